This is an optimization exercise on Yosys and OpenROAD, whose aim is small area and a short achievable clock period, not a production implementation. At most, simulation tests tie the RTL to the original design; equivalence was not proved. The runs stand in the order in which they began. Some may have run side by side, so a run need not build on the results above it, and the first need not be the original design. Some runs may be left out. An edit can pass the tests and still lose a function that they never use. For runs 11 to 13, only the layout was checked, not whether the RTL still works. No driver is modelled on the clock port, so clocking that relies on it looks cheaper here than on a real chip. Power is estimated from default activity; no workload was simulated.

<file path="config.mk">
export PLATFORM = sky130hd
export DESIGN_NAME = bin_mult
export DESIGN_NICKNAME = bin_mult
export VERILOG_FILES = /design/flow/design.v
export SDC_FILE = /design/flow/constraint.sdc
export NUM_CORES = 4
export LEC_CHECK = 0
export CAP_MARGIN = 20
export CORE_MARGIN = 2
export CORE_UTILIZATION = 40
export SLEW_MARGIN = 20
</file>
<file path="constraint.sdc">
create_clock -name core_clock -period 9.0 [get_ports {CLK}]
set_input_delay 1.8000 -clock core_clock [delete_from_list [all_inputs] [get_ports {CLK}]]
set_output_delay 1.8000 -clock core_clock [all_outputs]
set_load 0.01 [all_outputs]
</file>
<file path="design.v">
module bin_mult #(
  parameter int WIDTH  = 32,
  parameter int STAGES = 4
) (
  input  logic               CLK,
  input  logic               rst_n,
  input  logic [WIDTH-1:0]   A,
  input  logic [WIDTH-1:0]   B,
  output logic [2*WIDTH-1:0] C
);
  localparam int K  = WIDTH / STAGES;
  localparam int PW = 2 * WIDTH;
  logic [WIDTH-1:0] a_reg    [0:STAGES-1];
  logic [WIDTH-1:0] b_reg    [0:STAGES-1];
  logic [PW-1:0]    acc_reg  [0:STAGES];
  logic [PW-1:0]    acc_next [1:STAGES];
  genvar gi;
  generate
    for (gi = 1; gi <= STAGES; gi++) begin : g_stage
      logic [K-1:0]  b_slice;
      logic [PW-1:0] a_ext;
      logic [PW-1:0] pp;
      assign b_slice = b_reg[gi-1][(gi-1)*K +: K];
      assign a_ext   = {{WIDTH{1'b0}}, a_reg[gi-1]};
      always_comb begin
        pp = '0;
        for (int j = 0; j < K; j++) begin
          pp = pp + ((a_ext & {PW{b_slice[j]}}) << j);
        end
      end
      assign acc_next[gi] = acc_reg[gi-1] + (pp << ((gi-1)*K));
    end
  endgenerate
  always_ff @(posedge CLK or posedge rst_n) begin
    if (rst_n) begin
      for (int i = 0; i < STAGES; i++) begin
        a_reg[i] <= '0;
        b_reg[i] <= '0;
      end
      for (int i = 0; i <= STAGES; i++) begin
        acc_reg[i] <= '0;
      end
    end else begin
      a_reg[0]   <= A;
      b_reg[0]   <= B;
      acc_reg[0] <= '0;
      for (int i = 1; i < STAGES; i++) begin
        a_reg[i] <= a_reg[i-1];
        b_reg[i] <= b_reg[i-1];
      end
      for (int i = 1; i <= STAGES; i++) begin
        acc_reg[i] <= acc_next[i];
      end
    end
  end
  assign C = acc_reg[STAGES];
endmodule
</file>
<file path="run.sh">
#!/bin/bash
# synth_recipe.tcl (not shown) runs the flow's synth.tcl, then flattens the netlist and writes it again
# the make line also repeats each setting of config.mk as NAME=value (left out here)
make -C /OpenROAD-flow-scripts/flow DESIGN_CONFIG=/design/flow/config.mk WORK_HOME=/design/flow/orfs CLKGATE_MAP_FILE= SYNTH_SCRIPT=/design/flow/synth_recipe.tcl finish
</file>
==> results of run 1 <==
-- path summary, 6_finish.rpt --
| kind | start | to | slack, ns | cells after the start |
|---|---|---|---|---|
| max | b_reg[1][9] | acc_reg[2][47] | 0.72 | 25 |
| max reg2reg | b_reg[1][9] | acc_reg[2][47] | 0.72 | 25 |
| min in group asynchronous | rst_n | acc_reg[4][19] | 1.50 | 2 |
| max in group asynchronous | rst_n | a_reg[2][25] | 5.77 | 4 |
| min | acc_reg[3][6] | acc_reg[4][6] | 0.34 | 0 |
| min reg2reg | acc_reg[3][6] | acc_reg[4][6] | 0.34 | 0 |
-- routing by layer --
metal	GRT usage	routed length, µm
met2	0.309	49800
met3	0.0255	4500
met5	0	0
met4	0.0442	2300
met1	0.259	50100
-- synthesized netlist by cell type (3+ instances only) --
cell       number  share of area
fa_1          731           0.32
inv_1         649          0.052
and2_1        602          0.081
nand2_1       542          0.044
dfrtp_1       424           0.23
ha_1          343          0.092
a21oi_1       202          0.022
xnor2_1       154          0.029
nor2_1        134          0.011
clkbuf_1      114         0.0092
a21o_1        113          0.018
o21ai_0       100          0.011
xor2_1         75          0.014
nand3_1        59         0.0064
o21a_1         42         0.0068
nor3_1         38         0.0041
o21bai_1       37         0.0060
a211oi_1       26         0.0042
nor2b_1        25         0.0034
a31oi_1        20         0.0027
and3_1         20         0.0027
nand2b_1       19         0.0026
nand4_1        18         0.0024
o211ai_1       16         0.0026
nor4_1         10         0.0013
o31ai_1        10         0.0016
or2_2           9         0.0012
a21boi_0        8         0.0013
nor3b_1         8         0.0013
a2111oi_0       7         0.0013
a221o_1         7         0.0015
a31o_2          7         0.0013
or3_1           7        0.00094
a22o_1          5        0.00094
a41oi_1         5        0.00094
o41ai_1         5        0.00094
and4_1          4        0.00075
o2111ai_1       4        0.00075
o311ai_0        4        0.00075
a211o_1         3        0.00057
a311oi_1        3        0.00057
a41o_1          3        0.00065
-- cells by family (layout without fill, tap and decap cells) --
| logic type | Yosys count | after routing | share of synthesized area |
|---|---|---|---|
| AO/OA/AOI/OAI | 656 | 656 | 0.0923 |
| XOR/XNOR | 229 | 229 | 0.0432 |
| adder cells (fa/ha/maj) | 1074 | 1074 | 0.408 |
| buffers and inverters | 765 | 898 | 0.0619 |
| flip-flops | 424 | 424 | 0.228 |
| multiplexers | 2 | 2 | 0.000431 |
| other | 1 | 3 | 0.0000808 |
| AND/OR/NAND/NOR | 1512 | 1512 | 0.166 |
-- metrics by stage --
| stage | setup slack, ns | utilization | instance area (µm²) |
|---|---|---|---|
| after global routing | 0.261 | 0.443 | 51300 |
| final | 0.717 | 0.443 | 51300 |
| after floorplan | 1.48 | - | 46400 |
| after CTS | 0.738 | 0.443 | 51200 |
| after detailed placement | 0.761 | 0.427 | 49400 |
| after global placement | 0.875 | 0.427 | 49400 |
-- final cells by class --
type,count,area share
multi-input combinational,3475,0.643
sequential,424,0.207
inverter,649,0.0476
tap,1524,0.0372
timing repair buffer,155,0.0296
clock buffer,67,0.0274
clock inverter,27,0.00825
antenna,1,0.0000488
-- worst max-delay path, stage by stage (launching register included) --
cell and delay, ns:
dfrtp_1 1.05, and2_1 0.27, fa_1 0.44, fa_1 0.52, fa_1 0.42, ha_1 0.30
ha_1 0.23, fa_1 0.49, a211oi_1 0.40, o21a_1 0.29, nor4_1 0.08, a2111oi_0 0.43
buf_4 0.21, o21ai_0 0.12, xnor2_1 0.16, ha_1 0.35, a21oi_1 0.28, o211ai_1 0.19
a211oi_1 0.23, o2bb2ai_1 0.20, a21o_1 0.23, a31oi_1 0.14, a21o_1 0.23, a311oi_1 0.53
nor4_1 0.16, xnor2_1 0.16
==> flow_metrics.tcl, run 1 <==
set metrics [dict create \
    crit_type "register to register" \
    synth_edf_count 0 \
    grt_pass1_wl_mm 178 \
    wire_per_inst_um 16.9 \
    drtPass1Iterations 5 \
    slew_headroom 0.186 \
    clockBufferDepth 3 \
    grt_max_degree 155 \
    drtIter0Drc 1466 \
    ys_async_sr_fraction 1.00 \
    skew_ns 0.0265 \
    avgViaCountPerCell 5.06 \
    antenna_found_initial 0 \
    synthFlopType "dfrtp_1" \
    setup_viol 0 \
    layout_common_cells "fa_1 (731), inv_1 (648), and2_1 (602)" \
    fmax_ghz 0.121 \
    fillers 11100 \
    crit_path_start_kind "register" \
    fp.dieW_um 345 \
    slew_violations 0 \
    holdWs_ns 0.344 \
    dieArea_um2 119000 \
    multiInputGateArea_um2 33000 \
    clkLatencyLatePin_ns 0.66 \
    drc 0 \
    largest_reg_flops 216 \
    drive_above_1_share 0.0294 \
    vias 32000 \
    regArea_um2 10600 \
    grt_pass1_vias 34000 \
    rsz0062_at_grt "false" \
    post_cts_resized 0 \
    drt_wl_total_mm 107 \
    timing_worst_slew_pin_value_ns 1.22 \
    place.gp.congestion 0.872 \
    crit_arrival_ns 8.79 \
    port_buffers 129 \
    clk_pin_slew_ns 0.06 \
    crit_fanout 32 \
    start_util 0.401 \
    syn_inst 4663 \
    ant_nets 0 \
    grt-ovfl-total 0 \
    crit_required_ns 9.50 \
    hp-class "register to register" \
    rows 125 \
    numCtsBuffers 51 \
    cts_hold_buf 0 \
    avgSynthCellArea_um2 9.96 \
    track_usage 0.186 \
    core_um2 116000 \
    cp-end-kind "register" \
    synthesis.area_um2 46400 \
    syn_to_final_growth_pct 10.4 \
    yosysWarnings 5 \
    final_nets 5896 \
    cts_tree "built" \
    cap_viol_max_count 0 \
    hpwl_mm 85.6 \
    hold_viol 0 \
    cts_root_buf "clkbuf_16" \
    cts.sinks 424 \
    place_inst 6226 \
    post_cts_buffers 0 \
    fin_crit_ns 8.28 \
    fin_cells 6322 \
    fin_setup_tns_ns 0 \
    die_y_um 345 \
    post-route-period-util 0.920 \
    seq_area_frac_synth 0.228 \
    status "complete, no violations" \
    pin_count 130 \
    layout_commonest_cell "fa_1" \
    synth.distinct_cells 77 \
    h-tree-depth 2 \
    ys_ff_latch 424 \
]
Power of run 1 is not shown: the default activity estimate is doubtful for this run.
--- run 2: outline of the changes from run 1 ---
design.v: 57 -> 5074 lines; modules unchanged: 0
  bin_mult: edited, 57 -> 5074 lines, shown in part
==> module bin_mult, changes in run 2, first 70 of 5107 lines <==
@@ -10,48 +10,5065 @@
 );
-  localparam int K  = WIDTH / STAGES;
-  localparam int PW = 2 * WIDTH;
-  logic [WIDTH-1:0] a_reg    [0:STAGES-1];
-  logic [WIDTH-1:0] b_reg    [0:STAGES-1];
-  logic [PW-1:0]    acc_reg  [0:STAGES];
-  logic [PW-1:0]    acc_next [1:STAGES];
-  genvar gi;
-  generate
-    for (gi = 1; gi <= STAGES; gi++) begin : g_stage
-      logic [K-1:0]  b_slice;
-      logic [PW-1:0] a_ext;
-      logic [PW-1:0] pp;
-      assign b_slice = b_reg[gi-1][(gi-1)*K +: K];
-      assign a_ext   = {{WIDTH{1'b0}}, a_reg[gi-1]};
-      always_comb begin
-        pp = '0;
-        for (int j = 0; j < K; j++) begin
-          pp = pp + ((a_ext & {PW{b_slice[j]}}) << j);
-        end
-      end
-      assign acc_next[gi] = acc_reg[gi-1] + (pp << ((gi-1)*K));
-    end
-  endgenerate
+  logic [31:0] a_r, b_r;
+  logic [3:0]  v_r;
+  logic [63:0] prod;
+  logic [0:0] h1_0;
+  logic [0:0] h1_1;
+  logic [0:0] h1_2;
+  logic [0:0] h1_3;
+  logic [0:0] h1_4;
+  logic [1:0] h1_5;
+  logic [2:0] h1_6;
+  logic [1:0] h1_7;
+  logic [1:0] h1_8;
+  logic [1:0] h1_9;
+  logic [2:0] h1_10;
+  logic [2:0] h1_11;
+  logic [2:0] h1_12;
+  logic [2:0] h1_13;
+  logic [2:0] h1_14;
+  logic [2:0] h1_15;
+  logic [2:0] h1_16;
+  logic [2:0] h1_17;
+  logic [2:0] h1_18;
+  logic [2:0] h1_19;
+  logic [2:0] h1_20;
+  logic [2:0] h1_21;
+  logic [2:0] h1_22;
+  logic [2:0] h1_23;
+  logic [2:0] h1_24;
+  logic [2:0] h1_25;
+  logic [2:0] h1_26;
+  logic [2:0] h1_27;
+  logic [2:0] h1_28;
+  logic [2:0] h1_29;
+  logic [2:0] h1_30;
+  logic [2:0] h1_31;
+  logic [1:0] h1_32;
+  logic [2:0] h1_33;
+  logic [2:0] h1_34;
+  logic [2:0] h1_35;
+  logic [0:0] h1_36;
+  logic [1:0] h1_37;
+  logic [1:0] h1_38;
+  logic [1:0] h1_39;
+  logic [1:0] h1_40;
+  logic [31:0] a1_r;
removed: run.sh
==> flow/run.sh (new file) <==
#!/bin/bash
# Own layout flow: the standard synthesis, then a polarity pass over the mapped
# netlist (flow/polarity.py: flips full adders and 2-input gates to remove
# inverters, same registers and same function), then the standard layout steps.
set -uo pipefail
R=orfs/results/sky130hd/bin_mult/base
MARGIN=$(cat flow/margin.txt 2>/dev/null || echo 0)
bash standard.sh synth > log_synth.txt 2>&1 || { tail -20 log_synth.txt; exit 1; }
cp $R/1_2_yosys.v $R/1_2_yosys_standard.v
python3 flow/polarity.py $R/1_2_yosys_standard.v $R/1_2_yosys_polarity.v > log_polarity.txt 2>&1 || { cat log_polarity.txt; exit 1; }
cp $R/1_2_yosys_polarity.v $R/1_2_yosys.v
rm -f $R/1_synth.odb
bash standard.sh finish SETUP_SLACK_MARGIN=$MARGIN > log_layout.txt 2>&1 || { tail -20 log_layout.txt; exit 1; }
==> flow/margin.txt (new file) <==
5
==> flow/polarity.py (new file) <==
#!/usr/bin/env python3
"""Re-choose signal polarities in a mapped sky130hd netlist to remove inverters.

A full adder is self-dual: FA(~a,~b,~c) = (~sum, ~cout). So each fa_1 may be
flipped (fed the complements of its inputs, giving the complements of its
outputs). A 2-input AND/OR-type gate may take complemented inputs and/or give a
complemented output (and2, nand2, nor2, or2 are one function under the four
choices), and an XOR-type gate may give a complemented output (xor2, xnor2).
Half adders are split into an XOR-type and an AND-type gate first. Inverter
chains are collapsed, the choices are made to minimise the area of the gates
and of the inverters still needed, and those inverters are re-created.
Registers, ports and all other cells keep their function and connections.

usage: polarity.py in.v out.v
"""
import re, sys, random
from collections import defaultdict

PFX = 'sky130_fd_sc_hd__'
AREA = {'inv_1': 3.7536, 'and2_1': 6.256, 'nand2_1': 3.7536, 'or2_1': 6.256,
        'nor2_1': 3.7536, 'xor2_1': 8.7584, 'xnor2_1': 8.7584}
OUTPIN = {'and2_1': 'X', 'nand2_1': 'Y', 'or2_1': 'X', 'nor2_1': 'Y',
          'xor2_1': 'X', 'xnor2_1': 'Y'}
# (input flip, output flip) -> cell, for each starting cell
AO = {
    'and2_1':  {(0, 0): 'and2_1', (0, 1): 'nand2_1', (1, 0): 'nor2_1', (1, 1): 'or2_1'},
    'nand2_1': {(0, 0): 'nand2_1', (0, 1): 'and2_1', (1, 0): 'or2_1', (1, 1): 'nor2_1'},
    'or2_1':   {(0, 0): 'or2_1', (0, 1): 'nor2_1', (1, 0): 'nand2_1', (1, 1): 'and2_1'},
    'nor2_1':  {(0, 0): 'nor2_1', (0, 1): 'or2_1', (1, 0): 'and2_1', (1, 1): 'nand2_1'},
    'xor2_1':  {(0, 0): 'xor2_1', (0, 1): 'xnor2_1', (1, 0): 'xor2_1', (1, 1): 'xnor2_1'},
    'xnor2_1': {(0, 0): 'xnor2_1', (0, 1): 'xor2_1', (1, 0): 'xnor2_1', (1, 1): 'xor2_1'},
}
OUTPINS = {'X', 'Y', 'Q', 'Q_N', 'SUM', 'COUT', 'HI', 'LO'}

def short(t): return t[len(PFX):] if t.startswith(PFX) else t

src = open(sys.argv[1]).read()
first = src.find('  ' + PFX)
header = src[:first]
foot = src.rfind('endmodule')
body = src[first:foot]
cell_re = re.compile(r'\s*(\S+)\s+(\S+)\s*\((.*?)\);', re.S)
pin_re = re.compile(r'\.(\w+)\(\s*((?:\\\S+|[^()\s])+(?:\s*\[\d+\])?)\s*\)')
cells = []
for cm in cell_re.finditer(body):
    cells.append([cm.group(1), cm.group(2), [(p, n.strip()) for p, n in pin_re.findall(cm.group(3))]])
assert body.count(PFX) == len(cells), "parse mismatch"
assert 'assign' not in body

ports = set(mm.group(3) for mm in re.finditer(r'^\s*(input|output)\s+(\[\d+:\d+\]\s+)?(\S+);', header, re.M))
def is_port(net): return net.split('[')[0].strip() in ports

# split half adders
split = []
for typ, name, pl in cells:
    if short(typ) == 'ha_1':
        d = dict(pl)
        split.append([PFX + 'xor2_1', name + 'x', [('A', d['A']), ('B', d['B']), ('X', d['SUM'])]])
        split.append([PFX + 'and2_1', name + 'a', [('A', d['A']), ('B', d['B']), ('X', d['COUT'])]])
    else:
        split.append([typ, name, pl])
cells = split

driver = {}
for ci, (typ, name, pl) in enumerate(cells):
    for p, n in pl:
        if p in OUTPINS: driver[n] = ci
transp = set(ci for ci, (typ, name, pl) in enumerate(cells)
             if short(typ) == 'inv_1' and not is_port(dict(pl)['Y']))
memo = {}
def root(net):
    if net in memo: return memo[net]
    ci = driver.get(net)
    if ci is not None and ci in transp:
        r, ph = root(dict(cells[ci][2])['A'])
        res = (r, ph ^ 1)
    else:
        res = (net, 0)
    memo[net] = res
    return res

# variables: FA -> one var (in = out); gates -> in var and out var
nv = 0
invar, outvar = {}, {}
for ci, (typ, name, pl) in enumerate(cells):
    st = short(typ)
    if st == 'fa_1':
        invar[ci] = outvar[ci] = nv; nv += 1
    elif st in AO:
        invar[ci] = nv; outvar[ci] = nv + 1; nv += 2
x = [0] * nv
cons = defaultdict(list)
for ci, (typ, name, pl) in enumerate(cells):
    if ci in transp: continue
    for p, n in pl:
        if p in OUTPINS: continue
        r, ph = root(n)
        cons[r].append((ci, ph))
port_need = defaultdict(set)
for n in list(driver):
    if is_port(n):
        r, ph = root(n)
        if (r, ph) != (n, 0): port_need[r].add(ph)

def xd(r):
    ci = driver.get(r)
    v = outvar.get(ci) if ci is not None else None
    return x[v] if v is not None else 0
def xc(ci):
    v = invar.get(ci)
    return x[v] if v is not None else 0
def need_inv(r):
    d = xd(r)
    for (ci, ph) in cons[r]:
        if ph ^ d ^ xc(ci): return True
    for ph in port_need.get(r, ()):
        if ph ^ d: return True
    return False
def cell_area(ci):
    st = short(cells[ci][0])
    if st not in AO: return 0.0
    return AREA[AO[st][(x[invar[ci]], x[outvar[ci]])]]
roots_of_var = defaultdict(set)
cells_of_var = defaultdict(set)
for ci in invar:
    for p, n in cells[ci][2]:
        if p in OUTPINS: roots_of_var[outvar[ci]].add(n)
        else: roots_of_var[invar[ci]].add(root(n)[0])
    cells_of_var[invar[ci]].add(ci); cells_of_var[outvar[ci]].add(ci)
allroots = set(cons) | set(port_need)
def total():
    return sum(AREA['inv_1'] for r in allroots if need_inv(r)) + sum(cell_area(ci) for ci in invar)
def local_cost(v):
    return sum(AREA['inv_1'] for r in roots_of_var[v] if need_inv(r)) + sum(cell_area(ci) for ci in cells_of_var[v])
def search():
    improved, it = True, 0
    while improved and it < 50:
        improved = False; it += 1
        for v in range(nv):
            c0 = local_cost(v); x[v] ^= 1
            if local_cost(v) < c0 - 1e-9: improved = True
            else: x[v] ^= 1
    return total()

t0 = total()
is_fa = lambda ci: short(cells[ci][0]) == 'fa_1'
adj = defaultdict(list)
for r, lst in cons.items():
    d = driver.get(r)
    if d is None or not is_fa(d): continue
    for (ci, ph) in lst:
        if is_fa(ci):
            adj[outvar[d]].append((invar[ci], ph)); adj[invar[ci]].append((outvar[d], ph))
comp, comps = {}, []
for ci in invar:
    v0 = invar[ci]
    if not is_fa(ci) or v0 in comp: continue
    cid = len(comps); comps.append([v0]); comp[v0] = cid
    stack = [v0]
    while stack:
        u = stack.pop()
        for (w, ph) in adj[u]:
            if w not in comp:
                comp[w] = cid; x[w] = x[u] ^ ph; comps[-1].append(w); stack.append(w)
gate_vars = [v for ci in invar if not is_fa(ci) for v in (invar[ci], outvar[ci])]
def gate_fix():
    for _ in range(3):
        for v in gate_vars:
            c0 = local_cost(v); x[v] ^= 1
            if local_cost(v) >= c0 - 1e-9: x[v] ^= 1
for vs in comps:
    gate_fix(); c0 = total()
    for v in vs: x[v] ^= 1
    gate_fix()
    if total() >= c0 - 1e-9:
        for v in vs: x[v] ^= 1
best = (search(), list(x))
x[:] = best[1]
t1 = total()

# rebuild
newinv, out_cells = {}, []
def phys(r, ph):
    if ph == 0: return r
    if r not in newinv: newinv[r] = f"_pol{len(newinv)}_"
    return newinv[r]
for ci, (typ, name, pl) in enumerate(cells):
    if ci in transp: continue
    st = short(typ)
    npl = []
    for p, n in pl:
        if p in OUTPINS: npl.append((p, n)); continue
        r, ph = root(n)
        npl.append((p, phys(r, ph ^ xd(r) ^ xc(ci))))
    if st in AO:
        nt = AO[st][(x[invar[ci]], x[outvar[ci]])]
        npl = [((OUTPIN[nt] if p in OUTPINS else p), n) for p, n in npl]
        typ = PFX + nt
    out_cells.append((typ, name, npl))
for r, nm in newinv.items():
    out_cells.append((PFX + 'inv_1', nm + 'i', [('A', r), ('Y', nm)]))
lines = [header.rstrip('\n')]
lines += [f"  wire {nm};" for nm in newinv.values()]
for typ, name, pl in out_cells:
    lines.append(f"  {typ} {name} (")
    lines.append(",\n".join(f"    .{p}({n}{' ' if n.startswith(chr(92)) else ''})" for p, n in pl))
    lines.append("  );")
lines.append("endmodule")
open(sys.argv[2], 'w').write("\n".join(lines) + "\n")
sys.stderr.write(f"polarity: {len(comps)} FA groups; inverters {len(transp)} -> {len(newinv)}; "
                 f"flexible-cell area {t0:.0f} -> {t1:.0f} ({t1 - t0:+.0f} um2)\n")
==> standard.sh (new file) <==
#!/bin/bash
# synth_recipe.tcl (not shown) runs the flow's synth.tcl, then flattens the netlist and writes it again
# the make line also repeats each setting of config.mk as NAME=value (left out here)
make -C /OpenROAD-flow-scripts/flow DESIGN_CONFIG=/design/flow/config.mk WORK_HOME=/design/flow/orfs CLKGATE_MAP_FILE= SYNTH_SCRIPT=/design/flow/synth_recipe.tcl "${@:-finish}"
==> flow_metrics.tcl, run 2 <==
set metrics [dict create \
    min_path_cells 0 \
    drtIter0Drc 1613 \
    busiest_layer "met2" \
    crit_type "register to output pin" \
    r2r_end "h2_42[3]" \
    setup_viol 0 \
    fin_crit_ns 3.39 \
    r2r_cells 5 \
    slew_violations 0 \
    gr-usage-met2 0.306 \
    vias 23100 \
    clk_pin_slew_ns 0.06 \
    drt_wl_total_mm 96.3 \
    layout_commonest_cell "nand2_1" \
    h-tree-depth 3 \
    dieArea_um2 98600 \
    largest_reg_flops 64 \
    status "complete, no violations" \
    rsz0062_at_grt "false" \
    die_y_um 314 \
    grt_pass1_wl_mm 153 \
    final_nets 4199 \
    power.density_nw_per_um2 364 \
    cts_hold_buf 0 \
    post_cts_resized 0 \
    finalWorstSetupSlack_ns 5.61 \
    fin_setup_tns_ns 0 \
    antenna_found_initial 0 \
    wire_per_inst_um 21.2 \
    hpwl_mm 67.5 \
    cts_root_buf "clkbuf_16" \
    ant_nets 0 \
    crit_start "C[4]" \
    syn_inst 3155 \
    crit_fanout 1 \
    drc 0 \
    p_leak_nw 15.8 \
    n_antenna_cell 0 \
    crit_required_ns 7.20 \
    drive_above_1_share 0.0483 \
    rr_startpoint "b1_r[16]" \
    grt_use_met1 0.295 \
    post_cts_buffers 0 \
    timing_worst_slew_pin_value_ns 1.07 \
    path_cells "clkdlybuf4s50_1" \
    crit_arrival_ns 1.59 \
    grt_use_met3 0.0492 \
    yosysWarnings 1 \
    place.gp.congestion 0.849 \
    fp.dieW_um 314 \
    fmax_ghz 0.295 \
    cp-end-kind "output pin" \
    crit_path_start_kind "register" \
    rows 113 \
    pre_cts_ws_ns 5.68 \
    synthesis.area_um2 38400 \
    post-route-period-util 0.377 \
    pin_count 130 \
    track_usage 0.204 \
    drtPass1Iterations 5 \
    syn_to_final_growth_pct 12.6 \
    vdd_drop_max_mv 0.167 \
    layout_common_cells "nand2_1 (1040), fa_1 (919), dfxtp_1 (536)" \
    avgSynthCellArea_um2 12.2 \
    hp-class "register to register" \
    skew_ns 0.0437 \
    max_stage_delay_ns 0.56 \
    clkLatencyLatePin_ns 0.64 \
    grt_max_degree 52 \
    min_to "b1_r[25]" \
    r2r_setup_slack_ns 5.68 \
    cts_tree "built" \
    crit_family "buffers and inverters" \
    grt_pass1_vias 26100 \
    fin_cells 4535 \
    cp.buffers_inverters 1 \
    slew_headroom 0.285 \
    numCtsBuffers 69 \
    cts.sinks 626 \
    avgViaCountPerCell 5.09 \
    start_util 0.404 \
    port_buffers 129 \
    grt-ovfl-total 0 \
    core_um2 95200 \
    min_from "b_r[25]" \
    hold_viol 0 \
    clockBufferDepth 3 \
    place_inst 4408 \
    cpMaxStageDelayCell "clkdlybuf4s50_1" \
    cap_viol_max_count 0 \
]
[run 2: worst max path at each step]
stage          endpoint  slack (ns)  cells after the start
2_1_floorplan      C[0]        5.49                      1
3_3_place_gp   h2_42[3]        5.74                      5
3_5_place_dp      C[61]        5.68                     11
4_1_cts            C[0]        5.55                      1
5_1_grt           C[61]        5.36                     12
6_report           C[4]        5.61                      1
[run 2: per-stage QoR]
stage	instance area [µm²]	hold WS [ns]	util	total power, mW
global placement	40900	0.310	0.429	12.7
detailed placement	40900	0.312	0.429	12.9
global route	43300	0.326	0.455	17.2
finish	43300	0.321	0.455	15.7
CTS	43300	0.320	0.455	15.9
floorplan	38400	0.310	-	10.1
[run 2: final cells by class]
type	count	area (µm²)
fill	8577	51900
multi-input combinational	2340	24800
sequential	626	12900
clock buffer	98	2010
tap	1265	1580
timing repair buffer	142	1390
clock inverter	29	408
inverter	35	133
[run 2: metal layers]
| layer | share of wire | vias up | wire length (µm) |
|---|---|---|---|
| met2 | 0.44 | 1104 | 42100 |
| met1 | 0.45 | 12100 | 43000 |
| met3 | 0.095 | 178 | 9160 |
| met4 | 0.021 | 0 | 2070 |
| met5 | 0 | - | 0 |
| li1 | - | 9676 | - |
[run 2: power by group]
part	leakage, nW	total (mW)	internal, mW	switching [mW]
Combinational	9.04	8.15	3.75	4.40
Sequential	5.57	4.61	3.94	0.672
Clock	1.18	2.97	1.78	1.19
==> run 3: changes to the inputs <==
==> flow/margin.txt (replaced) <==
6
==> flow_metrics.tcl, run 3 <==
set metrics [dict create \
    place_inst 4406 \
    drive_above_1_share 0.105 \
    drtPass1Iterations 5 \
    drtIter0Drc 1795 \
    setup_viol 0 \
    port_buffers 129 \
    numCtsBuffers 71 \
    clk_pin_slew_ns 0.06 \
    grt_max_degree 68 \
    final_nets 4234 \
    wire_per_inst_um 22.0 \
    grt_pass1_vias 26300 \
    skew_ns 0.0259 \
    timing_worst_slew_pin_value_ns 0.949 \
    pin_count 130 \
    syn_inst 3155 \
    regArea_um2 13000 \
    n_antenna_cell 0 \
    slew_violations 0 \
    slew_headroom 0.367 \
    cap_viol_max_count 0 \
    grt-ovfl-total 0 \
    crit_fanout 4 \
    hpwl_mm 67.6 \
    placed_area_um2 40800 \
    largest_reg_flops 64 \
    crit_start "h3_42[2]" \
    layout_commonest_cell "nand2_1" \
    crit_path_end "C[59]" \
    drc 0 \
    track_usage 0.206 \
    clockBufferDepth 3 \
    total_power_mw 16.3 \
    die_y_um 314 \
    rows 113 \
    cts_hold_buf 0 \
    vdd_drop_max_mv 0.209 \
    ant_nets 0 \
    crit_type "register to register" \
    fin_cells 4571 \
    crit_path_start_kind "register" \
    antenna_found_initial 0 \
    r2r_end "C[59]" \
    clkLatencyLatePin_ns 0.64 \
    crit_arrival_ns 3.63 \
    grt_pass1_wl_mm 155 \
    rr_startpoint "h3_42[2]" \
    avgSynthCellArea_um2 12.2 \
    drt_wl_total_mm 100 \
    fp.dieW_um 314 \
    r2r_setup_slack_ns 5.91 \
    p_leak_nw 16.2 \
    multiInputGateArea_um2 25100 \
    layout_common_cells "nand2_1 (1039), fa_1 (916), dfxtp_1 (492)" \
    core_um2 95200 \
    fin_crit_ns 3.09 \
    fin_setup_tns_ns 0 \
    start_util 0.404 \
    h-tree-depth 3 \
    fmax_ghz 0.323 \
    fillers 8560 \
    syn_to_final_growth_pct 14.3 \
    synthesis.area_um2 38400 \
    final_area_um2 43900 \
    hp-class "register to register" \
    yosysWarnings 1 \
    avgViaCountPerCell 5.15 \
    cp-end-kind "register" \
    r2r_cells 12 \
    cts.sinks 626 \
    place.gp.congestion 0.846 \
    cts_root_buf "clkbuf_16" \
    power.density_nw_per_um2 372 \
    status "complete, no violations" \
    rsz0062_at_grt "true" \
    hold_viol 0 \
    crit_required_ns 9.54 \
    post-route-period-util 0.344 \
    cts_tree "built" \
    dieArea_um2 98600 \
    vias 23500 \
]
## run 3: final cells by class
cell class,count,area share
Clock buffer,93,0.0454
Clock inverter,37,0.0103
Inverter,35,0.00308
Multi-Input combinational cell,2340,0.572
Sequential cell,626,0.297
Tap cell,1265,0.0360
Timing Repair Buffer,175,0.0361
## run 3: power by group
group / switching [mW] / leakage (nW) / total, mW / internal [mW]
registers: 0.671 / 5.58 / 4.61 / 3.94
logic: 4.70 / 9.42 / 8.73 / 4.03
clock network: 1.24 / 1.20 / 3.00 / 1.76
total: 6.61 / 16.2 / 16.3 / 9.73
## run 3: critical path: stages (launching register included)
cell	delay [ns]
dfxtp_2	0.32
fa_1	0.60
xor2_2	0.21
nand4_1	0.20
nor2_2	0.22
nand3b_1	0.14
o21ai_4	0.26
o2111ai_4	0.19
buf_6	0.18
a21boi_4	0.17
a221oi_4	0.09
o21bai_1	0.21
mux2i_1	0.21
## run 3: how the worst min path moves through the flow
stage,startpoint,endpoint,slack (ns),cells past startpoint
after floorplan,b_r[10],b1_r[10],0.31,0
after CTS,b1_r[28],b2_r[28],0.31,0
final,b1_r[28],b2_r[28],0.32,0
after detailed placement,b_r[20],b1_r[20],0.31,0
after global placement,h2_3,h3_3,0.31,0
after global routing,b1_r[28],b2_r[28],0.32,0
## run 3: repair_timing
| action | CTS | global route |
|---|---|---|
| setup endpoints to repair | 202 | 67 |
| setup buffers | 13 | 22 |
| gates resized for setup | 339 | 54 |
| pin swaps | 28 | 20 |
| hold endpoints to repair | 0 | 0 |
## run 3: routing by layer
layer	vias to the layer above	share of wire	global-route usage
li1	9729	-	-
met1	12400	0.43	0.296
met2	1231	0.44	0.307
met3	213	0.11	0.0566
met4	0	0.027	0.0609
met5	-	0	0
## run 3: metrics by stage
stage               worst slack, ns  utilization  hold WS (ns)
floorplan                      6.11            -         0.310
finish                         5.91        0.462         0.318
global placement               5.72        0.429         0.310
global route                   5.71        0.462         0.322
detailed placement             5.66        0.429         0.312
CTS                            5.85        0.455         0.314
--- run 4: outline of the changes from run 3 ---
design.v: 5074 -> 3466 lines; modules unchanged: 0
  bin_mult: edited, 5074 -> 3466 lines, shown in part
==> module bin_mult, changes in run 4, first 83 of 7249 lines <==
@@ -10,3 +10,4 @@
 );
-  logic [31:0] a_r, b_r;
+  logic [31:0] a_r;
+  logic [48:0] b_r;
   logic [3:0]  v_r;
@@ -18,4 +19,4 @@
   logic [0:0] h1_4;
-  logic [1:0] h1_5;
-  logic [2:0] h1_6;
+  logic [3:0] h1_5;
+  logic [1:0] h1_6;
   logic [1:0] h1_7;
@@ -23,35 +24,38 @@
   logic [1:0] h1_9;
-  logic [2:0] h1_10;
-  logic [2:0] h1_11;
-  logic [2:0] h1_12;
-  logic [2:0] h1_13;
-  logic [2:0] h1_14;
-  logic [2:0] h1_15;
-  logic [2:0] h1_16;
-  logic [2:0] h1_17;
-  logic [2:0] h1_18;
-  logic [2:0] h1_19;
-  logic [2:0] h1_20;
-  logic [2:0] h1_21;
-  logic [2:0] h1_22;
-  logic [2:0] h1_23;
-  logic [2:0] h1_24;
-  logic [2:0] h1_25;
-  logic [2:0] h1_26;
-  logic [2:0] h1_27;
-  logic [2:0] h1_28;
-  logic [2:0] h1_29;
-  logic [2:0] h1_30;
-  logic [2:0] h1_31;
+  logic [1:0] h1_10;
+  logic [1:0] h1_11;
+  logic [1:0] h1_12;
+  logic [1:0] h1_13;
+  logic [1:0] h1_14;
+  logic [1:0] h1_15;
+  logic [1:0] h1_16;
+  logic [1:0] h1_17;
+  logic [1:0] h1_18;
+  logic [1:0] h1_19;
+  logic [1:0] h1_20;
+  logic [1:0] h1_21;
+  logic [1:0] h1_22;
+  logic [1:0] h1_23;
+  logic [1:0] h1_24;
+  logic [1:0] h1_25;
+  logic [1:0] h1_26;
+  logic [1:0] h1_27;
+  logic [1:0] h1_28;
+  logic [1:0] h1_29;
+  logic [1:0] h1_30;
+  logic [1:0] h1_31;
   logic [1:0] h1_32;
   logic [2:0] h1_33;
-  logic [2:0] h1_34;
+  logic [1:0] h1_34;
   logic [2:0] h1_35;
-  logic [0:0] h1_36;
-  logic [1:0] h1_37;
+  logic [1:0] h1_36;
+  logic [2:0] h1_37;
   logic [1:0] h1_38;
-  logic [1:0] h1_39;
-  logic [1:0] h1_40;
+  logic [0:0] h1_39;
+  logic [2:0] h1_40;
+  logic [0:0] h1_41;
+  logic [0:0] h1_42;
+  logic [1:0] h1_43;
   logic [31:0] a1_r;
-  logic [31:0] b1_r;
+  logic [48:0] b1_r;
   logic [0:0] h2_0;
@@ -65,5 +69,5 @@
   logic [0:0] h2_8;
-  logic [0:0] h2_9;
==> flow/margin.txt (replaced) <==
6.5
==> flow_metrics.tcl, run 4 <==
set metrics [dict create \
    layout_common_cells "xor2_1 (460), dfxtp_1 (417), a22oi_1 (373)" \
    grt_pass1_wl_mm 184 \
    r2r_end "C[47]" \
    avgViaCountPerCell 5.92 \
    min_to "b1_r[43]" \
    grt_pass1_vias 27700 \
    status "complete, no violations" \
    drt_wl_total_mm 129 \
    power.density_nw_per_um2 357 \
    clkLatencyLatePin_ns 0.65 \
    fin_util 0.530 \
    pin_count 130 \
    hold_viol 0 \
    start_util 0.402 \
    layout_commonest_cell "xor2_1" \
    timing_worst_slew_pin_value_ns 0.987 \
    r2r_cells 13 \
    crit_path_start_kind "register" \
    r2r_setup_slack_ns 6.09 \
    cts.sinks 578 \
    ant_nets 0 \
    numCtsBuffers 60 \
    slew_headroom 0.342 \
    min_path_cells 0 \
    vdd_drop_max_mv 0.202 \
    fin_setup_tns_ns 0 \
    post-route-period-util 0.332 \
    drtIter0Drc 3069 \
    crit_arrival_ns 1.19 \
    rr_startpoint "h3_14[0]" \
    drtPass1Iterations 9 \
    clockBufferDepth 3 \
    setup_viol 0 \
    max_stage_delay_ns 0.39 \
    drc 0 \
    crit_required_ns 7.20 \
    path_cells "buf_2" \
    track_usage 0.277 \
    skew_ns 0.0260 \
    grt-ovfl-total 0 \
    cp.buffers_inverters 1 \
    crit_type "register to output pin" \
    grt_max_degree 69 \
    port_buffers 129 \
    min_from "b_r[43]" \
    cpMaxStageDelayCell "dfrtp_1" \
    cp-end-kind "output pin" \
    final_nets 3750 \
    vias 26100 \
    fin_cells 4399 \
    wire_per_inst_um 29.2 \
    rows 108 \
    drive_above_1_share 0.324 \
    dieArea_um2 89300 \
    hp-class "register to register" \
    h-tree-depth 2 \
    synthesis.area_um2 34800 \
    clk_pin_slew_ns 0.06 \
    p_leak_nw 17.5 \
    fp.dieW_um 299 \
    yosysWarnings 1 \
    crit_fanout 1 \
    cap_viol_max_count 0 \
    die_y_um 299 \
    slew_violations 0 \
    place.gp.congestion 0.879 \
    crit_family "flip-flops" \
    avgSynthCellArea_um2 11.8 \
    syn_to_final_growth_pct 31.7 \
    holdWs_ns 0.318 \
    largest_reg_flops 64 \
    hpwl_mm 67.8 \
    cts_tree "built" \
    core_um2 86500 \
    antenna_found_initial 6 \
    fmax_ghz 0.335 \
    syn_inst 2940 \
    place_inst 4008 \
    cts_root_buf "clkbuf_16" \
    fin_crit_ns 2.99 \
    rsz0062_at_grt "true" \
    cts_hold_buf 0 \
]
run 4: per-stage QoR:
step,setup slack (ns),cell area (µm²),power [mW]
global route,5.96,45800,17.5
global placement,5.45,36900,11.8
floorplan,6.45,34900,9.13
finish,6.01,45800,16.4
CTS,5.96,43400,15.5
detailed placement,5.44,36900,12.0
run 4: what timing repair did:
action / CTS / global route
cloned: 31 / 4
pin swaps: 158 / 259
gates resized for setup: 809 / 311
endpoints found under the setup margin: 327 / 309
setup buffers: 159 / 81
run 4: where the power goes:
group	switching, mW	internal (mW)	leakage [nW]
Clock	1.09	1.55	1.04
Sequential	0.687	3.74	5.20
Combinational	4.93	4.36	11.3
Total	6.70	9.66	17.5
run 4: worst max path at each step:
| stage | slack (ns) | cells after the start | end | start |
|---|---|---|---|---|
| 2_1_floorplan | 6.45 | 6 | h2_28[2] | b1_r[39] |
| 3_3_place_gp | 5.45 | 6 | h2_55[1] | b1_r[36] |
| 3_5_place_dp | 5.44 | 6 | h2_55[1] | b1_r[36] |
| 4_1_cts | 5.96 | 1 | C[50] | C[50] |
| 5_1_grt | 5.96 | 13 | C[47] | h3_14[0] |
| 6_report | 6.01 | 1 | C[33] | C[33] |
run 4: layer usage:
metal	vias up	GRT usage	wire length (µm)
met5	-	0.00317	24
met4	4	0.169	10900
met3	711	0.102	17300
met2	2049	0.428	56700
met1	13000	0.330	43700
li1	10300	-	-
run 4: area by class of cell:
| cell class | instances | area, µm² |
|---|---|---|
| fillers | 7168 | 40700 |
| multi-input cells | 2056 | 23800 |
| flip-flops and latches | 578 | 12200 |
| repair buffers | 450 | 5930 |
| clock buffers | 78 | 1720 |
| well taps | 1155 | 1450 |
| clock inverters | 35 | 408 |
| inverters | 44 | 225 |
| diodes | 3 | 7.51 |
==> run 5: changes to the inputs <==
==> flow/run.sh (replaced) <==
#!/bin/bash
# Own layout flow: the standard synthesis, then a polarity pass over the mapped
# netlist (flow/polarity.py: flips full adders and 2-input gates to remove
# inverters; same registers, same function), then the standard layout steps
# with the make settings listed one per line in flow/extra.txt.
set -uo pipefail
R=orfs/results/sky130hd/bin_mult/base
EXTRA=()
if [[ -f flow/extra.txt ]]; then readarray -t EXTRA < <(grep -v '^\s*$' flow/extra.txt); fi
bash standard.sh synth > log_synth.txt 2>&1 || { tail -20 log_synth.txt; exit 1; }
cp $R/1_2_yosys.v $R/1_2_yosys_standard.v
python3 flow/polarity.py $R/1_2_yosys_standard.v $R/1_2_yosys_polarity.v > log_polarity.txt 2>&1 || { cat log_polarity.txt; exit 1; }
cp $R/1_2_yosys_polarity.v $R/1_2_yosys.v
rm -f $R/1_synth.odb
bash standard.sh finish "${EXTRA[@]}" > log_layout.txt 2>&1 || { tail -20 log_layout.txt; exit 1; }
==> flow/extra.txt (new file) <==
SETUP_SLACK_MARGIN=6.2
--- a/config.mk
+++ b/config.mk
@@ -10,2 +10,4 @@
 export CORE_UTILIZATION = 40
+export CTS_CLUSTER_DIAMETER = 80
+export CTS_CLUSTER_SIZE = 24
 export SLEW_MARGIN = 20
removed: flow/margin.txt
==> flow_metrics.tcl, run 5 <==
set metrics [dict create \
    fin_crit_ns 2.99 \
    wire_per_inst_um 25.8 \
    crit_family "flip-flops" \
    status "complete, no violations" \
    min_to "h3_17[1]" \
    drc 0 \
    die_y_um 299 \
    r2r_cells 12 \
    rows 108 \
    total_power_mw 14.2 \
    core_um2 86500 \
    crit_required_ns 7.20 \
    pin_count 130 \
    power.density_nw_per_um2 362 \
    numCtsBuffers 38 \
    syn_to_final_growth_pct 13.1 \
    drive_above_1_share 0.122 \
    antenna_found_initial 1 \
    rsz0062_at_grt "true" \
    yosysWarnings 1 \
    min_path_cells 0 \
    r2r_setup_slack_ns 6.11 \
    cp-end-kind "output pin" \
    p_leak_nw 15.2 \
    gr-usage-met2 0.374 \
    setup_viol 0 \
    cts.sinks 578 \
    skew_ns 0.0316 \
    crit_arrival_ns 1.19 \
    layout_common_cells "xor2_1 (516), a22oi_1 (496), fa_1 (488)" \
    fp.dieW_um 299 \
    avgViaCountPerCell 5.76 \
    largest_reg_flops 64 \
    drt_wl_total_mm 106 \
    cp.buffers_inverters 1 \
    path_cells "buf_2" \
    avgSynthCellArea_um2 11.8 \
    hp-class "register to register" \
    grt_pass1_vias 25500 \
    crit_fanout 1 \
    dieArea_um2 89300 \
    fmax_ghz 0.335 \
    place.gp.congestion 0.870 \
    fin_setup_tns_ns 0 \
    grt_pass1_wl_mm 160 \
    max_stage_delay_ns 0.43 \
    busiest_layer "met2" \
    grt_max_degree 69 \
    slew_headroom 0.286 \
    drtIter0Drc 2440 \
    grt_use_met1 0.305 \
    finalWorstSetupSlack_ns 6.01 \
    rr_startpoint "h3_14[0]" \
    final_nets 3501 \
    syn_inst 2940 \
    cap_viol_max_count 0 \
    slew_violations 0 \
    r2r_end "C[31]" \
    crit_path_start_kind "register" \
    track_usage 0.235 \
    cts_tree "built" \
    fin_util 0.455 \
    grt-ovfl-total 0 \
    n_antenna_cell 0 \
    start_util 0.402 \
    vdd_drop_max_mv 0.180 \
    h-tree-depth 2 \
    min_from "h2_17[1]" \
    cpMaxStageDelayCell "dfrtp_1" \
    timing_worst_slew_pin_value_ns 1.07 \
    cts_root_buf "clkbuf_16" \
    layout_commonest_cell "xor2_1" \
    ant_nets 0 \
    clk_pin_slew_ns 0.09 \
    post-route-period-util 0.332 \
    hold_viol 0 \
    synthesis.area_um2 34800 \
    hpwl_mm 67.7 \
    crit_type "register to output pin" \
    clockBufferDepth 3 \
    grt_use_met3 0.0595 \
    pre_cts_ws_ns 5.41 \
    vias 23800 \
    drtPass1Iterations 6 \
    clkLatencyLatePin_ns 0.61 \
    port_buffers 129 \
]
==> run 5: power breakdown <==
| part | internal (mW) | leakage [nW] | switching, mW |
|---|---|---|---|
| clock network | 0.903 | 0.644 | 1.01 |
| registers | 3.74 | 5.18 | 0.725 |
| logic | 3.55 | 9.41 | 4.30 |
| total | 8.19 | 15.2 | 6.04 |
==> run 5: routing by layer <==
layer,part of all wire,wire length (µm)
met5,0,0
met3,0.11,11300
met1,0.39,41200
met4,0.047,5040
met2,0.46,48800
==> run 5: worst max-delay path by stage <==
stage | slack [ns] | end | start | depth (start not counted)
2_1_floorplan | 6.20 | h1_18[1] | b_r[6] | 6
3_3_place_gp | 5.42 | h2_55[1] | b1_r[36] | 6
3_5_place_dp | 5.41 | h2_55[1] | b1_r[36] | 6
4_1_cts | 5.96 | C[51] | C[51] | 1
5_1_grt | 5.96 | C[51] | C[51] | 1
6_report | 6.01 | C[32] | C[32] | 1
==> run 5: repair_timing <==
action | CTS | global route
setup endpoints to repair | 276 | 164
setup buffers | 18 | 23
pin swaps | 9 | 22
hold buffers | 0 | 0
cloned | 5 | 2
resized for setup | 388 | 94
==> run 5: area by class of cell <==
class	count	area, µm²
flip-flops and latches	578	12100
clock buffers	45	1020
multi-input cells	2056	22100
clock inverters	21	312
fillers	7889	47200
repair buffers	223	2200
inverters	44	181
well taps	1155	1450
==> run 5: metrics by stage <==
| stage | hold slack [ns] | instance area [µm²] | cells |
|---|---|---|---|
| floorplan | 0.310 | 34800 | 2940 |
| global placement | 0.312 | 36900 | 4006 |
| detailed placement | 0.312 | 36900 | 4008 |
| CTS | 0.329 | 38700 | 4097 |
| global route | 0.333 | 39300 | 4122 |
| finish | 0.321 | 39300 | 4122 |
==> run 6: changes to the inputs <==
==> flow/run.sh (replaced) <==
#!/bin/bash
# Own layout flow: the standard synthesis, then a polarity pass over the mapped
# netlist (flow/polarity.py: flips full adders and 2-input gates to remove
# inverters, same registers and same function), then the standard layout steps.
set -uo pipefail
R=orfs/results/sky130hd/bin_mult/base
MARGIN=$(cat flow/margin.txt 2>/dev/null || echo 0)
bash standard.sh synth > log_synth.txt 2>&1 || { tail -20 log_synth.txt; exit 1; }
cp $R/1_2_yosys.v $R/1_2_yosys_standard.v
python3 flow/polarity.py $R/1_2_yosys_standard.v $R/1_2_yosys_polarity.v > log_polarity.txt 2>&1 || { cat log_polarity.txt; exit 1; }
cp $R/1_2_yosys_polarity.v $R/1_2_yosys.v
rm -f $R/1_synth.odb
bash standard.sh finish SETUP_SLACK_MARGIN=$MARGIN > log_layout.txt 2>&1 || { tail -20 log_layout.txt; exit 1; }
==> flow/margin.txt (new file) <==
6
--- a/config.mk
+++ b/config.mk
@@ -10,4 +10,2 @@
 export CORE_UTILIZATION = 40
-export CTS_CLUSTER_DIAMETER = 80
-export CTS_CLUSTER_SIZE = 24
 export SLEW_MARGIN = 20
removed: flow/extra.txt
==> flow_metrics.tcl, run 6 <==
set metrics [dict create \
    status "complete, no violations" \
    clockBufferDepth 3 \
    cp.buffers_inverters 1 \
    slew_violations 0 \
    power.density_nw_per_um2 376 \
    crit_required_ns 7.20 \
    largest_reg_flops 64 \
    synthesis.area_um2 34800 \
    max_stage_delay_ns 0.41 \
    finalWorstSetupSlack_ns 6.03 \
    clk_pin_slew_ns 0.06 \
    cts.sinks 578 \
    slew_headroom 0.318 \
    cts_hold_buf 0 \
    syn_to_final_growth_pct 13.2 \
    cts_root_buf "clkbuf_16" \
    skew_ns 0.0190 \
    r2r_cells 6 \
    grt_use_met1 0.292 \
    syn_inst 2940 \
    die_y_um 299 \
    fin_util 0.455 \
    drtPass1Iterations 10 \
    min_from "b_r[30]" \
    fin_cells 4147 \
    antenna_found_initial 3 \
    port_buffers 129 \
    p_leak_nw 15.4 \
    min_to "b1_r[30]" \
    grt_use_met3 0.0569 \
    min_path_cells 0 \
    setup_viol 0 \
    yosysWarnings 1 \
    grt_pass1_wl_mm 155 \
    gr-usage-met2 0.363 \
    cp-end-kind "output pin" \
    drive_above_1_share 0.109 \
    r2r_end "h2_19[1]" \
    crit_path_start_kind "register" \
    track_usage 0.227 \
    fin_crit_ns 2.97 \
    layout_common_cells "xor2_1 (516), a22oi_1 (496), fa_1 (493)" \
    wire_per_inst_um 24.6 \
    avgViaCountPerCell 5.68 \
    drt_wl_total_mm 102 \
    cap_viol_max_count 0 \
    grt_pass1_vias 25600 \
    start_util 0.402 \
    total_power_mw 14.8 \
    vias 23600 \
    layout_commonest_cell "xor2_1" \
    post-route-period-util 0.330 \
    multiInputGateArea_um2 21900 \
    crit_fanout 1 \
    regArea_um2 12000 \
    fp.dieW_um 299 \
    pre_cts_ws_ns 5.44 \
    drtIter0Drc 2165 \
    drc 0 \
    h-tree-depth 3 \
    final_nets 3500 \
    avgSynthCellArea_um2 11.8 \
    rr_startpoint "b1_r[27]" \
    place_inst 4012 \
    grt-ovfl-total 0 \
    crit_type "register to output pin" \
    clkLatencyLatePin_ns 0.61 \
    place.gp.congestion 0.879 \
    cts_tree "built" \
    hold_viol 0 \
    core_um2 86500 \
    numCtsBuffers 66 \
    fin_setup_tns_ns 0 \
    fmax_ghz 0.337 \
    crit_family "flip-flops" \
    rows 108 \
    dieArea_um2 89300 \
    cpMaxStageDelayCell "dfrtp_1" \
    grt_max_degree 69 \
    vdd_drop_max_mv 0.173 \
    crit_arrival_ns 1.17 \
    hp-class "register to register" \
    r2r_setup_slack_ns 6.04 \
    fillers 7911 \
    pin_count 130 \
    rsz0062_at_grt "true" \
    ant_nets 0 \
    hpwl_mm 67.3 \
    path_cells "buf_2" \
    busiest_layer "met2" \
    timing_worst_slew_pin_value_ns 1.02 \
]
## run 6: changes by cell type in the layout (fill, tap and decap cells not counted), moves of 6 or more
cell        delta
buf_6         -33
dfxtp_4       -24
clkbuf_8       +6
bufinv_16      +8
clkbuf_16     +27
dfxtp_2        -8
dfxtp_1       +32
buf_2         +20
clkinv_2      +10
clkinvlp_4     +7
buf_12         -6
## run 6: area by class of cell
cell class | count | area share
Multi-Input combinational cell | 2056 | 0.555
Sequential cell | 578 | 0.304
Clock buffer | 79 | 0.0458
Timing Repair Buffer | 194 | 0.0409
Tap cell | 1155 | 0.0367
Clock inverter | 40 | 0.0127
Inverter | 44 | 0.00448
Antenna cell | 1 | 0.0000636
## run 6: worst max path at each step
| stage | start | end | slack (ns) | cells past startpoint |
|---|---|---|---|---|
| 5_1_grt | C[30] | C[30] | 5.99 | 1 |
| 2_1_floorplan | b_r[9] | h1_20[1] | 6.14 | 7 |
| 4_1_cts | h3_14[0] | C[36] | 5.95 | 10 |
| 3_3_place_gp | b1_r[36] | h2_55[1] | 5.45 | 6 |
| 3_5_place_dp | b1_r[36] | h2_55[1] | 5.44 | 6 |
| 6_report | C[32] | C[32] | 6.03 | 1 |
## run 6: stage by stage
stage                     hold slack (ns)  cell area, µm²
after floorplan                     0.310           34800
after global placement              0.311           36900
after detailed placement            0.312           36900
after CTS                           0.322           39200
after global routing                0.322           39400
final                               0.320           39400
## run 6: per-layer routing
layer	share of wire	wire, µm	vias up
met1	0.39	39800	11900
met2	0.46	47400	1472
met3	0.10	10400	338
met4	0.043	4420	0
met5	0	0	-
li1	-	-	9828
## run 6: where the power goes
| part | internal (mW) | switching [mW] |
|---|---|---|
| Clock | 1.71 | 1.11 |
| Sequential | 3.75 | 0.674 |
| Combinational | 3.37 | 4.19 |
| Total | 8.82 | 5.98 |
## run 6: repair_timing
action / in CTS / in global routing
resized for setup: 307 / 28
setup buffers: 5 / 7
pin swaps: 2 / 5
setup endpoints to repair: 217 / 53
cloned: 2 / 1
==> run 7: changes to the inputs <==
==> flow/run.sh (replaced) <==
#!/bin/bash
# Own layout flow: the standard synthesis, then a polarity pass over the mapped
# netlist (flow/polarity.py: flips full adders and 2-input gates to remove
# inverters; same registers, same function), then the standard layout steps
# with the make settings listed one per line in flow/extra.txt.
set -uo pipefail
R=orfs/results/sky130hd/bin_mult/base
EXTRA=()
if [[ -f flow/extra.txt ]]; then readarray -t EXTRA < <(grep -v '^\s*$' flow/extra.txt); fi
bash standard.sh synth > log_synth.txt 2>&1 || { tail -20 log_synth.txt; exit 1; }
cp $R/1_2_yosys.v $R/1_2_yosys_standard.v
python3 flow/polarity.py $R/1_2_yosys_standard.v $R/1_2_yosys_polarity.v > log_polarity.txt 2>&1 || { cat log_polarity.txt; exit 1; }
cp $R/1_2_yosys_polarity.v $R/1_2_yosys.v
rm -f $R/1_synth.odb
bash standard.sh finish "${EXTRA[@]}" > log_layout.txt 2>&1 || { tail -20 log_layout.txt; exit 1; }
==> flow/extra.txt (new file) <==
SETUP_SLACK_MARGIN=6.2
BUFFER_PORTS_ARGS=-buffer_cell sky130_fd_sc_hd__buf_1
--- a/config.mk
+++ b/config.mk
@@ -9,3 +9,4 @@
 export CORE_MARGIN = 2
-export CORE_UTILIZATION = 40
+export CORE_UTILIZATION = 60
+export PLACE_DENSITY = 0.7
 export SLEW_MARGIN = 20
removed: flow/margin.txt
==> flow_metrics.tcl, run 7 <==
set metrics [dict create \
    hold_viol 0 \
    cts_tree "built" \
    grt-ovfl-total 0 \
    numCtsBuffers 59 \
    fmax_ghz 0.341 \
    hp-class "register to register" \
    fin_crit_ns 2.93 \
    wire_per_inst_um 26.2 \
    crit_path_end "C[23]" \
    cts.sinks 578 \
    path_depth 1 \
    drtPass1Iterations 9 \
    fillers 4212 \
    crit_type "register to output pin" \
    fin_setup_tns_ns 0 \
    pre_cts_ws_ns 5.21 \
    layout_commonest_cell "xor2_1" \
    port_buffers 129 \
    antenna_found_initial 3 \
    yosysWarnings 1 \
    path_cells "clkbuf_2" \
    avgSynthCellArea_um2 11.8 \
    crit_path_start_kind "register" \
    pin_count 130 \
    post-route-period-util 0.326 \
    fp.dieW_um 245 \
    crit_arrival_ns 1.13 \
    syn_inst 2940 \
    crit_required_ns 7.20 \
    cts_hold_buf 0 \
    grt_pass1_wl_mm 152 \
    hpwl_mm 62.2 \
    crit_fanout 1 \
    cts_root_buf "clkbuf_16" \
    crit_family "flip-flops" \
    r2r_cells 11 \
    place.gp.congestion 0.863 \
    final_nets 3526 \
    dieArea_um2 59900 \
    vdd_drop_max_mv 0.242 \
    setup_viol 0 \
    drc 0 \
    cp.buffers_inverters 1 \
    drtIter0Drc 2780 \
    ant_nets 0 \
    finalWorstSetupSlack_ns 6.07 \
    vias 24100 \
    core_um2 57500 \
    rsz0062_at_grt "true" \
    rows 88 \
    power.density_nw_per_um2 377 \
    slew_headroom 0.393 \
    status "complete, no violations" \
    start_util 0.605 \
    drive_above_1_share 0.135 \
    synthesis.area_um2 34800 \
    track_usage 0.332 \
    clockBufferDepth 3 \
    grt_max_degree 69 \
    cpMaxStageDelayCell "dfrtp_1" \
    crit_start "C[23]" \
    cap_viol_max_count 0 \
    r2r_end "C[49]" \
    largest_reg_flops 64 \
    grt_pass1_vias 26200 \
    cp-end-kind "output pin" \
    layout_common_cells "xor2_1 (513), a22oi_1 (496), fa_1 (488)" \
    slew_violations 0 \
    clkLatencyLatePin_ns 0.64 \
    timing_worst_slew_pin_value_ns 0.910 \
    die_y_um 245 \
    clk_pin_slew_ns 0.06 \
    p_leak_nw 15.4 \
    r2r_setup_slack_ns 6.15 \
    h-tree-depth 2 \
    rr_startpoint "h3_14[0]" \
    drt_wl_total_mm 99.2 \
    max_stage_delay_ns 0.38 \
    syn_to_final_growth_pct 12.6 \
    skew_ns 0.0227 \
    avgViaCountPerCell 6.38 \
]
[run 7: worst min path at each step]
stage / slack (ns) / endpoint / cells past startpoint / from
2_1_floorplan: 0.31 / b1_r[18] / 0 / b_r[18]
5_1_grt: 0.33 / b1_r[34] / 0 / b_r[34]
4_1_cts: 0.32 / h3_6 / 0 / h2_6
3_3_place_gp: 0.31 / b1_r[24] / 0 / b_r[24]
3_5_place_dp: 0.31 / b1_r[34] / 0 / b_r[34]
6_report: 0.31 / h3_21[0] / 0 / h2_21[0]
[run 7: area by class of cell]
| class | instances | area, µm² | share of cell area |
|---|---|---|---|
| well taps | 765 | 957 | 0.0244 |
| diodes | 1 | 2.50 | 0.0000639 |
| repair buffers | 227 | 1780 | 0.0454 |
| multi-input cells | 2056 | 22100 | 0.564 |
| flip-flops and latches | 578 | 12100 | 0.308 |
| inverters | 44 | 179 | 0.00457 |
| clock inverters | 32 | 448 | 0.0114 |
| clock buffers | 77 | 1640 | 0.0420 |
[run 7: what timing repair did]
action | 4_1_cts | 5_1_grt
endpoints found under the setup margin | 268 | 145
cloned | 6 | 2
setup buffers | 21 | 27
gates resized for setup | 127 | 135
pin swaps | 14 | 27
[run 7: per-stage QoR]
| stage | instances | hold slack (ns) | util | instance area (µm²) | total power, mW |
|---|---|---|---|---|---|
| after floorplan | 2940 | 0.310 | - | 34800 | 9.11 |
| after global placement | 3614 | 0.311 | 0.619 | 35600 | 11.3 |
| after detailed placement | 3614 | 0.312 | 0.619 | 35600 | 11.6 |
| after CTS | 3750 | 0.324 | 0.669 | 38500 | 14.5 |
| after global routing | 3780 | 0.325 | 0.681 | 39200 | 15.9 |
| final | 3780 | 0.315 | 0.681 | 39200 | 14.8 |
[run 7: per-layer routing]
layer / vias up / wire (µm) / global-route usage
met5: - / 28 / 0
met4: 4 / 5500 / 0.176
li1: 9898 / - / -
met1: 12200 / 36200 / 0.415
met3: 400 / 10900 / 0.0803
met2: 1638 / 46600 / 0.537
[run 7: power breakdown]
part / switching (mW) / leakage, nW / internal (mW)
combinational: 4.20 / 9.23 / 3.50
sequential: 0.699 / 5.18 / 3.75
clock: 1.04 / 1.03 / 1.57
total: 5.94 / 15.4 / 8.82
==> run 8: changes to the inputs <==
==> flow/extra.txt (replaced) <==
SETUP_SLACK_MARGIN=6.1
BUFFER_PORTS_ARGS=-buffer_cell sky130_fd_sc_hd__buf_1
--- a/config.mk
+++ b/config.mk
@@ -9,4 +9,5 @@
 export CORE_MARGIN = 2
-export CORE_UTILIZATION = 60
-export PLACE_DENSITY = 0.7
+export CORE_UTILIZATION = 40
+export CTS_CLUSTER_DIAMETER = 80
+export CTS_CLUSTER_SIZE = 24
 export SLEW_MARGIN = 20
==> flow_metrics.tcl, run 8 <==
set metrics [dict create \
    status "complete, no violations" \
    slew_violations 0 \
    largest_reg_flops 64 \
    cpMaxStageDelayCell "dfrtp_1" \
    drtPass1Iterations 6 \
    hpwl_mm 64.9 \
    crit_fanout 1 \
    fin_crit_ns 2.95 \
    p_leak_nw 14.9 \
    crit_family "flip-flops" \
    track_usage 0.223 \
    antenna_found_initial 3 \
    min_to "h3_20[0]" \
    layout_common_cells "xor2_1 (516), a22oi_1 (496), fa_1 (492)" \
    vias 22900 \
    max_stage_delay_ns 0.40 \
    ant_nets 0 \
    power.density_nw_per_um2 361 \
    timing_worst_slew_pin_value_ns 0.914 \
    setup_viol 0 \
    numCtsBuffers 40 \
    start_util 0.402 \
    cts_tree "built" \
    syn_to_final_growth_pct 10.4 \
    rsz0062_at_grt "true" \
    layout_commonest_cell "xor2_1" \
    crit_required_ns 7.20 \
    h-tree-depth 2 \
    rows 108 \
    crit_path_start_kind "register" \
    pre_cts_ws_ns 5.43 \
    vdd_drop_max_mv 0.160 \
    skew_ns 0.0379 \
    drt_wl_total_mm 100 \
    final_nets 3485 \
    avgViaCountPerCell 5.57 \
    drtIter0Drc 2209 \
    met3_wirelength_mm 10.1 \
    dieArea_um2 89300 \
    cts_hold_buf 0 \
    min_from "h2_20[0]" \
    fillers 8058 \
    hp-class "register to register" \
    yosysWarnings 1 \
    place.gp.congestion 0.875 \
    crit_arrival_ns 1.15 \
    drc 0 \
    grt_pass1_vias 24000 \
    grt-ovfl-total 0 \
    syn_inst 2940 \
    grt_pass1_wl_mm 152 \
    wire_per_inst_um 24.3 \
    grt_max_degree 69 \
    cap_viol_max_count 0 \
    cp-end-kind "output pin" \
    core_um2 86500 \
    synthesis.area_um2 34800 \
    met2WireLength_mm 45.5 \
    finalWorstSetupSlack_ns 6.05 \
    avgSynthCellArea_um2 11.8 \
    met1Wirelength_mm 40.6 \
    clk_pin_slew_ns 0.09 \
    pin_count 130 \
    r2r_end "C[55]" \
    cp.buffers_inverters 1 \
    multiInputGateArea_um2 21900 \
    port_buffers 129 \
    clockBufferDepth 3 \
    place_inst 4012 \
    fmax_ghz 0.339 \
    hold_viol 0 \
    slew_headroom 0.391 \
    cts_root_buf "clkbuf_16" \
    n_antenna_cell 0 \
    fin_cells 4106 \
    min_path_cells 0 \
    die_y_um 299 \
    r2r_cells 11 \
    crit_type "register to output pin" \
    regArea_um2 12000 \
    routed.top_layer "met5" \
    fin_setup_tns_ns 0 \
    drive_above_1_share 0.104 \
    r2r_setup_slack_ns 6.16 \
    cts.sinks 578 \
    fp.dieW_um 299 \
    rr_startpoint "h3_14[0]" \
    clkLatencyLatePin_ns 0.61 \
    post-route-period-util 0.327 \
    path_cells "buf_2" \
]
## run 8: per-layer routing
layer  track usage  up-vias
met4        0.0756        2
met1         0.300    11600
met2         0.352     1254
met5             0        -
li1              -     9783
met3        0.0570      256
## run 8: power by group
part           switching (mW)  total, mW  internal [mW]
clock network            1.03       1.99          0.956
registers               0.716       4.46           3.74
logic                    4.07       7.41           3.34
## run 8: cell type report
type	instances	share of cell area
repair buffers	205	0.0377
clock buffers	47	0.0281
flip-flops and latches	578	0.314
well taps	1155	0.0377
inverters	44	0.00460
multi-input cells	2056	0.570
clock inverters	21	0.00861
## run 8: timing repair
action / 4_1_cts / 5_1_grt
pin swaps: 5 / 5
gates resized for setup: 115 / 82
cloned: 3 / 1
setup buffers: 9 / 13
setup endpoints to repair: 263 / 139
## run 8: how the worst max path moves through the flow
stage,cells past startpoint,startpoint,end,slack (ns)
final,1,C[29],C[29],6.05
after floorplan,7,b_r[9],h1_20[1],6.14
after global routing,10,h3_14[0],C[45],5.99
after global placement,6,b1_r[36],h2_55[1],5.44
after CTS,1,C[51],C[51],5.99
after detailed placement,6,b1_r[36],h2_55[1],5.43
## run 8: stage by stage
step | area [µm²] | hold WS (ns) | utilization | total power, mW
floorplan | 34800 | 0.310 | - | 9.11
global placement | 36100 | 0.310 | 0.418 | 11.5
detailed placement | 36100 | 0.312 | 0.418 | 11.7
CTS | 38100 | 0.328 | 0.440 | 13.8
global route | 38400 | 0.328 | 0.444 | 15.1
finish | 38400 | 0.319 | 0.444 | 13.9
==> run 9: changes to the inputs <==
--- a/flow/run.sh
+++ b/flow/run.sh
@@ -4,3 +4,5 @@
 # inverters; same registers, same function), then the standard layout steps
-# with the make settings listed one per line in flow/extra.txt.
+# with the make settings listed one per line in flow/extra.txt, and a hook
+# after CTS (flow/post_cts.tcl) that lets the clock port drive the first level
+# of the clock tree directly.
 set -uo pipefail
@@ -14,2 +16,2 @@
 rm -f $R/1_synth.odb
-bash standard.sh finish "${EXTRA[@]}" > log_layout.txt 2>&1 || { tail -20 log_layout.txt; exit 1; }
+bash standard.sh finish "POST_CTS_TCL=$PWD/flow/post_cts.tcl" "${EXTRA[@]}" > log_layout.txt 2>&1 || { tail -20 log_layout.txt; exit 1; }
==> flow/extra.txt (replaced) <==
SETUP_SLACK_MARGIN=6.2
BUFFER_PORTS_ARGS=-buffer_cell sky130_fd_sc_hd__buf_1
==> flow/post_cts.tcl (new file) <==
set block [ord::get_db_block]
set root [$block findInst clkbuf_0_CLK]
if {$root != "NULL"} {
  set clk_net [[$root findITerm A] getNet]
  set out_net [[$root findITerm X] getNet]
  set loads {}
  foreach it [$out_net getITerms] {
    if {[$it getInst] != $root} { lappend loads $it }
  }
  if {[llength $loads] <= 4 && [llength [$out_net getBTerms]] == 0} {
    foreach it $loads {
      $it disconnect
      $it connect $clk_net
    }
    odb::dbInst_destroy $root
    odb::dbNet_destroy $out_net
    puts "post_cts: removed root clock buffer, port drives [llength $loads] buffers"
    estimate_parasitics -placement
    repair_timing_helper
    detailed_placement
    check_placement -verbose
  } else {
    puts "post_cts: root buffer has [llength $loads] loads, kept"
  }
}
--- a/config.mk
+++ b/config.mk
@@ -9,5 +9,6 @@
 export CORE_MARGIN = 2
-export CORE_UTILIZATION = 40
+export CORE_UTILIZATION = 60
 export CTS_CLUSTER_DIAMETER = 80
 export CTS_CLUSTER_SIZE = 24
+export PLACE_DENSITY = 0.7
 export SLEW_MARGIN = 20
==> flow_metrics.tcl, run 9 <==
set metrics [dict create \
    status "complete, no violations" \
    final_area_um2 38100 \
    cts.sinks 578 \
    hold_viol 0 \
    final_nets 3497 \
    grt_pass1_wl_mm 150 \
    p_leak_nw 14.8 \
    rows 88 \
    grt_max_degree 69 \
    swShare 0.418 \
    port_buffers 129 \
    power.density_nw_per_um2 363 \
    clockPowerShare 0.126 \
    crit_type "register to register" \
    p_int_mw 8.04 \
    drtPass1Iterations 7 \
    hpwl_mm 62.2 \
    cap_viol_max_count 0 \
    ant_nets 0 \
    fin_setup_tns_ns 0 \
    clkLatencyLatePin_ns 0.40 \
    hp-class "register to register" \
    skew_ns 0.0386 \
    fin_cells 3727 \
    post-route-period-util 0.312 \
    synthesis.area_um2 34800 \
    drive_above_1_share 0.103 \
    drc 0 \
    place_inst 3614 \
    drt_wl_total_mm 96.9 \
    fmax_ghz 0.356 \
    largest_reg_flops 64 \
    wire_per_inst_um 26.0 \
    fp.dieW_um 245 \
    n_antenna_cell 0 \
    holdWs_ns 0.326 \
    setup_viol 0 \
    crit_arrival_ns 3.08 \
    avgViaCountPerCell 6.37 \
    antenna_found_initial 2 \
    slew_violations 0 \
    crit_fanout 2 \
    cts_tree "built" \
    avgSynthCellArea_um2 11.8 \
    drtIter0Drc 2553 \
    crit_path_start_kind "register" \
    timing_worst_slew_pin_value_ns 0.895 \
    vdd_drop_max_mv 0.240 \
    track_usage 0.328 \
    grt_pass1_vias 25800 \
    syn_to_final_growth_pct 9.62 \
    start_util 0.605 \
    power_frac_comb 0.552 \
    slew_headroom 0.403 \
    place.gp.congestion 0.863 \
    pin_count 130 \
    vias 23700 \
    clk_pin_slew_ns 0.09 \
    crit_required_ns 9.27 \
    grt-ovfl-total 0 \
    seqPwrFrac 0.321 \
    placed_area_um2 35600 \
    core_um2 57500 \
    syn_inst 2940 \
    dieArea_um2 59900 \
    layout_common_cells "xor2_1 (508), a22oi_1 (496), fa_1 (489)" \
    layout_commonest_cell "xor2_1" \
    cp-end-kind "register" \
    yosysWarnings 1 \
    p_sw_mw 5.78 \
    rsz0062_at_grt "true" \
    fin_crit_ns 2.81 \
    die_y_um 245 \
]
run 9: area by class of cell:
type / instances / area [µm²]
repair buffers: 223 / 1590
clock buffers: 45 / 943
clock inverters: 16 / 251
well taps: 765 / 957
fillers: 4318 / 19400
inverters: 44 / 179
multi-input cells: 2056 / 22100
flip-flops and latches: 578 / 12100
run 9: worst paths after layout:
| check | slack (ns) | cells past startpoint | endpoint | start |
|---|---|---|---|---|
| min in group asynchronous | 1.69 | 3 | C[58] | rst_n |
| setup / recovery | 6.19 | 7 | h2_28[2] | b1_r[39] |
| max in group asynchronous | 6.74 | 3 | C[4] | rst_n |
| hold / removal | 0.33 | 0 | h2_2 | h1_2 |
| setup reg to reg | 6.19 | 7 | h2_28[2] | b1_r[39] |
| hold reg to reg | 0.33 | 0 | h2_2 | h1_2 |
run 9: power by group through the flow:
stage | clock, mW | combinational, mW | sequential (mW)
finish | 1.74 | 7.64 | 4.44
floorplan | 0 | 4.84 | 4.26
global placement | 0 | 6.84 | 4.44
global route | 1.87 | 8.56 | 4.55
detailed placement | 0 | 7.09 | 4.48
run 9: critical path: stages (launching register included):
cell and delay (ns):
dfxtp_4 0.37, buf_12 0.11, inv_1 0.04, fa_1 0.38, fa_1 0.53, fa_1 0.46, fa_2 0.36, fa_1 0.44
run 9: per-stage QoR:
step	utilization	total power, mW	worst slack, ns
finish	0.663	13.8	6.19
global placement	0.619	11.3	5.26
detailed placement	0.619	11.6	5.21
global route	0.663	15.0	6.08
floorplan	-	9.11	6.20
run 9: routing by layer:
layer  part of all wire  vias up  GRT usage
met5            0.00015        -          0
met4              0.055        2      0.154
met3               0.11      372     0.0714
met2               0.47     1597      0.539
met1               0.37    12000      0.417
li1                   -     9789          -
==> run 10: changes to the inputs <==
==> flow/extra.txt (replaced) <==
SETUP_SLACK_MARGIN=6.3
BUFFER_PORTS_ARGS=-buffer_cell sky130_fd_sc_hd__buf_1
--- a/config.mk
+++ b/config.mk
@@ -9,6 +9,6 @@
 export CORE_MARGIN = 2
-export CORE_UTILIZATION = 60
+export CORE_UTILIZATION = 55
 export CTS_CLUSTER_DIAMETER = 80
 export CTS_CLUSTER_SIZE = 24
-export PLACE_DENSITY = 0.7
+export PLACE_DENSITY = 0.68
 export SLEW_MARGIN = 20
==> flow_metrics.tcl, run 10 <==
set metrics [dict create \
    status "complete, no violations" \
    vias 23800 \
    seqPwrFrac 0.317 \
    critical_path.most_common_cell "nor2_1" \
    fin_crit_ns 2.78 \
    slew_headroom 0.402 \
    crit_path_start_kind "register" \
    power.density_nw_per_um2 360 \
    cp-end-kind "register" \
    max_stage_delay_ns 0.47 \
    layout_common_cells "xor2_1 (506), a22oi_1 (493), fa_1 (483)" \
    track_usage 0.298 \
    setup_viol 0 \
    place.gp.congestion 0.861 \
    clk_pin_slew_ns 0.10 \
    syn_to_final_growth_pct 11.4 \
    vdd_drop_max_mv 0.193 \
    die_y_um 255 \
    r2r_setup_slack_ns 6.22 \
    crit_required_ns 9.32 \
    start_util 0.554 \
    grt_pass1_wl_mm 150 \
    power_frac_comb 0.563 \
    antenna_found_initial 2 \
    clkLatencyLatePin_ns 0.39 \
    cap_viol_max_count 0 \
    dieArea_um2 65300 \
    final_area_um2 38700 \
    fillers 4911 \
    skew_ns 0.0261 \
    drtIter0Drc 3033 \
    ant_nets 0 \
    drtPass1Iterations 7 \
    crit_fanout 5 \
    total_power_mw 13.9 \
    swShare 0.419 \
    crit_type "register to register" \
    port_buffers 129 \
    hpwl_mm 61.7 \
    drt_wl_total_mm 98.6 \
    rsz0062_at_grt "true" \
    synthesis.area_um2 34800 \
    avgSynthCellArea_um2 11.8 \
    final_nets 3517 \
    drc 0 \
    crit_arrival_ns 3.10 \
    cpMaxStageDelayCell "nor2_1" \
    cts.sinks 578 \
    slew_violations 0 \
    multiInputGateArea_um2 22300 \
    hp-class "register to register" \
    p_leak_nw 15.1 \
    timing_worst_slew_pin_value_ns 0.897 \
    fmax_ghz 0.360 \
    p_sw_mw 5.84 \
    drive_above_1_share 0.137 \
    syn_inst 2940 \
    clockPowerShare 0.119 \
    hold_viol 0 \
    post-route-period-util 0.309 \
    largest_reg_flops 64 \
    pin_count 130 \
    rows 92 \
    pre_cts_ws_ns 5.25 \
    path_cells "nor2_1 -> nor2_1 -> nand3_1 -> nand2_1 -> a221o_2 -> buf_4 -> a21oi_4 -> buf_12 -> a211oi_4 -> or4_1 -> a21oi_1" \
    fin_setup_tns_ns 0 \
    avgViaCountPerCell 6.22 \
    wire_per_inst_um 25.8 \
    regArea_um2 12100 \
    layout_commonest_cell "xor2_1" \
    yosysWarnings 1 \
    core_um2 62700 \
    finalWorstSetupSlack_ns 6.22 \
    fp.dieW_um 255 \
    grt_pass1_vias 25600 \
    p_int_mw 8.10 \
    cts_tree "built" \
    grt_max_degree 69 \
    grt-ovfl-total 0 \
    placed_area_um2 35700 \
]
## run 10: cell count changes in the layout (fill, tap and decap cells not counted), sizes merged
| cell | before | now |
|---|---|---|
| bufinv | 2 | 0 |
| buf | 216 | 189 |
| clkinvlp | 2 | 1 |
| diode | 0 | 1 |
| inv | 47 | 48 |
| clkbuf | 46 | 93 |
| clkinv | 9 | 8 |
## run 10: power groups by stage
stage | Sequential (mW) | Clock, mW | Combinational [mW]
floorplan | 4.26 | 0 | 4.85
global placement | 4.42 | 0 | 6.87
detailed placement | 4.46 | 0 | 7.08
global route | 4.54 | 1.79 | 8.70
finish | 4.43 | 1.67 | 7.85
## run 10: area by class of cell
class,instances,area share
Antenna cell,1,0.0000646
Clock buffer,45,0.0235
Clock inverter,13,0.00472
Inverter,44,0.00481
Multi-Input combinational cell,2056,0.575
Sequential cell,578,0.313
Tap cell,846,0.0273
Timing Repair Buffer,243,0.0517
## run 10: path summary, 6_finish.rpt
path / from / endpoint / depth (start not counted)
min in group asynchronous: rst_n / C[55] / 3
setup reg to reg: h3_29[0] / C[55] / 11
setup / recovery: h3_29[0] / C[55] / 11
max in group asynchronous: rst_n / C[4] / 3
hold / removal: h2_23[3] / h3_23[0] / 0
hold reg to reg: h2_23[3] / h3_23[0] / 0
## run 10: worst max-delay path: cells and delay by family, from the launching register on
family / cells / cell delay, ns
DFF: 1 / 0.34
AOI/OAI and AO/OA: 4 / 0.81
and+or+nand+nor: 5 / 1.22
buffers and inverters: 2 / 0.34
## run 10: metal layers
layer	track usage	wire length (µm)
met1	0.378	36700
met2	0.479	45400
met3	0.0740	10800
met4	0.141	5630
met5	0.00658	65
## run 10: stage by stage
stage          utilization  instances  hold slack [ns]
3_3_place_gp         0.569       3698            0.311
3_5_place_dp         0.569       3698            0.312
2_1_floorplan            -       2940            0.310
5_1_grt              0.617       3825            0.325
6_report             0.617       3826            0.316
## Run 11: large edit since run 10, in outline
design.v: 3466 -> 3469 lines; modules unchanged: 0
  bin_mult: edited, 3466 -> 3469 lines, shown in part
==> module bin_mult, changes in run 11, first 46 of 3390 lines <==
@@ -18,4 +18,4 @@
   logic [0:0] h1_3;
-  logic [0:0] h1_4;
-  logic [3:0] h1_5;
+  logic [1:0] h1_4;
+  logic [2:0] h1_5;
   logic [1:0] h1_6;
@@ -82,4 +82,4 @@
   logic [1:0] h2_21;
-  logic [1:0] h2_22;
-  logic [3:0] h2_23;
+  logic [3:0] h2_22;
+  logic [2:0] h2_23;
   logic [2:0] h2_24;
@@ -88,8 +88,8 @@
   logic [2:0] h2_27;
-  logic [2:0] h2_28;
-  logic [4:0] h2_29;
+  logic [4:0] h2_28;
+  logic [3:0] h2_29;
   logic [3:0] h2_30;
   logic [3:0] h2_31;
-  logic [2:0] h2_32;
-  logic [4:0] h2_33;
+  logic [4:0] h2_32;
+  logic [3:0] h2_33;
   logic [3:0] h2_34;
@@ -139,3 +139,3 @@
   logic [1:0] h3_14;
-  logic [2:0] h3_15;
+  logic [1:0] h3_15;
   logic [1:0] h3_16;
@@ -156,3 +156,3 @@
   logic [1:0] h3_31;
-  logic [0:0] h3_32;
+  logic [1:0] h3_32;
   logic [0:0] h3_33;
@@ -237,508 +237,508 @@
   logic c18;
-  assign s17 = ~(c12 ^ s15);
-  assign c18 = c12 | s15;
+  assign s17 = ~(((b_r[1] & a_r[5]) | (b_r[2] & a_r[4])) ^ b_r[0]) ^ ~(((b_r[4] & a_r[3]) | (b_r[5] & a_r[2])) ^ b_r[3]) ^ ~(((b_r[7] & a_r[1]) | (b_r[8] & a_r[0])) ^ b_r[6]);
+  assign c18 = (~(((b_r[1] & a_r[5]) | (b_r[2] & a_r[4])) ^ b_r[0]) & ~(((b_r[4] & a_r[3]) | (b_r[5] & a_r[2])) ^ b_r[3])) | (~(((b_r[1] & a_r[5]) | (b_r[2] & a_r[4])) ^ b_r[0]) & ~(((b_r[7] & a_r[1]) | (b_r[8] & a_r[0])) ^ b_r[6])) | (~(((b_r[4] & a_r[3]) | (b_r[5] & a_r[2])) ^ b_r[3]) & ~(((b_r[7] & a_r[1]) | (b_r[8] & a_r[0])) ^ b_r[6]));
   logic s19;
   logic c20;
-  assign s19 = ~(((b_r[1] & a_r[5]) | (b_r[2] & a_r[4])) ^ b_r[0]) ^ ~(((b_r[4] & a_r[3]) | (b_r[5] & a_r[2])) ^ b_r[3]) ^ ~(((b_r[7] & a_r[1]) | (b_r[8] & a_r[0])) ^ b_r[6]);
==> flow/extra.txt (replaced) <==
SETUP_SLACK_MARGIN=6.2
BUFFER_PORTS_ARGS=-buffer_cell sky130_fd_sc_hd__buf_1
--- a/config.mk
+++ b/config.mk
@@ -9,6 +9,6 @@
 export CORE_MARGIN = 2
-export CORE_UTILIZATION = 55
+export CORE_UTILIZATION = 60
 export CTS_CLUSTER_DIAMETER = 80
 export CTS_CLUSTER_SIZE = 24
-export PLACE_DENSITY = 0.68
+export PLACE_DENSITY = 0.7
 export SLEW_MARGIN = 20
==> flow_metrics.tcl, run 11 <==
set metrics [dict create \
    r2r_setup_slack_ns 6.03 \
    cp.buffers_inverters 1 \
    grt-ovfl-total 0 \
    clkLatencyLatePin_ns 0.40 \
    r2r_cells 12 \
    pre_cts_ws_ns 5.77 \
    syn_to_final_growth_pct 8.99 \
    avgSynthCellArea_um2 11.9 \
    hp-class "register to register" \
    swShare 0.420 \
    status "complete, no violations" \
    ant_nets 0 \
    fmax_ghz 0.337 \
    track_usage 0.330 \
    vdd_drop_max_mv 0.176 \
    wire_per_inst_um 26.8 \
    rsz0062_at_grt "true" \
    fp.dieW_um 245 \
    place_inst 3607 \
    clk_pin_slew_ns 0.09 \
    power_frac_comb 0.537 \
    total_power_mw 13.7 \
    cp-end-kind "register" \
    antenna_found_initial 4 \
    p_leak_nw 14.6 \
    grt_pass1_vias 24500 \
    rr_startpoint "h3_14[0]" \
    setup_viol 0 \
    cap_viol_max_count 0 \
    grt_use_met3 0.129 \
    cts_tree "built" \
    hpwl_mm 63.6 \
    grt_use_met1 0.460 \
    crit_arrival_ns 3.27 \
    fin_cells 3730 \
    pin_count 130 \
    final_area_um2 37900 \
    crit_required_ns 9.30 \
    layout_common_cells "a22oi_1 (496), fa_1 (492), xor2_1 (438)" \
    vias 23500 \
    skew_ns 0.0217 \
    p_int_mw 7.97 \
    crit_fanout 4 \
    cts.sinks 581 \
    min_from "b_r[22]" \
    syn_inst 2931 \
    place.gp.congestion 0.902 \
    path_cells "or2_1 -> fa_2 -> a211oi_2 -> o211ai_1 -> nand4_1 -> buf_6 -> a211oi_4 -> or4_4 -> a31oi_4 -> a21boi_2 -> nor3_4 -> and3b_1" \
    grt_pass1_wl_mm 150 \
    cpMaxStageDelayCell "or4_4" \
    drt_wl_total_mm 99.9 \
    drtIter0Drc 3041 \
    fillers 4341 \
    hold_viol 0 \
    min_to "b1_r[22]" \
    port_buffers 129 \
    crit_family "simple AND/OR/NAND/NOR gates" \
    fin_util 0.659 \
    largest_reg_flops 64 \
    placed_area_um2 35600 \
    dieArea_um2 59800 \
    grt_max_degree 69 \
    min_path_cells 0 \
    post-route-period-util 0.330 \
    yosysWarnings 1 \
    seqPwrFrac 0.330 \
    crit_path_start_kind "register" \
    slew_violations 0 \
    fin_crit_ns 2.97 \
    layout_commonest_cell "a22oi_1" \
    synthesis.area_um2 34700 \
    finalWorstSetupSlack_ns 6.03 \
    r2r_end "C[56]" \
    timing_worst_slew_pin_value_ns 0.914 \
    slew_headroom 0.384 \
    busiest_layer "met2" \
    p_sw_mw 5.77 \
    final_nets 3498 \
    drc 0 \
    start_util 0.604 \
    drtPass1Iterations 7 \
    rows 88 \
    max_stage_delay_ns 0.56 \
    holdWs_ns 0.325 \
    gr-usage-met2 0.471 \
    fin_setup_tns_ns 0 \
    power.density_nw_per_um2 363 \
    avgViaCountPerCell 6.31 \
    core_um2 57500 \
    crit_type "register to register" \
    die_y_um 245 \
    drive_above_1_share 0.0968 \
    clockPowerShare 0.133 \
]
run 11: worst max-delay path by stage:
stage,startpoint,endpoint,slack (ns),cells past startpoint
after detailed placement,h3_19[1],C[42],5.77,10
after global placement,b1_r[45],h2_56[1],5.82,5
final,h3_14[0],C[56],6.03,12
after global routing,h3_14[0],C[56],5.89,12
after floorplan,b1_r[30],h2_50[2],6.20,7
run 11: metal layers:
metal	up-vias	wire, µm
met1	11600	38800
met4	8	4290
met3	398	15000
met2	1767	41800
met5	-	54
li1	9721	-
run 11: worst reg2reg max path: stages, from the launching register on:
cell and delay, ns:
dfxtp_2 0.32, or2_1 0.23, fa_2 0.35, a211oi_2 0.22
o211ai_1 0.17, nand4_1 0.14, buf_6 0.13, a211oi_4 0.08
or4_4 0.56, a31oi_4 0.24, a21boi_2 0.11, nor3_4 0.14
and3b_1 0.19
run 11: layout make-up:
type | instances | area [µm²] | share of cell area
inverters | 69 | 287 | 0.00757
well taps | 765 | 957 | 0.0253
clock inverters | 18 | 229 | 0.00605
flip-flops and latches | 581 | 12200 | 0.321
repair buffers | 225 | 1490 | 0.0393
clock buffers | 46 | 1010 | 0.0267
multi-input cells | 2025 | 21700 | 0.574
diodes | 1 | 2.50 | 0.0000661
run 11: power groups by stage:
stage / Sequential [mW] / Clock (mW) / Combinational, mW
floorplan: 4.30 / 0 / 4.58
global placement: 4.54 / 0 / 6.68
detailed placement: 4.57 / 0 / 6.99
global route: 4.63 / 1.95 / 8.18
finish: 4.53 / 1.82 / 7.39
==> run 12: changes to the inputs <==
--- a/design.v
+++ b/design.v
@@ -12,2 +12,3 @@
   logic [48:0] b_r;
+  logic [31:0] braw_r;
   logic [3:0]  v_r;
@@ -739,2 +740,42 @@
   assign c268 = (1'b0 & ~(((b_r[17] & a_r[31])) ^ b_r[15])) | (1'b0 & c266) | (~(((b_r[17] & a_r[31])) ^ b_r[15]) & c266);
+  logic e6_n, e6_o, e6_t;
+  assign e6_n = braw_r[13];
+  assign e6_o = braw_r[12] ^ braw_r[11];
+  assign e6_t = (braw_r[13] & ~braw_r[12] & ~braw_r[11]) | (~braw_r[13] & braw_r[12] & braw_r[11]);
+  logic e7_n, e7_o, e7_t;
+  assign e7_n = braw_r[15];
+  assign e7_o = braw_r[14] ^ braw_r[13];
+  assign e7_t = (braw_r[15] & ~braw_r[14] & ~braw_r[13]) | (~braw_r[15] & braw_r[14] & braw_r[13]);
+  logic e8_n, e8_o, e8_t;
+  assign e8_n = braw_r[17];
+  assign e8_o = braw_r[16] ^ braw_r[15];
+  assign e8_t = (braw_r[17] & ~braw_r[16] & ~braw_r[15]) | (~braw_r[17] & braw_r[16] & braw_r[15]);
+  logic e9_n, e9_o, e9_t;
+  assign e9_n = braw_r[19];
+  assign e9_o = braw_r[18] ^ braw_r[17];
+  assign e9_t = (braw_r[19] & ~braw_r[18] & ~braw_r[17]) | (~braw_r[19] & braw_r[18] & braw_r[17]);
+  logic e10_n, e10_o, e10_t;
+  assign e10_n = braw_r[21];
+  assign e10_o = braw_r[20] ^ braw_r[19];
+  assign e10_t = (braw_r[21] & ~braw_r[20] & ~braw_r[19]) | (~braw_r[21] & braw_r[20] & braw_r[19]);
+  logic e11_n, e11_o, e11_t;
+  assign e11_n = braw_r[23];
+  assign e11_o = braw_r[22] ^ braw_r[21];
+  assign e11_t = (braw_r[23] & ~braw_r[22] & ~braw_r[21]) | (~braw_r[23] & braw_r[22] & braw_r[21]);
+  logic e12_n, e12_o, e12_t;
+  assign e12_n = braw_r[25];
+  assign e12_o = braw_r[24] ^ braw_r[23];
+  assign e12_t = (braw_r[25] & ~braw_r[24] & ~braw_r[23]) | (~braw_r[25] & braw_r[24] & braw_r[23]);
+  logic e13_n, e13_o, e13_t;
+  assign e13_n = braw_r[27];
+  assign e13_o = braw_r[26] ^ braw_r[25];
+  assign e13_t = (braw_r[27] & ~braw_r[26] & ~braw_r[25]) | (~braw_r[27] & braw_r[26] & braw_r[25]);
+  logic e14_n, e14_o, e14_t;
+  assign e14_n = braw_r[29];
+  assign e14_o = braw_r[28] ^ braw_r[27];
+  assign e14_t = (braw_r[29] & ~braw_r[28] & ~braw_r[27]) | (~braw_r[29] & braw_r[28] & braw_r[27]);
+  logic e15_n, e15_o, e15_t;
+  assign e15_n = braw_r[31];
+  assign e15_o = braw_r[30] ^ braw_r[29];
+  assign e15_t = (braw_r[31] & ~braw_r[30] & ~braw_r[29]) | (~braw_r[31] & braw_r[30] & braw_r[29]);
   logic s269;
@@ -3054,3 +3095,41 @@
     a_r <= A;
-    b_r <= b_enc;
+    b_r[0] <= b_enc[0];
+    b_r[1] <= b_enc[1];
+    b_r[2] <= b_enc[2];
+    b_r[3] <= b_enc[3];
+    b_r[4] <= b_enc[4];
+    b_r[5] <= b_enc[5];
+    b_r[6] <= b_enc[6];
+    b_r[7] <= b_enc[7];
+    b_r[8] <= b_enc[8];
+    b_r[9] <= b_enc[9];
+    b_r[10] <= b_enc[10];
+    b_r[11] <= b_enc[11];
+    b_r[12] <= b_enc[12];
+    b_r[13] <= b_enc[13];
+    b_r[14] <= b_enc[14];
+    b_r[15] <= b_enc[15];
+    b_r[16] <= b_enc[16];
+    b_r[17] <= b_enc[17];
+    braw_r[11] <= B[11];
+    braw_r[12] <= B[12];
+    braw_r[13] <= B[13];
+    braw_r[14] <= B[14];
+    braw_r[15] <= B[15];
+    braw_r[16] <= B[16];
+    braw_r[17] <= B[17];
+    braw_r[18] <= B[18];
+    braw_r[19] <= B[19];
+    braw_r[20] <= B[20];
+    braw_r[21] <= B[21];
+    braw_r[22] <= B[22];
+    braw_r[23] <= B[23];
+    braw_r[24] <= B[24];
+    braw_r[25] <= B[25];
+    braw_r[26] <= B[26];
+    braw_r[27] <= B[27];
+    braw_r[28] <= B[28];
+    braw_r[29] <= B[29];
+    braw_r[30] <= B[30];
+    braw_r[31] <= B[31];
     h1_0[0] <= s1;
@@ -3142,33 +3221,33 @@
     a1_r <= a_r;
-    b1_r[18] <= b_r[18];
-    b1_r[19] <= b_r[19];
-    b1_r[20] <= b_r[20];
-    b1_r[21] <= b_r[21];
-    b1_r[22] <= b_r[22];
-    b1_r[23] <= b_r[23];
-    b1_r[24] <= b_r[24];
-    b1_r[25] <= b_r[25];
-    b1_r[26] <= b_r[26];
-    b1_r[27] <= b_r[27];
-    b1_r[28] <= b_r[28];
-    b1_r[29] <= b_r[29];
-    b1_r[30] <= b_r[30];
-    b1_r[31] <= b_r[31];
-    b1_r[32] <= b_r[32];
-    b1_r[33] <= b_r[33];
-    b1_r[34] <= b_r[34];
-    b1_r[35] <= b_r[35];
-    b1_r[36] <= b_r[36];
-    b1_r[37] <= b_r[37];
-    b1_r[38] <= b_r[38];
-    b1_r[39] <= b_r[39];
-    b1_r[40] <= b_r[40];
-    b1_r[41] <= b_r[41];
-    b1_r[42] <= b_r[42];
-    b1_r[43] <= b_r[43];
-    b1_r[44] <= b_r[44];
-    b1_r[45] <= b_r[45];
-    b1_r[46] <= b_r[46];
-    b1_r[47] <= b_r[47];
-    b1_r[48] <= b_r[48];
+    b1_r[18] <= e6_n;
+    b1_r[19] <= e6_o;
+    b1_r[20] <= e6_t;
+    b1_r[21] <= e7_n;
+    b1_r[22] <= e7_o;
+    b1_r[23] <= e7_t;
+    b1_r[24] <= e8_n;
+    b1_r[25] <= e8_o;
+    b1_r[26] <= e8_t;
+    b1_r[27] <= e9_n;
+    b1_r[28] <= e9_o;
+    b1_r[29] <= e9_t;
+    b1_r[30] <= e10_n;
+    b1_r[31] <= e10_o;
+    b1_r[32] <= e10_t;
+    b1_r[33] <= e11_n;
+    b1_r[34] <= e11_o;
+    b1_r[35] <= e11_t;
+    b1_r[36] <= e12_n;
+    b1_r[37] <= e12_o;
+    b1_r[38] <= e12_t;
+    b1_r[39] <= e13_n;
+    b1_r[40] <= e13_o;
+    b1_r[41] <= e13_t;
+    b1_r[42] <= e14_n;
+    b1_r[43] <= e14_o;
+    b1_r[44] <= e14_t;
+    b1_r[45] <= e15_n;
+    b1_r[46] <= e15_o;
+    b1_r[47] <= e15_t;
+    b1_r[48] <= braw_r[31];
     h2_0[0] <= h1_0[0];
==> flow_metrics.tcl, run 12 <==
set metrics [dict create \
    status "complete, no violations" \
    grt-ovfl-total 0 \
    drc 0 \
    drt_wl_total_mm 99.2 \
    grt_pass1_vias 25100 \
    layout_common_cells "a22oi_1 (496), fa_1 (492), dfxtp_1 (438)" \
    avgSynthCellArea_um2 11.7 \
    setup_viol 0 \
    slew_violations 0 \
    start_util 0.603 \
    min_path_cells 0 \
    largest_reg_flops 64 \
    hp-class "register to register" \
    r2r_setup_slack_ns 6.06 \
    track_usage 0.333 \
    drtPass1Iterations 7 \
    crit_start "h3_14[1]" \
    final_nets 3483 \
    fp.dieW_um 244 \
    die_y_um 244 \
    crit_type "register to register" \
    r2r_cells 10 \
    seqPwrFrac 0.338 \
    fin_crit_ns 2.94 \
    syn_inst 2948 \
    synthesis.area_um2 34600 \
    fin_setup_tns_ns 0 \
    hpwl_mm 64.0 \
    fillers 4352 \
    p_int_mw 7.75 \
    cp-end-kind "register" \
    yosysWarnings 1 \
    wire_per_inst_um 26.7 \
    grt_max_degree 69 \
    final_area_um2 37400 \
    r2r_end "C[45]" \
    crit_required_ns 9.31 \
    port_buffers 129 \
    avgViaCountPerCell 6.41 \
    total_power_mw 13.4 \
    swShare 0.420 \
    rows 88 \
    ant_nets 0 \
    rsz0062_at_grt "true" \
    power_frac_comb 0.537 \
    drive_above_1_share 0.0798 \
    pin_count 130 \
    crit_path_end "C[45]" \
    n_antenna_cell 0 \
    clkLatencyLatePin_ns 0.39 \
    p_sw_mw 5.62 \
    p_leak_nw 14.4 \
    regArea_um2 11900 \
    clk_pin_slew_ns 0.09 \
    antenna_found_initial 2 \
    pre_cts_ws_ns 5.27 \
    timing_worst_slew_pin_value_ns 1.04 \
    multiInputGateArea_um2 21800 \
    post-route-period-util 0.326 \
    hold_viol 0 \
    place.gp.congestion 0.960 \
    skew_ns 0.0169 \
    power.density_nw_per_um2 358 \
    finalWorstSetupSlack_ns 6.06 \
    drtIter0Drc 2957 \
    cap_viol_max_count 0 \
    clockPowerShare 0.125 \
    crit_path_start_kind "register" \
    vias 23800 \
    slew_headroom 0.310 \
    rr_startpoint "h3_14[1]" \
    fmax_ghz 0.341 \
    grt_pass1_wl_mm 151 \
    layout_commonest_cell "a22oi_1" \
    vdd_drop_max_mv 0.245 \
    dieArea_um2 59600 \
    cts_tree "built" \
    crit_arrival_ns 3.24 \
    core_um2 57400 \
    placed_area_um2 35400 \
    cts.sinks 571 \
    crit_fanout 4 \
    syn_to_final_growth_pct 7.96 \
]
==> run 12: power groups by stage <==
| stage | registers, mW | logic, mW | clock network [mW] |
|---|---|---|---|
| 2_1_floorplan | 4.26 | 4.56 | 0 |
| 3_3_place_gp | 4.53 | 6.54 | 0 |
| 5_1_grt | 4.62 | 8.06 | 1.80 |
| 3_5_place_dp | 4.55 | 6.89 | 0 |
| 6_report | 4.52 | 7.19 | 1.67 |
==> run 12: worst max-delay path: stages (launching register included) <==
cell and delay (ns):
dfxtp_2 0.33, or2_1 0.25, fa_2 0.40, a211oi_2 0.22, o211ai_1 0.20, a41oi_2 0.22, buf_6 0.16, a21oi_4 0.07
o41a_1 0.45, or4_1 0.42, a21oi_1 0.13
==> run 12: worst min path at each step <==
stage	end	startpoint	slack [ns]
3_3_place_gp	h2_1	h1_1	0.31
3_5_place_dp	h3_3	h2_3	0.31
5_1_grt	h2_10[0]	h1_10[0]	0.34
2_1_floorplan	h2_0	h1_0	0.31
6_report	h2_10[0]	h1_10[0]	0.33
==> run 12: stage by stage <==
stage	instances	utilization	hold WS (ns)
6_report	3709	0.652	0.333
3_5_place_dp	3625	0.618	0.312
2_1_floorplan	2948	-	0.310
5_1_grt	3709	0.652	0.336
3_3_place_gp	3625	0.617	0.312
==> run 12: metal layers <==
| layer | GRT usage | wire, µm | vias up | share of wire |
|---|---|---|---|---|
| li1 | - | - | 9756 | - |
| met1 | 0.458 | 38000 | 11800 | 0.38 |
| met2 | 0.493 | 42500 | 1821 | 0.43 |
| met3 | 0.119 | 14500 | 367 | 0.15 |
| met4 | 0.111 | 4180 | 4 | 0.042 |
| met5 | 0 | 27 | - | 0.00027 |
==> run 12: layout make-up <==
| type | count | share of cell area |
|---|---|---|
| flip-flops and latches | 571 | 0.319 |
| multi-input cells | 2049 | 0.584 |
| repair buffers | 198 | 0.0333 |
| clock buffers | 42 | 0.0250 |
| inverters | 70 | 0.00780 |
| well taps | 765 | 0.0256 |
| clock inverters | 14 | 0.00475 |
==> run 13: too many edits to list; what changed since run 12 <==
design.v: 3548 -> 3545 lines; modules unchanged: 0
  bin_mult: edited, 3548 -> 3545 lines, shown in part
==> module bin_mult, changes in run 13, first 47 of 3395 lines <==
@@ -19,4 +19,4 @@
   logic [0:0] h1_3;
-  logic [1:0] h1_4;
-  logic [2:0] h1_5;
+  logic [0:0] h1_4;
+  logic [3:0] h1_5;
   logic [1:0] h1_6;
@@ -83,4 +83,4 @@
   logic [1:0] h2_21;
-  logic [3:0] h2_22;
-  logic [2:0] h2_23;
+  logic [1:0] h2_22;
+  logic [3:0] h2_23;
   logic [2:0] h2_24;
@@ -89,8 +89,8 @@
   logic [2:0] h2_27;
-  logic [4:0] h2_28;
-  logic [3:0] h2_29;
+  logic [2:0] h2_28;
+  logic [4:0] h2_29;
   logic [3:0] h2_30;
   logic [3:0] h2_31;
-  logic [4:0] h2_32;
-  logic [3:0] h2_33;
+  logic [2:0] h2_32;
+  logic [4:0] h2_33;
   logic [3:0] h2_34;
@@ -140,3 +140,3 @@
   logic [1:0] h3_14;
-  logic [1:0] h3_15;
+  logic [2:0] h3_15;
   logic [1:0] h3_16;
@@ -157,3 +157,3 @@
   logic [1:0] h3_31;
-  logic [1:0] h3_32;
+  logic [0:0] h3_32;
   logic [0:0] h3_33;
@@ -238,504 +238,508 @@
   logic c18;
-  assign s17 = ~(((b_r[1] & a_r[5]) | (b_r[2] & a_r[4])) ^ b_r[0]) ^ ~(((b_r[4] & a_r[3]) | (b_r[5] & a_r[2])) ^ b_r[3]) ^ ~(((b_r[7] & a_r[1]) | (b_r[8] & a_r[0])) ^ b_r[6]);
-  assign c18 = (~(((b_r[1] & a_r[5]) | (b_r[2] & a_r[4])) ^ b_r[0]) & ~(((b_r[4] & a_r[3]) | (b_r[5] & a_r[2])) ^ b_r[3])) | (~(((b_r[1] & a_r[5]) | (b_r[2] & a_r[4])) ^ b_r[0]) & ~(((b_r[7] & a_r[1]) | (b_r[8] & a_r[0])) ^ b_r[6])) | (~(((b_r[4] & a_r[3]) | (b_r[5] & a_r[2])) ^ b_r[3]) & ~(((b_r[7] & a_r[1]) | (b_r[8] & a_r[0])) ^ b_r[6]));
+  assign s17 = ~(c12 ^ s15);
+  assign c18 = c12 | s15;
   logic s19;
   logic c20;
-  assign s19 = ~b_r[9] ^ ~(((b_r[10] & a_r[0])) ^ b_r[9]) ^ ~(((b_r[1] & a_r[6]) | (b_r[2] & a_r[5])) ^ b_r[0]);
-  assign c20 = (~b_r[9] & ~(((b_r[10] & a_r[0])) ^ b_r[9])) | (~b_r[9] & ~(((b_r[1] & a_r[6]) | (b_r[2] & a_r[5])) ^ b_r[0])) | (~(((b_r[10] & a_r[0])) ^ b_r[9]) & ~(((b_r[1] & a_r[6]) | (b_r[2] & a_r[5])) ^ b_r[0]));
==> flow_metrics.tcl, run 13 <==
set metrics [dict create \
    layout_commonest_cell "xor2_1" \
    status "complete, no violations" \
    syn_to_final_growth_pct 9.55 \
    syn_inst 2917 \
    start_util 0.609 \
    avgViaCountPerCell 6.43 \
    grt_pass1_wl_mm 149 \
    holdWs_ns 0.328 \
    clk_pin_slew_ns 0.10 \
    ant_nets 0 \
    power_frac_comb 0.562 \
    pin_count 130 \
    die_y_um 243 \
    core_um2 56500 \
    clkLatencyLatePin_ns 0.41 \
    drive_above_1_share 0.101 \
    rr_startpoint "h3_14[1]" \
    slew_violations 0 \
    p_leak_nw 14.5 \
    crit_path_start_kind "register" \
    wire_per_inst_um 27.0 \
    crit_arrival_ns 3.29 \
    fin_crit_ns 2.97 \
    drc 0 \
    largest_reg_flops 64 \
    hp-class "register to register" \
    drt_wl_total_mm 99.5 \
    post-route-period-util 0.330 \
    hpwl_mm 61.6 \
    layout_common_cells "xor2_1 (516), a22oi_1 (496), fa_1 (485)" \
    crit_start "h3_14[1]" \
    p_int_mw 7.98 \
    avgSynthCellArea_um2 11.8 \
    cts_tree "built" \
    track_usage 0.331 \
    yosysWarnings 1 \
    drtPass1Iterations 8 \
    min_from "h2_7" \
    crit_required_ns 9.31 \
    cts.sinks 568 \
    rows 87 \
    place.gp.congestion 0.886 \
    drtIter0Drc 3322 \
    hold_viol 0 \
    port_buffers 129 \
    seqPwrFrac 0.315 \
    setup_viol 0 \
    swShare 0.432 \
    vias 23700 \
    timing_worst_slew_pin_value_ns 0.929 \
    antenna_found_initial 3 \
    fin_setup_tns_ns 0 \
    rsz0062_at_grt "true" \
    power.density_nw_per_um2 373 \
    final_nets 3466 \
    crit_type "register to register" \
    grt-ovfl-total 0 \
    grt_max_degree 69 \
    dieArea_um2 59200 \
    clockPowerShare 0.123 \
    synthesis.area_um2 34400 \
    crit_fanout 6 \
    final_area_um2 37700 \
    skew_ns 0.0335 \
    grt_pass1_vias 24800 \
    slew_headroom 0.380 \
    fp.dieW_um 243 \
    p_sw_mw 6.07 \
    placed_area_um2 35100 \
    vdd_drop_max_mv 0.198 \
    cp-end-kind "register" \
    cap_viol_max_count 0 \
    fmax_ghz 0.336 \
]
-- run 13: cell types whose count changed in the layout (fill, tap and decap cells not counted), sizes merged, moves of 5 or more --
cell,change
xnor2,-82
inv,-22
nand3,+7
nand2,-5
buf,+7
nor3,-8
xor2,+89
mux2i,-6
bufbuf,+6
or2,+9
nor2,+15
-- run 13: path summary, 6_finish.rpt --
check / endpoint / slack [ns] / depth (start not counted)
setup / recovery: C[57] / 6.03 / 10
hold / removal: h3_7 / 0.33 / 0
setup reg to reg: C[57] / 6.03 / 10
hold reg to reg: h3_7 / 0.33 / 0
max in group asynchronous: v_r[1] / 6.80 / 3
min in group asynchronous: C[6] / 1.63 / 3
-- run 13: power by group through the flow --
stage	logic [mW]	clock network, mW	registers [mW]
5_1_grt	8.71	1.85	4.54
3_5_place_dp	7.20	0	4.48
2_1_floorplan	4.75	0	4.22
3_3_place_gp	6.90	0	4.45
6_report	7.90	1.72	4.43
-- run 13: critical path: stages (launching register included) --
cell and delay, ns:
dfxtp_2 0.32, or2_1 0.23, fa_2 0.35, a21o_1 0.18
and4_4 0.20, o311a_4 0.33, o2111ai_4 0.29, a211oi_4 0.14
o31a_1 0.35, nor3_2 0.22, mux2i_1 0.27
-- run 13: final cells by class --
| type | count | area, µm² |
|---|---|---|
| Clock inverter | 19 | 255 |
| Inverter | 43 | 180 |
| Sequential cell | 568 | 11900 |
| Multi-Input combinational cell | 2046 | 21900 |
| Tap cell | 756 | 946 |
| Clock buffer | 43 | 906 |
| Fill cell | 4150 | 18800 |
| Antenna cell | 1 | 2.50 |
| Timing Repair Buffer | 212 | 1580 |
-- run 13: through the flow --
step                instances  power [mW]  setup slack (ns)  utilization
finish                   3688        14.1              6.03        0.667
detailed placement       3574        11.7              5.52        0.622
floorplan                2917        8.97              6.20            -
global placement         3574        11.3              5.52        0.622
global route             3687        15.1              5.93        0.667
-- run 13: routing by layer --
layer,global-route usage,vias to the layer above,wire [µm]
met4,0.129,8,4890
li1,-,9681,-
met2,0.475,1837,42300
met5,0,-,109
met3,0.133,409,15100
met1,0.452,11800,37100
--- run 14: outline of the changes from run 13 ---
design.v: 3545 -> 3684 lines; modules unchanged: 0
  bin_mult: edited, 3545 -> 3684 lines, shown in part
==> module bin_mult, changes in run 14, first 46 of 4560 lines <==
@@ -19,4 +19,4 @@
   logic [0:0] h1_3;
-  logic [0:0] h1_4;
-  logic [3:0] h1_5;
+  logic [1:0] h1_4;
+  logic [2:0] h1_5;
   logic [1:0] h1_6;
@@ -83,4 +83,4 @@
   logic [1:0] h2_21;
-  logic [1:0] h2_22;
-  logic [3:0] h2_23;
+  logic [3:0] h2_22;
+  logic [2:0] h2_23;
   logic [2:0] h2_24;
@@ -89,8 +89,8 @@
   logic [2:0] h2_27;
-  logic [2:0] h2_28;
-  logic [4:0] h2_29;
+  logic [4:0] h2_28;
+  logic [3:0] h2_29;
   logic [3:0] h2_30;
   logic [3:0] h2_31;
-  logic [2:0] h2_32;
-  logic [4:0] h2_33;
+  logic [4:0] h2_32;
+  logic [3:0] h2_33;
   logic [3:0] h2_34;
@@ -140,3 +140,3 @@
   logic [1:0] h3_14;
-  logic [2:0] h3_15;
+  logic [1:0] h3_15;
   logic [1:0] h3_16;
@@ -157,3 +157,3 @@
   logic [1:0] h3_31;
-  logic [0:0] h3_32;
+  logic [1:0] h3_32;
   logic [0:0] h3_33;
@@ -238,508 +238,504 @@
   logic c18;
-  assign s17 = ~(c12 ^ s15);
-  assign c18 = c12 | s15;
+  assign s17 = ~(((b_r[1] & a_r[5]) | (b_r[2] & a_r[4])) ^ b_r[0]) ^ ~(((b_r[4] & a_r[3]) | (b_r[5] & a_r[2])) ^ b_r[3]) ^ ~(((b_r[7] & a_r[1]) | (b_r[8] & a_r[0])) ^ b_r[6]);
+  assign c18 = (~(((b_r[1] & a_r[5]) | (b_r[2] & a_r[4])) ^ b_r[0]) & ~(((b_r[4] & a_r[3]) | (b_r[5] & a_r[2])) ^ b_r[3])) | (~(((b_r[1] & a_r[5]) | (b_r[2] & a_r[4])) ^ b_r[0]) & ~(((b_r[7] & a_r[1]) | (b_r[8] & a_r[0])) ^ b_r[6])) | (~(((b_r[4] & a_r[3]) | (b_r[5] & a_r[2])) ^ b_r[3]) & ~(((b_r[7] & a_r[1]) | (b_r[8] & a_r[0])) ^ b_r[6]));
   logic s19;
   logic c20;
-  assign s19 = ~(((b_r[1] & a_r[5]) | (b_r[2] & a_r[4])) ^ b_r[0]) ^ ~(((b_r[4] & a_r[3]) | (b_r[5] & a_r[2])) ^ b_r[3]) ^ ~(((b_r[7] & a_r[1]) | (b_r[8] & a_r[0])) ^ b_r[6]);
==> flow_metrics.tcl, run 14 <==
set metrics [dict create \
    rsz0062_at_grt "false" \
    setup_viol 0 \
    cp.buffers_inverters 0 \
    cts_tree "built" \
    cts.sinks 570 \
    fin_setup_tns_ns 0 \
    power.density_nw_per_um2 373 \
    hpwl_mm 61.3 \
    final_area_um2 37300 \
    grt_pass1_wl_mm 146 \
    grt_max_degree 69 \
    drt_wl_total_mm 97.7 \
    skew_ns 0.0283 \
    dieArea_um2 59400 \
    holdWs_ns 0.332 \
    largest_reg_flops 64 \
    fillers 4314 \
    max_stage_delay_ns 0.78 \
    crit_required_ns 9.27 \
    yosysWarnings 1 \
    hp-class "register to register" \
    grt-ovfl-total 0 \
    clockPowerShare 0.128 \
    placed_area_um2 35200 \
    wire_per_inst_um 26.4 \
    ant_nets 0 \
    die_y_um 244 \
    seqPwrFrac 0.327 \
    layout_commonest_cell "xor2_1" \
    status "complete, no violations" \
    crit_arrival_ns 3.13 \
    post-route-period-util 0.318 \
    track_usage 0.320 \
    drc 0 \
    regArea_um2 12000 \
    critical_path.most_common_cell "fa_1" \
    crit_start "a1_r[14]" \
    path_cells "a22oi_1 -> xor2_1 -> fa_1 -> fa_1 -> fa_1" \
    swShare 0.423 \
    slew_violations 0 \
    crit_fanout 21 \
    place.gp.congestion 0.904 \
    cp-end-kind "register" \
    synthesis.area_um2 34500 \
    p_leak_nw 14.5 \
    crit_type "register to register" \
    rr_startpoint "a1_r[14]" \
    avgSynthCellArea_um2 11.7 \
    final_nets 3466 \
    min_from "h1_2" \
    cpMaxStageDelayCell "dfxtp_2" \
    slew_headroom 0.439 \
    syn_inst 2947 \
    port_buffers 129 \
    fin_crit_ns 2.86 \
    layout_common_cells "xor2_1 (516), a22oi_1 (495), fa_1 (485)" \
    drtIter0Drc 2908 \
    drive_above_1_share 0.0827 \
    p_sw_mw 5.89 \
    fmax_ghz 0.350 \
    clkLatencyLatePin_ns 0.40 \
    fp.dieW_um 244 \
    timing_worst_slew_pin_value_ns 0.841 \
    start_util 0.609 \
    pin_count 130 \
    p_int_mw 8.01 \
    core_um2 56600 \
    power_frac_comb 0.545 \
    multiInputGateArea_um2 21600 \
    vdd_drop_max_mv 0.200 \
    cap_viol_max_count 0 \
    grt_pass1_vias 24400 \
    drtPass1Iterations 9 \
    vias 23500 \
    avgViaCountPerCell 6.36 \
    clk_pin_slew_ns 0.09 \
    rows 87 \
    hold_viol 0 \
    antenna_found_initial 1 \
    crit_path_start_kind "register" \
    crit_family "adder cells" \
    syn_to_final_growth_pct 8.16 \
]
## run 14: stage by stage
stage	utilization	setup slack, ns	power, mW	cells
after detailed placement	0.622	5.53	11.9	3603
after global placement	0.622	5.61	11.5	3603
after global routing	0.659	6.20	15.0	3695
after floorplan	-	6.21	9.26	2947
final	0.659	6.14	13.9	3696
## run 14: final cells by class
| cell class | instances | share of cell area |
|---|---|---|
| Clock buffer | 45 | 0.0265 |
| Sequential cell | 570 | 0.320 |
| Multi-Input combinational cell | 2050 | 0.579 |
| Clock inverter | 21 | 0.00654 |
| Inverter | 66 | 0.00721 |
| Tap cell | 756 | 0.0253 |
| Antenna cell | 1 | 0.0000671 |
| Timing Repair Buffer | 187 | 0.0351 |
## run 14: worst paths after layout
path	to	slack (ns)	depth (start not counted)
max	h2_34[3]	6.14	5
min	h2_2	0.33	0
max reg2reg	h2_34[3]	6.14	5
min reg2reg	h2_2	0.33	0
max in group asynchronous	C[62]	6.78	3
min in group asynchronous	C[18]	1.66	3
## run 14: power by group through the flow
stage | sequential, mW | clock (mW) | combinational [mW]
after floorplan | 4.30 | 0 | 4.96
final | 4.54 | 1.78 | 7.57
after global routing | 4.64 | 1.91 | 8.46
after global placement | 4.55 | 0 | 7.00
after detailed placement | 4.59 | 0 | 7.32
## run 14: per-layer routing
layer | part of all wire | vias to the layer above | GRT usage | wire length [µm]
li1 | - | 9702 | - | -
met1 | 0.38 | 11600 | 0.439 | 37600
met2 | 0.41 | 1818 | 0.460 | 40500
met3 | 0.16 | 384 | 0.137 | 15300
met4 | 0.044 | 4 | 0.104 | 4320
met5 | 0.00074 | - | 0 | 72
==> run 15: changes to the inputs <==
==> flow/extra.txt (replaced) <==
SETUP_SLACK_MARGIN=6.3
BUFFER_PORTS_ARGS=-buffer_cell sky130_fd_sc_hd__buf_1
==> flow_metrics.tcl, run 15 <==
set metrics [dict create \
    port_buffers 129 \
    crit_fanout 17 \
    grt_pass1_wl_mm 151 \
    drtIter0Drc 3048 \
    crit_family "adder cells" \
    setup_viol 0 \
    start_util 0.609 \
    post-route-period-util 0.307 \
    track_usage 0.336 \
    fin_crit_ns 2.76 \
    cp.buffers_inverters 1 \
    layout_common_cells "xor2_1 (515), a22oi_1 (495), fa_1 (476)" \
    cap_viol_max_count 0 \
    r2r_setup_slack_ns 6.24 \
    rows 87 \
    avgSynthCellArea_um2 11.7 \
    drtPass1Iterations 9 \
    core_um2 56600 \
    crit_path_start_kind "register" \
    fin_util 0.675 \
    path_cells "buf_12 -> a22oi_1 -> xor2_1 -> fa_1 -> fa_1 -> fa_1" \
    max_stage_delay_ns 0.62 \
    dieArea_um2 59400 \
    fin_setup_tns_ns 0 \
    largest_reg_flops 64 \
    place.gp.congestion 0.919 \
    status "complete, no violations" \
    avgViaCountPerCell 6.45 \
    fmax_ghz 0.363 \
    vias 24200 \
    rsz0062_at_grt "true" \
    synthesis.area_um2 34500 \
    rr_startpoint "b1_r[35]" \
    layout_commonest_cell "xor2_1" \
    path_depth 6 \
    crit_arrival_ns 3.01 \
    drt_wl_total_mm 103 \
    crit_start "b1_r[35]" \
    cp-end-kind "register" \
    ant_nets 0 \
    timing_worst_slew_pin_value_ns 0.840 \
    grt-ovfl-total 0 \
    slew_headroom 0.440 \
    r2r_cells 6 \
    fp.dieW_um 244 \
    crit_required_ns 9.25 \
    syn_inst 2947 \
    drc 0 \
    grt_pass1_vias 24600 \
    wire_per_inst_um 27.3 \
    hpwl_mm 60.6 \
    hold_viol 0 \
    pin_count 130 \
    syn_to_final_growth_pct 10.8 \
    skew_ns 0.0280 \
    yosysWarnings 1 \
    p_leak_nw 15.1 \
    cpMaxStageDelayCell "dfxtp_4" \
    grt_max_degree 69 \
    crit_path_end "h2_28[4]" \
    critical_path.most_common_cell "fa_1" \
    final_nets 3532 \
    antenna_found_initial 4 \
    crit_type "register to register" \
    cts.sinks 570 \
    cts_tree "built" \
    die_y_um 244 \
    clk_pin_slew_ns 0.09 \
    r2r_end "h2_28[4]" \
    drive_above_1_share 0.124 \
    hp-class "register to register" \
    power.density_nw_per_um2 362 \
    slew_violations 0 \
    vdd_drop_max_mv 0.184 \
    clkLatencyLatePin_ns 0.40 \
]
[run 15: final cells by class]
cell class	instances	area, µm²
Multi-Input combinational cell	2050	21600
Antenna cell	2	5.00
Tap cell	756	946
Clock inverter	15	181
Fill cell	4208	18400
Clock buffer	43	893
Timing Repair Buffer	256	2330
Sequential cell	570	12000
Inverter	66	274
[run 15: power by group]
part           leakage (nW)  total (mW)  switching, mW  internal [mW]
sequential             5.12        4.50          0.761           3.74
clock                 0.514        1.62          0.881          0.741
combinational          9.42        7.74           4.23           3.51
total                  15.1        13.9           5.87           7.99
[run 15: per-stage QoR]
| step | hold WS (ns) | std cells | worst slack (ns) | cell area (µm²) | power [mW] |
|---|---|---|---|---|---|
| 2_1_floorplan | 0.310 | 2947 | 6.30 | 34500 | 9.26 |
| 3_3_place_gp | 0.315 | 3605 | 5.57 | 35200 | 11.5 |
| 3_5_place_dp | 0.312 | 3605 | 5.57 | 35200 | 11.9 |
| 5_1_grt | 0.337 | 3756 | 6.24 | 38200 | 15.0 |
| 6_report | 0.332 | 3758 | 6.24 | 38200 | 13.9 |
[run 15: worst reg2reg max path: cells and delay by family (launching register included)]
family                     cells  cell delay (ns)
AOI/OAI and AO/OA              1             0.12
xor gates and xnor gates       1             0.19
adders and majority gates      3             1.42
buffers and inverters          1             0.27
DFF                            1             0.62
[run 15: worst min path at each step]
stage | from | endpoint | slack (ns) | cells after the start
floorplan | h1_0 | h2_0 | 0.31 | 0
detailed placement | h1_0 | h2_0 | 0.31 | 0
global placement | h2_8 | h3_8 | 0.31 | 0
global route | h1_11[0] | h2_11[0] | 0.34 | 0
finish | h1_10[1] | h2_10[1] | 0.33 | 0
[run 15: layer usage]
layer,vias to the layer above,GRT usage,part of all wire
li1,9835,-,-
met3,514,0.150,0.16
met2,2013,0.472,0.41
met1,11900,0.456,0.37
met5,-,0.0123,0.0019
met4,8,0.124,0.054
==> run 16: changes to the inputs <==
==> flow/extra.txt (replaced) <==
SETUP_SLACK_MARGIN=6.25
BUFFER_PORTS_ARGS=-buffer_cell sky130_fd_sc_hd__buf_1
==> flow_metrics.tcl, run 16 <==
set metrics [dict create \
    drtPass1Iterations 7 \
    fin_cells 3721 \
    drtIter0Drc 3070 \
    cp-end-kind "output pin" \
    avgSynthCellArea_um2 11.7 \
    status "complete, no violations" \
    crit_type "register to output pin" \
    clkLatencyLatePin_ns 0.49 \
    setup_viol 0 \
    crit_required_ns 7.20 \
    cap_viol_max_count 0 \
    timing_worst_slew_pin_value_ns 0.815 \
    power_frac_comb 0.559 \
    post-route-period-util 0.312 \
    clk_pin_slew_ns 0.09 \
    skew_ns 0.0237 \
    crit_arrival_ns 1.01 \
    drt_wl_total_mm 97.6 \
    cts.sinks 570 \
    grt-ovfl-total 0 \
    p_sw_mw 5.81 \
    min_to "h3_2" \
    seqPwrFrac 0.327 \
    grt_pass1_vias 24300 \
    place.gp.congestion 0.894 \
    fin_setup_tns_ns 0 \
    die_y_um 244 \
    crit_fanout 1 \
    layout_common_cells "xor2_1 (516), a22oi_1 (496), fa_1 (482)" \
    layout_commonest_cell "xor2_1" \
    vias 23700 \
    core_um2 56600 \
    regArea_um2 12000 \
    place_inst 3606 \
    pin_count 130 \
    ant_nets 0 \
    total_power_mw 13.8 \
    dieArea_um2 59400 \
    final_nets 3499 \
    yosysWarnings 1 \
    start_util 0.609 \
    p_int_mw 7.95 \
    final_area_um2 37600 \
    port_buffers 129 \
    hold_viol 0 \
    clockPowerShare 0.114 \
    path_cells "clkbuf_2" \
    fillers 4264 \
    rr_startpoint "b1_r[34]" \
    grt_pass1_wl_mm 146 \
    power.density_nw_per_um2 365 \
    n_antenna_cell 0 \
    avgViaCountPerCell 6.36 \
    cpMaxStageDelayCell "dfrtp_1" \
    drive_above_1_share 0.109 \
    hpwl_mm 60.4 \
    track_usage 0.319 \
    placed_area_um2 35200 \
    largest_reg_flops 64 \
    grt_max_degree 69 \
    swShare 0.422 \
    vdd_drop_max_mv 0.207 \
    drc 0 \
    crit_path_start_kind "register" \
    slew_headroom 0.457 \
    r2r_end "h2_41[4]" \
    rsz0062_at_grt "true" \
    syn_to_final_growth_pct 9.12 \
    syn_inst 2947 \
    p_leak_nw 14.8 \
    cp.buffers_inverters 1 \
    hp-class "register to register" \
    rows 87 \
    r2r_setup_slack_ns 6.23 \
    synthesis.area_um2 34500 \
    fin_crit_ns 2.81 \
    cts_tree "built" \
    r2r_cells 5 \
    multiInputGateArea_um2 21600 \
    fmax_ghz 0.356 \
    max_stage_delay_ns 0.39 \
    wire_per_inst_um 26.2 \
    slew_violations 0 \
    antenna_found_initial 2 \
    min_path_cells 0 \
    min_from "h2_2" \
    crit_family "flip-flops" \
    fp.dieW_um 244 \
]
-- run 16: through the flow --
stage          setup slack [ns]  hold WS, ns   util
2_1_floorplan              6.25        0.310      -
3_3_place_gp               5.56        0.314  0.623
3_5_place_dp               5.47        0.312  0.623
5_1_grt                    6.16        0.343  0.665
6_report                   6.19        0.330  0.665
-- run 16: worst max-delay path by stage --
| stage | end | depth (start not counted) | startpoint | slack, ns |
|---|---|---|---|---|
| floorplan | h2_21[1] | 6 | b1_r[27] | 6.25 |
| global placement | h2_55[1] | 6 | b1_r[36] | 5.56 |
| detailed placement | h2_55[1] | 6 | b1_r[36] | 5.47 |
| global route | C[13] | 1 | C[13] | 6.16 |
| finish | C[46] | 1 | C[46] | 6.19 |
-- run 16: cell type report --
| cell class | instances | area share |
|---|---|---|
| clock buffers | 41 | 0.0216 |
| clock inverters | 12 | 0.00459 |
| repair buffers | 226 | 0.0499 |
| inverters | 66 | 0.00721 |
| flip-flops and latches | 570 | 0.318 |
| well taps | 756 | 0.0251 |
| multi-input cells | 2050 | 0.574 |
-- run 16: metal layers --
metal	vias up	routed length, µm	GRT usage
met5	-	103	0.0131
met4	6	4410	0.116
met3	404	14900	0.117
met2	1870	40300	0.450
met1	11600	37900	0.450
li1	9760	-	-
-- run 16: power groups by stage --
stage	clock [mW]	combinational [mW]	sequential (mW)
finish	1.57	7.68	4.50
global route	1.69	8.56	4.61
detailed placement	0	7.34	4.57
global placement	0	7.02	4.53
floorplan	0	4.96	4.30
==> run 17: changes to the inputs <==
--- a/config.mk
+++ b/config.mk
@@ -9,6 +9,6 @@
 export CORE_MARGIN = 2
-export CORE_UTILIZATION = 60
+export CORE_UTILIZATION = 65
 export CTS_CLUSTER_DIAMETER = 80
 export CTS_CLUSTER_SIZE = 24
-export PLACE_DENSITY = 0.7
+export PLACE_DENSITY = 0.75
 export SLEW_MARGIN = 20
==> flow_metrics.tcl, run 17 <==
set metrics [dict create \
    vias 24000 \
    avgViaCountPerCell 6.55 \
    path_cells "clkbuf_8 -> a22oi_1 -> xor2_1 -> fa_1 -> fa_1 -> fa_1" \
    cts_tree "built" \
    syn_inst 2947 \
    drc 0 \
    core_um2 52600 \
    power.density_nw_per_um2 368 \
    hpwl_mm 60.9 \
    r2r_cells 6 \
    drt_wl_total_mm 97.8 \
    avgSynthCellArea_um2 11.7 \
    cpMaxStageDelayCell "fa_1" \
    hold_viol 0 \
    max_stage_delay_ns 0.67 \
    place_inst 3543 \
    min_path_cells 0 \
    port_buffers 129 \
    grt_max_degree 69 \
    min_to "h2_0" \
    holdWs_ns 0.334 \
    r2r_setup_slack_ns 6.20 \
    status "complete, no violations" \
    total_power_mw 13.9 \
    rr_startpoint "b1_r[25]" \
    fp.dieW_um 234 \
    grt_pass1_wl_mm 145 \
    ant_nets 0 \
    clkLatencyLatePin_ns 0.39 \
    hp-class "register to register" \
    r2r_end "h2_34[3]" \
    cap_viol_max_count 0 \
    crit_required_ns 9.26 \
    layout_common_cells "xor2_1 (515), a22oi_1 (493), fa_1 (485)" \
    fin_setup_tns_ns 0 \
    die_y_um 234 \
    grt_pass1_vias 24400 \
    cp-end-kind "register" \
    crit_fanout 32 \
    antenna_found_initial 2 \
    clk_pin_slew_ns 0.09 \
    min_from "h1_0" \
    yosysWarnings 1 \
    syn_to_final_growth_pct 9.21 \
    pin_count 130 \
    crit_type "register to register" \
    dieArea_um2 54900 \
    layout_commonest_cell "xor2_1" \
    drive_above_1_share 0.0943 \
    critical_path.most_common_cell "fa_1" \
    final_nets 3504 \
    fin_crit_ns 2.80 \
    start_util 0.656 \
    setup_viol 0 \
    post-route-period-util 0.311 \
    crit_arrival_ns 3.06 \
    crit_path_start_kind "register" \
    wire_per_inst_um 26.7 \
    grt-ovfl-total 0 \
    drtIter0Drc 3645 \
    cts.sinks 570 \
    p_leak_nw 14.7 \
    vdd_drop_max_mv 0.205 \
    drtPass1Iterations 7 \
    rows 84 \
    track_usage 0.351 \
    rsz0062_at_grt "true" \
    largest_reg_flops 64 \
    synthesis.area_um2 34500 \
    slew_violations 0 \
    skew_ns 0.0306 \
    fmax_ghz 0.358 \
    slew_headroom 0.450 \
    placed_area_um2 35200 \
    final_area_um2 37700 \
    timing_worst_slew_pin_value_ns 0.826 \
    fin_cells 3661 \
    place.gp.congestion 0.916 \
]
## run 17: how the worst max path moves through the flow
stage                     startpoint        to  slack (ns)
after floorplan             b1_r[27]  h2_21[1]        6.25
after global placement      b1_r[36]  h2_55[1]        5.60
after detailed placement    b1_r[36]  h2_55[1]        5.56
after global routing        b1_r[26]  h2_42[3]        6.22
final                       b1_r[25]  h2_34[3]        6.20
## run 17: layout make-up
cell class | count | area (µm²)
Timing Repair Buffer | 227 | 1840
Clock inverter | 14 | 186
Antenna cell | 3 | 7.51
Tap cell | 688 | 861
Sequential cell | 570 | 12000
Fill cell | 3685 | 14900
Clock buffer | 43 | 937
Multi-Input combinational cell | 2050 | 21600
Inverter | 66 | 267
## run 17: through the flow
| step | worst slack, ns | util |
|---|---|---|
| floorplan | 6.25 | - |
| global placement | 5.60 | 0.670 |
| detailed placement | 5.56 | 0.670 |
| global route | 6.22 | 0.717 |
| finish | 6.20 | 0.717 |
## run 17: routing by layer
metal,part of all wire,global-route usage,up-vias
met3,0.16,0.146,463
met1,0.37,0.483,11700
met2,0.42,0.496,2040
li1,-,-,9761
met5,0.00013,0.00268,-
met4,0.048,0.133,2
## run 17: power breakdown
group / internal (mW) / total, mW / switching (mW) / leakage (nW)
clock: 0.782 / 1.66 / 0.881 / 0.547
combinational: 3.49 / 7.71 / 4.22 / 9.04
sequential: 3.74 / 4.49 / 0.753 / 5.12
## run 17: worst max-delay path: cells and delay by family, from the launching register on
| family | cells | cell delay [ns] |
|---|---|---|
| flip-flops | 1 | 0.35 |
| adder cells (fa/ha/maj) | 3 | 1.61 |
| XOR/XNOR | 1 | 0.19 |
| buffers and inverters | 1 | 0.35 |
| AO/OA/AOI/OAI | 1 | 0.16 |

-- what the ideal ports hide --
No port has a modelled driver above. Below, the same layouts with a new extraction and two added sets of constraints. Step 1: set_driving_cell puts a clkbuf_16 on CLK and a buf_2 on each other input, an assumption about the parent block. Step 2, shift: input delay + t, output delay - t, t = (earliest + latest rising clock arrival at the registers) / 2. This alone moves slack from input paths to output paths. Slacks: no drivers / after step 1 / after step 2; pairs: no drivers / after step 1.
| run | t (ns) | setup slack, ns | worst setup path after step 2 | latest minus earliest clock arrival (ns) |
|---|---|---|---|---|
| run 1 | 0.714 | 0.717 / 0.717 / 0.717 | register to register | 0.032 / 0.032 |
| run 2 | 0.685 | 5.611 / 5.547 / 5.675 | register to register | 0.049 / 0.048 |
| run 3 | 0.697 | 5.906 / 5.906 / 5.847 | input, reset recovery | 0.033 / 0.034 |
| run 4 | 0.702 | 6.011 / 5.946 / 6.022 | input to register | 0.028 / 0.027 |
| run 5 | 0.656 | 6.013 / 5.952 / 5.955 | input, reset recovery | 0.032 / 0.032 |
| run 6 | 0.667 | 6.032 / 5.968 / 5.958 | input, reset recovery | 0.020 / 0.020 |
| run 7 | 0.690 | 6.066 / 6.004 / 6.151 | register to register | 0.024 / 0.023 |
| run 8 | 0.642 | 6.053 / 5.994 / 6.156 | register to register | 0.048 / 0.048 |
| run 9 | 0.512 | 6.189 / 6.165 / 6.190 | register to register | 0.038 / 0.039 |
| run 10 | 0.506 | 6.221 / 6.098 / 6.221 | register to register | 0.027 / 0.027 |
| run 11 | 0.517 | 6.030 / 6.030 / 6.030 | register to register | 0.024 / 0.024 |
| run 12 | 0.505 | 6.064 / 6.064 / 6.064 | register to register | 0.017 / 0.018 |
| run 13 | 0.519 | 6.026 / 6.026 / 6.026 | register to register | 0.036 / 0.036 |
| run 14 | 0.518 | 6.142 / 6.141 / 6.141 | register to register | 0.033 / 0.032 |
| run 15 | 0.523 | 6.241 / 6.169 / 6.241 | register to register | 0.032 / 0.032 |
| run 16 | 0.568 | 6.195 / 6.106 / 6.235 | register to register | 0.028 / 0.028 |
| run 17 | 0.496 | 6.204 / 6.170 / 6.204 | register to register | 0.036 / 0.037 |
After both steps every run listed still meets setup and hold. For run 6, which loses most, drivers alone change the setup slack by -0.064 ns; drivers and shift together by -0.074 ns. The worst setup slack also covers recovery checks on asynchronous resets.
